Background: an optimization exercise with open tools, aiming at small area. Do not read the settings as production practice.
RTL that was checked went through simulation tests only; none was proved equivalent to the original.
Runs are listed by start time; runs that overlapped did not see each other's results, and the first one shown may already differ from the original design.
The series may have gaps, and a smaller design here may also do less where the tests do not look.
No functional check of the RTL was part of run 2.
Power is estimated from default activity; no workload was simulated.

[constraint.sdc]
create_clock -name core_clock -period 7.0 [get_ports {PCLK}]
set_input_delay 1.4000 -clock core_clock [delete_from_list [all_inputs] [get_ports {PCLK}]]
set_output_delay 1.4000 -clock core_clock [all_outputs]
set_load 0.01 [all_outputs]
[design.v]
package gpio_pkg;
   localparam int IO_NUM     = 32;
   localparam int APB_WIDTH  = 32;
   localparam int ADDR_WIDTH = 8;
   localparam int CFG_WIDTH  = 8;
   localparam logic [7:0] OFFS_CFG_LIMIT = 8'h80;
   localparam logic [7:0] OFFS_INTR      = 8'h80;
   localparam logic [7:0] OFFS_GPIN      = 8'h90;
   localparam logic [7:0] OFFS_GPOUT     = 8'hA0;
   localparam int CFG_OUT_EN   = 0;
   localparam int CFG_IN_EN    = 1;
   localparam int CFG_OE       = 2;
   localparam int CFG_INT_EN   = 3;
   localparam int CFG_TYPE_LSB = 5;
   localparam logic [APB_WIDTH-1:0] GPOUT_RESET = '0;
   typedef enum logic [2:0] {
      IRQ_LEVEL_HIGH = 3'd0,
      IRQ_LEVEL_LOW  = 3'd1,
      IRQ_EDGE_POS   = 3'd2,
      IRQ_EDGE_NEG   = 3'd3,
      IRQ_EDGE_BOTH  = 3'd4,
      IRQ_DISABLED   = 3'd7
   } irq_type_e;
endpackage
module gpio_apb_regs(
   input  logic                             PCLK,
   input  logic                             aresetn,
   input  logic                             psel_i,
   input  logic                             penable_i,
   input  logic                             pwrite_i,
   input  logic [gpio_pkg::ADDR_WIDTH-1:0]  paddr_i,
   input  logic [gpio_pkg::APB_WIDTH-1:0]   pwdata_i,
   output logic [gpio_pkg::APB_WIDTH-1:0]   prdata_o,
   input  logic [gpio_pkg::IO_NUM-1:0]      gpin_sync_i,
   input  logic [gpio_pkg::IO_NUM-1:0]      intr_status_i,
   output logic [gpio_pkg::IO_NUM-1:0]      cfg_int_en_o,
   output logic [3*gpio_pkg::IO_NUM-1:0]    cfg_int_type_o,
   output logic                             intr_clr_we_o,
   output logic [gpio_pkg::APB_WIDTH-1:0]   clr_mask_o,
   output logic [gpio_pkg::IO_NUM-1:0]      gpio_out_o,
   output logic [gpio_pkg::IO_NUM-1:0]      gpio_oe_o
);
   logic [gpio_pkg::CFG_WIDTH-1:0]        cfg_q [gpio_pkg::IO_NUM];
   logic [gpio_pkg::APB_WIDTH-1:0]        gpout_q;
   logic                        wr_en;
   logic                        cfg_hit;
   logic [$clog2(gpio_pkg::IO_NUM)-1:0]   addr_idx;
   logic [gpio_pkg::IO_NUM-1:0]           out_en;
   logic [gpio_pkg::IO_NUM-1:0]           in_en;
   logic [gpio_pkg::IO_NUM-1:0]           oe_bit;
   assign wr_en    = psel_i & penable_i & pwrite_i;
   assign cfg_hit  = (paddr_i < gpio_pkg::OFFS_CFG_LIMIT);
   assign addr_idx = paddr_i[2 +: $clog2(gpio_pkg::IO_NUM)];
   assign intr_clr_we_o = wr_en && (paddr_i == gpio_pkg::OFFS_INTR);
   assign clr_mask_o    = pwdata_i;
   for (genvar i = 0; i < gpio_pkg::IO_NUM; i++)
   begin : g_cfg
      always_ff @(posedge PCLK or negedge aresetn)
      begin
         if (!aresetn)
         begin
            cfg_q[i] <= '0;
         end
         else if (wr_en && cfg_hit && (addr_idx == i))
         begin
            cfg_q[i] <= pwdata_i[gpio_pkg::CFG_WIDTH-1:0];
         end
      end
      assign out_en[i]         = cfg_q[i][gpio_pkg::CFG_OUT_EN];
      assign in_en[i]          = cfg_q[i][gpio_pkg::CFG_IN_EN];
      assign oe_bit[i]         = cfg_q[i][gpio_pkg::CFG_OE];
      assign cfg_int_en_o[i]   = cfg_q[i][gpio_pkg::CFG_INT_EN];
      assign cfg_int_type_o[3*i +: 3] = cfg_q[i][gpio_pkg::CFG_TYPE_LSB +: 3];
   end
   always_ff @(posedge PCLK or negedge aresetn)
   begin
      if (!aresetn)
      begin
         gpout_q <= gpio_pkg::GPOUT_RESET;
      end
      else if (wr_en && (paddr_i == gpio_pkg::OFFS_GPOUT))
      begin
         gpout_q <= pwdata_i;
      end
   end
   assign gpio_out_o = gpout_q[gpio_pkg::IO_NUM-1:0] & out_en;
   assign gpio_oe_o  = out_en & oe_bit;
   always_comb
   begin
      if (cfg_hit)
      begin
         prdata_o = gpio_pkg::APB_WIDTH'(cfg_q[addr_idx]);
      end
      else if (paddr_i == gpio_pkg::OFFS_INTR)
      begin
         prdata_o = gpio_pkg::APB_WIDTH'(intr_status_i);
      end
      else if (paddr_i == gpio_pkg::OFFS_GPIN)
      begin
         prdata_o = gpio_pkg::APB_WIDTH'(gpin_sync_i & in_en);
      end
      else if (paddr_i == gpio_pkg::OFFS_GPOUT)
      begin
         prdata_o = gpout_q;
      end
      else
      begin
         prdata_o = '0;
      end
   end
endmodule
module gpio_irq_unit(
   input  logic                             PCLK,
   input  logic                             aresetn,
   input  logic [gpio_pkg::IO_NUM-1:0]      gpio_in_i,
   input  logic [gpio_pkg::IO_NUM-1:0]      cfg_int_en_i,
   input  logic [3*gpio_pkg::IO_NUM-1:0]    cfg_int_type_i,
   input  logic                             intr_clr_we_i,
   input  logic [gpio_pkg::APB_WIDTH-1:0]   clr_mask_i,
   output logic [gpio_pkg::IO_NUM-1:0]      gpin_sync_o,
   output logic [gpio_pkg::IO_NUM-1:0]      intr_status_o,
   output logic [gpio_pkg::IO_NUM-1:0]      int_o,
   output logic                             int_or_o
);
   logic [gpio_pkg::IO_NUM-1:0] sync1_q;
   logic [gpio_pkg::IO_NUM-1:0] sync2_q;
   logic [gpio_pkg::IO_NUM-1:0] dly_q;
   logic [gpio_pkg::IO_NUM-1:0] rise;
   logic [gpio_pkg::IO_NUM-1:0] fall;
   logic [gpio_pkg::IO_NUM-1:0] clr;
   logic [gpio_pkg::IO_NUM-1:0] edge_pos_q;
   logic [gpio_pkg::IO_NUM-1:0] edge_neg_q;
   logic [gpio_pkg::IO_NUM-1:0] edge_both_q;
   logic [gpio_pkg::IO_NUM-1:0] int_src;
   always_ff @(posedge PCLK or negedge aresetn)
   begin
      if (!aresetn)
      begin
         sync1_q <= '0;
         sync2_q <= '0;
         dly_q   <= '0;
      end
      else
      begin
         sync1_q <= gpio_in_i;
         sync2_q <= sync1_q;
         dly_q   <= sync2_q;
      end
   end
   assign gpin_sync_o = dly_q;
   assign rise = sync2_q & ~dly_q;
   assign fall = ~sync2_q & dly_q;
   assign clr  = intr_clr_we_i ? clr_mask_i[gpio_pkg::IO_NUM-1:0] : '0;
   for (genvar i = 0; i < gpio_pkg::IO_NUM; i++)
   begin : g_pin
      always_ff @(posedge PCLK or negedge aresetn)
      begin
         if (!aresetn)
         begin
            edge_pos_q[i]  <= 1'b0;
            edge_neg_q[i]  <= 1'b0;
            edge_both_q[i] <= 1'b0;
         end
         else if (!cfg_int_en_i[i])
         begin
            edge_pos_q[i]  <= 1'b0;
            edge_neg_q[i]  <= 1'b0;
            edge_both_q[i] <= 1'b0;
         end
         else
         begin
            edge_pos_q[i]  <= rise[i] | (edge_pos_q[i] & ~clr[i]);
            edge_neg_q[i]  <= fall[i] | (edge_neg_q[i] & ~clr[i]);
            edge_both_q[i] <= rise[i] | fall[i] | (edge_both_q[i] & ~clr[i]);
         end
      end
      always_comb
      begin
         case (cfg_int_type_i[3*i +: 3])
            gpio_pkg::IRQ_LEVEL_HIGH: int_src[i] = dly_q[i];
            gpio_pkg::IRQ_LEVEL_LOW:  int_src[i] = ~dly_q[i];
            gpio_pkg::IRQ_EDGE_POS:   int_src[i] = edge_pos_q[i];
            gpio_pkg::IRQ_EDGE_NEG:   int_src[i] = edge_neg_q[i];
            gpio_pkg::IRQ_EDGE_BOTH:  int_src[i] = edge_both_q[i];
            default:        int_src[i] = 1'b0;
         endcase
      end
   end
   assign int_o    = int_src & cfg_int_en_i;
   assign int_or_o = |int_o;
   always_ff @(posedge PCLK or negedge aresetn)
   begin
      if (!aresetn)
      begin
         intr_status_o <= '0;
      end
      else if (intr_clr_we_i)
      begin
         intr_status_o <= intr_status_o & ~clr_mask_i[gpio_pkg::IO_NUM-1:0];
      end
      else
      begin
         intr_status_o <= int_o;
      end
   end
endmodule
module gpio_top(
   input  logic                             PCLK,
   input  logic                             aresetn,
   input  logic                             psel_i,
   input  logic                             penable_i,
   input  logic                             pwrite_i,
   input  logic [gpio_pkg::ADDR_WIDTH-1:0]  paddr_i,
   input  logic [gpio_pkg::APB_WIDTH-1:0]   pwdata_i,
   output logic [gpio_pkg::APB_WIDTH-1:0]   prdata_o,
   output logic                             pready_o,
   output logic                             pslverr_o,
   input  logic [gpio_pkg::IO_NUM-1:0]      gpio_in_i,
   output logic [gpio_pkg::IO_NUM-1:0]      gpio_out_o,
   output logic [gpio_pkg::IO_NUM-1:0]      gpio_oe_o,
   output logic [gpio_pkg::IO_NUM-1:0]      int_o,
   output logic                             int_or_o
);
   logic [gpio_pkg::IO_NUM-1:0]    cfg_int_en;
   logic [3*gpio_pkg::IO_NUM-1:0] cfg_int_type;
   logic                 intr_clr_we;
   logic [gpio_pkg::APB_WIDTH-1:0] clr_mask;
   logic [gpio_pkg::IO_NUM-1:0]    gpin_sync;
   logic [gpio_pkg::IO_NUM-1:0]    intr_status;
   assign pready_o  = 1'b1;
   assign pslverr_o = 1'b0;
   gpio_apb_regs u_regs (
      .PCLK           (PCLK),
      .aresetn        (aresetn),
      .psel_i         (psel_i),
      .penable_i      (penable_i),
      .pwrite_i       (pwrite_i),
      .paddr_i        (paddr_i),
      .pwdata_i       (pwdata_i),
      .prdata_o       (prdata_o),
      .gpin_sync_i    (gpin_sync),
      .intr_status_i  (intr_status),
      .cfg_int_en_o   (cfg_int_en),
      .cfg_int_type_o (cfg_int_type),
      .intr_clr_we_o  (intr_clr_we),
      .clr_mask_o     (clr_mask),
      .gpio_out_o     (gpio_out_o),
      .gpio_oe_o      (gpio_oe_o)
   );
   gpio_irq_unit u_irq (
      .PCLK           (PCLK),
      .aresetn        (aresetn),
      .gpio_in_i      (gpio_in_i),
      .cfg_int_en_i   (cfg_int_en),
      .cfg_int_type_i (cfg_int_type),
      .intr_clr_we_i  (intr_clr_we),
      .clr_mask_i     (clr_mask),
      .gpin_sync_o    (gpin_sync),
      .intr_status_o  (intr_status),
      .int_o          (int_o),
      .int_or_o       (int_or_o)
   );
endmodule
[run.sh]
#!/bin/bash
# synth_recipe.tcl (not shown) runs the flow's synth.tcl, then flattens the netlist and writes it again
# the make line also repeats each setting of config.mk as NAME=value (left out here)
make -C /OpenROAD-flow-scripts/flow DESIGN_CONFIG=/design/flow/config.mk WORK_HOME=/design/flow/orfs CLKGATE_MAP_FILE= SYNTH_SCRIPT=/design/flow/synth_recipe.tcl finish
[config.mk]
export PLATFORM = sky130hd
export DESIGN_NAME = gpio_top
export DESIGN_NICKNAME = gpio_top
export VERILOG_FILES = /design/flow/design.v
export SDC_FILE = /design/flow/constraint.sdc
export NUM_CORES = 4
export LEC_CHECK = 0
export CAP_MARGIN = 20
export CORE_MARGIN = 2
export CORE_UTILIZATION = 40
export SLEW_MARGIN = 20
==> results.yml, run 1 <==
sta:
  fmax_mhz: 154
  rsz0062_at_grt: "false"
  hold_viol: 0
  final_max_slew_viol_count: 0
  holdWs_ns: 0.347
  min_period_ns: 6.47
  slew_headroom_pct: 22.4
  period_share_pct: 92.5
  setup_ws_ns: 0.527
  final.setup_skew_ns: 0.0288
  tightest_slew_ns: 1.16
  setup_tns_ns: 0
  setup_viol: 0
clocking:
  htreeDepth: 2
  cts_buffers: 56
  cts_tree: "done"
  cts_sinks: 512
  clk_pin_slew_worst_paths_ns: 0.06
  post_cts_buffers: 0
  postCtsHoldBufs: 0
  cts.repair.resized: 0
  clockRootBuffer: "clkbuf_16"
  clk_latency_ns: 0.64
  clk_path_buf_depth: 3
critical_path:
  worstPathArrival_ns: 5.07
  worst-path-buf-inv: 2
  start_kind: "input port"
  crit_fanout: 28
  crit_family: "simple AND/OR/NAND/NOR gates"
  crit_chain: "buf_2 > nand2_1 > nor2_1 > nand2_1 > o21ai_0 > a2bb2oi_1 > nand4_1 > a2bb2oi_1 > clkdlybuf4s50_1"
  worst_path_max_delay_cell: "nor2_1"
  cp_slowest_stage_delay_ns: 0.71
  crit_type: "in -> out"
  endpoint_kind: "primary output"
  worstPathRequired_ns: 5.60
yosys:
  synthXorXnorAreaFrac_pct: 0.0354
  synth_warnings: 3
  synth-simple-area-share_pct: 14.7
  ys.flop_type: "dfrtp_1"
  syn_avg_cell_area_um2: 11.1
  synth_area_um2: 24700
  synthesis.nets: 2372
  muxShareOfSynthArea_pct: 15.5
  ys_async_sr_fraction_pct: 100
  ys_seq_area_share_pct: 51.8
  ys_types: 75
  synth-compound-area-share_pct: 11.1
  synth_comb_area_leader: "multiplexers"
  synth_edf_count: 0
  synthCells: 2231
  ys_seq_elements: 512
  synth_fa_ha_area_share_pct: 3.24
route:
  first_iter_violations: 1497
  drtPass1Iterations: 5
  drc: 0
  wl_um: 97500
  wire_per_inst_um: 29.6
  antenna_left: 0
  via_per_inst: 5.82
  num_vias: 19200
layout:
  synthToLayoutAreaGrowth_pct: 20.1
  instances_no_fill: 3291
  drive_above_1_share_pct: 20.0
  design_area_um2: 29700
  nNetsFinal: 2597
  final_core_util_pct: 48.4
global_routing:
  grt_pass1_vias: 19300
  grt_pass1_wl_um: 140000
  grt_antenna_before_repair: 5
  grt_overflow: 0
  grt_util_all_layers_pct: 30.7
  grt_max_degree: 154
placement:
  dp.cells: 3188
  pre_cts_slack_ns: 0.653
  hpwl_um: 72400
  portBuffers: 205
  place_area_um2: 27700
  gp_congestion: 1.01
flow_run:
  cap_viol_max_count: 0
power:
  clkPwrFrac_pct: 44.9
  peakVddDrop_v: 0.000208
  p_total_mw: 6.91
  power_leakage_nw: 13.4
  swShare_pct: 25.8
  powerDensity_nw_per_um2: 233
  combPwrFrac_pct: 8.0
  switching_power_mw: 1.79
  seq_power_share_pct: 47.1
  internal_power_mw: 5.13
floorplanning:
  start_util_pct: 40.3
  core-area_um2: 61400
  row_count: 91
  io_pins: 208
  die_area_um2: 63800
  die_x_um: 253
  die_h_um: 253
worst_hold_path:
  min_path_type: "reg -> reg"
outcome:
  status: "timing/DRC/antenna clean"
==> area by class of cell <==
type	instances	area [um2]
Clock buffer	77	1610
Antenna cell	2	5.00
Fill cell	5569	31700
Inverter	106	398
Multi-Input combinational cell	1515	11000
Sequential cell	512	12800
Tap cell	790	988
Timing Repair Buffer	265	2510
Clock inverter	24	313
==> state kept, by name, summed over array words and instances, names as in the netlist <==
register	count
u_regs.cfg_q	256
u_irq.dly_q	32
u_regs.gpout_q	32
u_irq.edge_pos_q	32
u_irq.sync2_q	32
u_irq.edge_both_q	32
u_irq.intr_status_o	32
u_irq.sync1_q	32
u_irq.edge_neg_q	32
==> worst reg2reg max path: cells and delay by family (launching register included) <==
kind               cells  cell delay, ns
AOI/OAI and AO/OA      3            1.09
muxes                  1            0.23
DFF                    1            0.57
==> logic make-up (layout without fill, tap and decap cells) <==
kind of cell / Yosys count / count (layout)
AO/OA/AOI/OAI: 434 / 434
multiplexers: 348 / 348
buffers and inverters: 204 / 472
XOR/XNOR: 1 / 1
flip-flops: 512 / 512
other: 2 / 4
AND/OR/NAND/NOR: 666 / 666
adder cells (fa/ha/maj): 64 / 64
==> placed cells by master (no fill, tap or decap), types with 47 or more instances in the layout <==
cell and instances:
and2_1 68, ha_1 64, nor2b_1 77, nand3_1 76, nand2b_1 47, clkdlybuf4s50_1 195, o21ai_0 86, clkbuf_16 56
nor2_1 82, mux2_2 284, mux2i_1 64, buf_4 57, inv_1 104, a21oi_1 162, nand2_1 147, dfrtp_1 512
==> synth_stat cells, types with 5 or more instances <==
library cell	instances	share of area (%)
a211oi_1	7	0.21
a21boi_0	32	0.97
a21oi_1	162	3.3
a221o_1	5	0.20
a22o_1	11	0.39
a22oi_1	37	1.1
a31oi_1	15	0.38
a32oi_1	15	0.53
and2_1	68	1.7
and3_1	9	0.23
buf_1	6	0.091
buf_2	36	0.73
buf_4	8	0.24
buf_6	5	0.23
clkbuf_1	42	0.64
dfrtp_1	512	52
ha_1	64	3.2
inv_1	104	1.6
mux2_2	284	13
mux2i_1	64	2.6
nand2_1	148	2.2
nand2b_1	47	1.2
nand3_1	76	1.5
nand3b_1	34	1.0
nand4_1	22	0.56
nor2_1	82	1.2
nor2_2	26	0.66
nor2b_1	78	2.0
nor3_1	28	0.57
nor3_2	6	0.24
nor3b_1	9	0.27
nor4_1	7	0.18
nor4b_1	7	0.25
o2111ai_1	6	0.21
o21ai_0	86	1.7
o22ai_1	5	0.13
o311ai_0	8	0.28
o31ai_1	6	0.18
o32ai_1	11	0.39
==> per-layer routing <==
layer,share of wire (%),routed length (um),vias up,global-route usage [%]
li1,-,-,8392,-
met1,45,43400,10000,42.5
met2,48,46500,578,50.0
met3,4.8,4700,136,4.09
met4,3.0,2900,4,9.26
met5,0.028,27,-,0
==> path summary, 6_finish.rpt <==
kind,slack (ns),startpoint,depth (start not counted),end
worst min-delay path,0.35,u_irq.sync1_q[15]$_DFF_PN0_,0,u_irq.sync2_q[15]$_DFF_PN0_
worst min register to register,0.35,u_irq.sync1_q[15]$_DFF_PN0_,0,u_irq.sync2_q[15]$_DFF_PN0_
worst max-delay path,0.53,paddr_i[5],9,prdata_o[2]
min in group asynchronous,0.77,aresetn,1,u_irq.edge_neg_q[9]$_DFF_PN0_
worst max register to register,4.94,u_regs.cfg_q[12][7]$_DFFE_PN0P_,4,u_irq.intr_status_o[12]$_DFF_PN0_
max in group asynchronous,4.92,aresetn,2,u_regs.cfg_q[24][4]$_DFFE_PN0P_
==> power groups by stage <==
stage               Sequential [mW]  Clock, mW  Combinational (mW)
finish                         3.26       3.10               0.553
global route                   3.26       3.27               0.599
CTS                            3.25       3.15               0.555
detailed placement             3.31          0               0.553
global placement               3.30          0               0.540
floorplan                      3.21          0               0.282
==> inputs of run 2 (changes only) <==
==> design.v (replaced) <==
package gpio_pkg;
   localparam int IO_NUM     = 32;
   localparam int APB_WIDTH  = 32;
   localparam int ADDR_WIDTH = 8;
endpackage
module gpio_top(
   input  logic                             PCLK,
   input  logic                             aresetn,
   input  logic                             psel_i,
   input  logic                             penable_i,
   input  logic                             pwrite_i,
   input  logic [gpio_pkg::ADDR_WIDTH-1:0]  paddr_i,
   input  logic [gpio_pkg::APB_WIDTH-1:0]   pwdata_i,
   output logic [gpio_pkg::APB_WIDTH-1:0]   prdata_o,
   output logic                             pready_o,
   output logic                             pslverr_o,
   input  logic [gpio_pkg::IO_NUM-1:0]      gpio_in_i,
   output logic [gpio_pkg::IO_NUM-1:0]      gpio_out_o,
   output logic [gpio_pkg::IO_NUM-1:0]      gpio_oe_o,
   output logic [gpio_pkg::IO_NUM-1:0]      int_o,
   output logic                             int_or_o
);
   logic [31:0] out_en, in_en, oe, int_en, spare;
   logic [31:0] ty0, ty1, ty2;
   logic [31:0] gpout;
   logic [31:0] sync1, sync2, dly;
   logic [31:0] pos, neg;       
   logic [31:0] status;
   logic        wr;
   logic [31:0] sel;           
   logic        cfg_hit, hit80, hit90, hitA0;
   logic [31:0] clr, src;
   assign pready_o  = 1'b1;
   assign pslverr_o = 1'b0;
   assign wr      = psel_i & penable_i & pwrite_i;
   assign cfg_hit = ~paddr_i[7];
   assign hit80   = paddr_i == 8'h80;
   assign hit90   = paddr_i == 8'h90;
   assign hitA0   = paddr_i == 8'hA0;
   always_comb
      for (int i = 0; i < 32; i++)
         sel[i] = paddr_i[6:2] == 5'(i);
   always_ff @(posedge PCLK or negedge aresetn)
      if (!aresetn)
      begin
         out_en <= '0; in_en <= '0; oe <= '0; int_en <= '0; spare <= '0;
         ty0 <= '0; ty1 <= '0; ty2 <= '0;
      end
      else
         for (int i = 0; i < 32; i++)
            if (wr && cfg_hit && sel[i])
            begin
               out_en[i] <= pwdata_i[0];
               in_en[i]  <= pwdata_i[1];
               oe[i]     <= pwdata_i[2];
               int_en[i] <= pwdata_i[3];
               spare[i]  <= pwdata_i[4];
               ty0[i]    <= pwdata_i[5];
               ty1[i]    <= pwdata_i[6];
               ty2[i]    <= pwdata_i[7];
            end
   always_ff @(posedge PCLK or negedge aresetn)
      if (!aresetn)
         gpout <= '0;
      else if (wr && hitA0)
         gpout <= pwdata_i;
   assign gpio_out_o = gpout & out_en;
   assign gpio_oe_o  = out_en & oe;
   assign clr = (wr && hit80) ? pwdata_i : '0;
   always_ff @(posedge PCLK or negedge aresetn)
      if (!aresetn)
      begin
         sync1 <= '0; sync2 <= '0; dly <= '0;
         status <= '0;
      end
      else
      begin
         sync1  <= gpio_in_i;
         sync2  <= sync1;
         dly    <= sync2;
         status <= (wr && hit80) ? (status & ~pwdata_i) : int_o;
      end
   always_ff @(posedge PCLK)
   begin
      pos <= int_en & ((sync2 & ~dly) | (pos & ~clr));
      neg <= int_en & ((~sync2 & dly) | (neg & ~clr));
   end
   always_comb
      for (int i = 0; i < 32; i++)
         case ({ty2[i], ty1[i], ty0[i]})
            3'd0:    src[i] = dly[i];
            3'd1:    src[i] = ~dly[i];
            3'd2:    src[i] = pos[i];
            3'd3:    src[i] = neg[i];
            3'd4:    src[i] = pos[i] | neg[i];
            default: src[i] = 1'b0;
         endcase
   assign int_o    = int_en & src;
   assign int_or_o = |int_o;
   always_comb
   begin
      prdata_o = '0;
      if (cfg_hit)
      begin
         for (int i = 0; i < 32; i++)
            if (sel[i])
               prdata_o[7:0] = {ty2[i], ty1[i], ty0[i], spare[i], int_en[i], oe[i], in_en[i], out_en[i]};
      end
      else if (hit80)
         prdata_o = status;
      else if (hit90)
         prdata_o = dly & in_en;
      else if (hitA0)
         prdata_o = gpout;
   end
endmodule
--- a/config.mk
+++ b/config.mk
@@ -7,2 +7,3 @@
 export LEC_CHECK = 0
+export ABC_AREA = 1
 export CAP_MARGIN = 20
==> results.yml, run 2 <==
sta:
  period_share_pct: 93.6
  final_max_slew_viol_count: 0
  setup_viol: 0
  slew_headroom_pct: 31.0
  setup_tns_ns: 0
  final.setup_skew_ns: 0.0123
  hold_viol: 0
  holdWs_ns: 0.343
  tightest_slew_ns: 1.03
  fmax_mhz: 153
  rsz0062_at_grt: "false"
  setup_ws_ns: 0.451
  min_period_ns: 6.55
floorplanning:
  row_count: 85
  start_util_pct: 40.7
  die_area_um2: 56800
  die_h_um: 238
  core-area_um2: 54000
  die_x_um: 238
  io_pins: 208
worst_hold_path:
  hold_start: "sync1[31]$_DFF_PN0_"
  worstHoldPathCells: 0
  hold_end: "sync2[31]$_DFF_PN0_"
  min_path_type: "reg -> reg"
power:
  powerDensity_nw_per_um2: 245
  combPwrFrac_pct: 9.3
  p_total_mw: 6.51
  peakVddDrop_v: 0.000213
  power_leakage_nw: 12.2
  seq_power_share_pct: 47.2
  clkPwrFrac_pct: 43.6
  internal_power_mw: 4.81
  swShare_pct: 26.0
  switching_power_mw: 1.69
critical_path:
  crit_chain: "clkdlybuf4s50_1 > inv_2 > nor2_4 > nand2_1 > nor2_1 > a21oi_1 > nand4_1 > nand2_1 > nand3_1 > nand2_1 > nand3_1 > nand2_1 > nand4_1 > nand2_1 > nand4_1 > nand2_1 > nand4_1 > nand2_1 > nand3_1 > nand2_1 > nand4_1 > nor2_1 > nor2_1 > clkdlybuf4s50_1"
  worstPathArrival_ns: 5.15
  worstPathRequired_ns: 5.60
  rr_startpoint: "ty2[7]$_DFFE_PN0P_"
  crit_fanout: 11
  worst_path_max_delay_cell: "clkdlybuf4s50_1"
  ff2ff_setup_slack_ns: 5.50
  endpoint_kind: "primary output"
  crit_top_cell: "nand2_1"
  r2r_cells: 7
  reg2reg_to: "status[7]$_DFF_PN0_"
  start_kind: "input port"
  cp_slowest_stage_delay_ns: 0.63
  crit_type: "in -> out"
clocking:
  postCtsHoldBufs: 0
  htreeDepth: 2
  clk_path_buf_depth: 3
  clk_latency_ns: 0.61
  clk_pin_slew_worst_paths_ns: 0.06
  cts.repair.resized: 0
  post_cts_buffers: 0
  cts_tree: "done"
  clockRootBuffer: "clkbuf_16"
  cts_sinks: 480
  cts_buffers: 53
layout:
  layout_common_cells: "748 x nand2_1, 426 x o21ai_0, 416 x dfrtp_1"
  nNetsFinal: 3044
  layout_commonest_cell: "nand2_1"
  synthToLayoutAreaGrowth_pct: 20.7
  drive_above_1_share_pct: 6.38
outcome:
  status: "timing/DRC/antenna clean"
yosys:
  synthesis.nets: 2852
  synthMostInstantiatedCell: "nand2_1"
  synth_common_cells: "748 x nand2_1, 426 x o21ai_0, 416 x dfrtp_1, 379 x inv_1, 146 x nor2_1"
  synthTopCellsByArea: "dfrtp_1 47%, nand2_1 13%, o21ai_0 9.7%"
  synth_area_um2: 22000
  ys_async_sr_fraction_pct: 86.7
  syn_avg_cell_area_um2: 7.92
  ys_types: 36
  synth_top_area_share_pct: 47.4
  synthCells: 2775
  yosysTopAreaCell: "dfrtp_1"
  ys_seq_elements: 480
  ys.flop_type: "dfrtp_1"
  synth_edf_count: 0
  synth_warnings: 1
  ys_seq_area_share_pct: 53.2
flow_run:
  cap_viol_max_count: 0
placement:
  portBuffers: 205
  pre_cts_slack_ns: 0.565
  gp_congestion: 0.933
  hpwl_um: 54100
global_routing:
  grt_max_degree: 148
  grt_pass1_vias: 19400
  grt_antenna_before_repair: 3
  grt_pass1_wl_um: 115000
  grt_overflow: 0
  grt_util_all_layers_pct: 26.7
route:
  wire_per_inst_um: 20.5
  drc: 0
  num_vias: 20100
  drtPass1Iterations: 8
  via_per_inst: 5.42
  antenna_left: 0
  wl_um: 75900
  first_iter_violations: 1918
[run 2: cell types whose count changed in the layout (fill, tap and decap cells not counted), moves of 64 or more]
cell,before,now
and2_1,68,0
dfrtp_1,512,416
dfxtp_1,0,64
ha_1,64,0
inv_1,104,377
mux2_2,284,0
mux2i_1,64,0
nand2_1,147,748
nor2b_1,77,0
o21ai_0,86,426
[run 2: cells by family (layout without fill, tap and decap cells)]
logic type / count (synthesis) / in the layout / synth area share [%]
AND/OR/NAND/NOR: 1112 / 1112 / 21.2
AO/OA/AOI/OAI: 688 / 688 / 17.0
buffers and inverters: 493 / 729 / 8.56
flip-flops: 480 / 480 / 53.2
other: 2 / 3 / 0.0342
[run 2: final cells by class]
cell class / count / area, um2
diodes: 1 / 2.50
clock buffers: 82 / 1590
clock inverters: 17 / 174
fillers: 5168 / 27500
inverters: 392 / 1470
multi-input cells: 1802 / 8410
flip-flops and latches: 480 / 11700
well taps: 696 / 871
repair buffers: 238 / 2320
[run 2: layer usage]
layer / wire length [um] / track usage (%)
met1: 32400 / 36.5
met2: 34900 / 43.2
met3: 6050 / 4.27
met4: 2500 / 9.20
met5: 12 / 0
[run 2: through the flow]
| stage | std cells | utilization, % | instance area, um2 |
|---|---|---|---|
| CTS | 3707 | 49.1 | 26500 |
| global placement | 3608 | 45.8 | 24800 |
| floorplan | 2775 | - | 22000 |
| global route | 3707 | 49.1 | 26500 |
| finish | 3708 | 49.1 | 26500 |
| detailed placement | 3608 | 45.8 | 24800 |
[run 2: worst max path at each step]
stage | start | end | slack (ns) | depth (start not counted)
6_report | paddr_i[3] | prdata_o[7] | 0.45 | 24
5_1_grt | paddr_i[3] | prdata_o[7] | 0.24 | 24
3_3_place_gp | paddr_i[3] | prdata_o[7] | 0.65 | 24
3_5_place_dp | paddr_i[3] | prdata_o[7] | 0.56 | 24
2_1_floorplan | paddr_i[6] | prdata_o[7] | 2.39 | 15
4_1_cts | paddr_i[3] | prdata_o[7] | 0.54 | 24
[run 2: power by group through the flow]
stage | combinational [mW] | clock, mW | sequential (mW)
final | 0.602 | 2.84 | 3.07
after global routing | 0.668 | 3.00 | 3.08
after CTS | 0.602 | 2.88 | 3.06
after detailed placement | 0.598 | 0 | 3.11
after global placement | 0.582 | 0 | 3.11
after floorplan | 0.311 | 0 | 3.06
[run 2: worst max-delay path, delay by kind of cell]
kind | cells | cell delay [ns]
AND/OR/NAND/NOR | 20 | 2.35
AO/OA/AOI/OAI | 1 | 0.10
buffers and inverters | 3 | 1.31
==> inputs of run 3 (changes only) <==
--- a/design.v
+++ b/design.v
@@ -23,3 +23,3 @@
    logic [31:0] out_en, in_en, oe, int_en, spare;
-   logic [31:0] ty0, ty1, ty2;
+   logic [31:0] tx, ty, tz;
    logic [31:0] gpout;
@@ -30,4 +30,6 @@
    logic [31:0] sel;           
-   logic        cfg_hit, hit80, hit90, hitA0;
-   logic [31:0] clr, src;
+   logic        cfg_hit, hit80, hit90, hitA0, clr_we;
+   logic [31:0] nclr;
+   logic [2:0]  wtype, rtype;
+   logic [7:0]  rcfg;
    assign pready_o  = 1'b1;
@@ -39,2 +41,3 @@
    assign hitA0   = paddr_i == 8'hA0;
+   assign clr_we  = wr & hit80;
    always_comb
@@ -42,2 +45,16 @@
          sel[i] = paddr_i[6:2] == 5'(i);
+   always_comb
+      if (!pwdata_i[3])
+         wtype = pwdata_i[7:5];
+      else
+         case (pwdata_i[7:5])
+            3'd0: wtype = 3'b100;
+            3'd1: wtype = 3'b110;
+            3'd2: wtype = 3'b010;
+            3'd3: wtype = 3'b001;
+            3'd4: wtype = 3'b011;
+            3'd5: wtype = 3'b000;
+            3'd6: wtype = 3'b101;
+            default: wtype = 3'b111;
+         endcase
    always_ff @(posedge PCLK or negedge aresetn)
@@ -46,3 +63,3 @@
          out_en <= '0; in_en <= '0; oe <= '0; int_en <= '0; spare <= '0;
-         ty0 <= '0; ty1 <= '0; ty2 <= '0;
+         tx <= '0; ty <= '0; tz <= '0;
       end
@@ -57,5 +74,5 @@
                spare[i]  <= pwdata_i[4];
-               ty0[i]    <= pwdata_i[5];
-               ty1[i]    <= pwdata_i[6];
-               ty2[i]    <= pwdata_i[7];
+               tx[i]     <= wtype[2];
+               ty[i]     <= wtype[1];
+               tz[i]     <= wtype[0];
             end
@@ -68,3 +85,3 @@
    assign gpio_oe_o  = out_en & oe;
-   assign clr = (wr && hit80) ? pwdata_i : '0;
+   assign nclr = ~({32{clr_we}} & pwdata_i);
    always_ff @(posedge PCLK or negedge aresetn)
@@ -80,3 +97,3 @@
          dly    <= sync2;
-         status <= (wr && hit80) ? (status & ~pwdata_i) : int_o;
+         status <= clr_we ? (status & ~pwdata_i) : int_o;
       end
@@ -84,17 +101,28 @@
    begin
-      pos <= int_en & ((sync2 & ~dly) | (pos & ~clr));
-      neg <= int_en & ((~sync2 & dly) | (neg & ~clr));
+      pos <= int_en & ((sync2 & ~dly) | (pos & nclr));
+      neg <= int_en & ((~sync2 & dly) | (neg & nclr));
+   end
+   assign int_o    = int_en & ((tx & ~tz & (dly ^ ty)) | (~tx & ((ty & pos) | (tz & neg))));
+   assign int_or_o = |int_o;
+   always_comb
+   begin
+      rcfg = '0;
+      for (int i = 0; i < 32; i++)
+         if (sel[i])
+            rcfg = rcfg | {tx[i], ty[i], tz[i], spare[i], int_en[i], oe[i], in_en[i], out_en[i]};
    end
    always_comb
-      for (int i = 0; i < 32; i++)
-         case ({ty2[i], ty1[i], ty0[i]})
-            3'd0:    src[i] = dly[i];
-            3'd1:    src[i] = ~dly[i];
-            3'd2:    src[i] = pos[i];
-            3'd3:    src[i] = neg[i];
-            3'd4:    src[i] = pos[i] | neg[i];
-            default: src[i] = 1'b0;
+      if (!rcfg[3])
+         rtype = rcfg[7:5];
+      else
+         case (rcfg[7:5])
+            3'b100: rtype = 3'd0;
+            3'b110: rtype = 3'd1;
+            3'b010: rtype = 3'd2;
+            3'b001: rtype = 3'd3;
+            3'b011: rtype = 3'd4;
+            3'b000: rtype = 3'd5;
+            3'b101: rtype = 3'd6;
+            default: rtype = 3'd7;
          endcase
-   assign int_o    = int_en & src;
-   assign int_or_o = |int_o;
    always_comb
@@ -103,7 +131,3 @@
       if (cfg_hit)
-      begin
-         for (int i = 0; i < 32; i++)
-            if (sel[i])
-               prdata_o[7:0] = {ty2[i], ty1[i], ty0[i], spare[i], int_en[i], oe[i], in_en[i], out_en[i]};
-      end
+         prdata_o[7:0] = {rtype, rcfg[4:0]};
       else if (hit80)
--- a/config.mk
+++ b/config.mk
@@ -11,2 +11,3 @@
 export CORE_UTILIZATION = 40
+export CTS_BUF_LIST = sky130_fd_sc_hd__clkbuf_4
 export SLEW_MARGIN = 20
==> results.yml, run 3 <==
outcome:
  status: "timing/DRC/antenna clean"
critical_path:
  rr_startpoint: "ty[11]$_DFFE_PN0P_"
  worstPathRequired_ns: 5.60
  endpoint_kind: "primary output"
  r2r_cells: 5
  worstPathArrival_ns: 4.93
  crit_fanout: 9
  startpoint: "paddr_i[3]"
  ff2ff_setup_slack_ns: 5.45
  crit_type: "in -> out"
  start_kind: "input port"
  reg2reg_to: "status[11]$_DFF_PN0_"
worst_hold_path:
  hold_end: "sync2[24]$_DFF_PN0_"
  min_path_type: "reg -> reg"
  worstHoldPathCells: 0
  hold_start: "sync1[24]$_DFF_PN0_"
sta:
  period_share_pct: 90.4
  fmax_mhz: 158
  rsz0062_at_grt: "false"
  slew_headroom_pct: 27.4
  min_period_ns: 6.33
  setup_ws_ns: 0.671
  setup_tns_ns: 0
  final_max_slew_viol_count: 0
  tightest_slew_ns: 1.08
  final.setup_skew_ns: 0.0458
  setup_viol: 0
  hold_viol: 0
route:
  antenna_left: 0
  via_per_inst: 5.50
  drtPass1Iterations: 6
  first_iter_violations: 2114
  wire_per_inst_um: 24.3
  wl_um: 92400
  num_vias: 20900
  drc: 0
yosys:
  synthCells: 2727
  synth_common_cells: "699 x nand2_1, 420 x o21ai_0, 416 x dfrtp_1, 332 x inv_1, 155 x a21oi_1"
  ys.flop_type: "dfrtp_1"
  synth_warnings: 1
  syn_avg_cell_area_um2: 8.01
  ys_seq_area_share_pct: 53.5
  synth_edf_count: 0
  synth_area_um2: 21800
  synthesis.nets: 2804
  yosysTopAreaCell: "dfrtp_1"
  ys_async_sr_fraction_pct: 86.7
  synthTopCellsByArea: "dfrtp_1 48%, nand2_1 12%, o21ai_0 9.6%"
  ys_seq_elements: 480
  synthMostInstantiatedCell: "nand2_1"
  ys_types: 37
  synth_top_area_share_pct: 47.7
clocking:
  cts_buffers: 135
  cts.repair.resized: 0
  clk_latency_ns: 0.98
  post_cts_buffers: 0
  clk_pin_slew_worst_paths_ns: 0.06
  clk_path_buf_depth: 3
  cts_tree: "done"
  postCtsHoldBufs: 0
  clockRootBuffer: "clkbuf_4"
  cts_sinks: 480
  htreeDepth: 4
global_routing:
  grt_pass1_vias: 20100
  grt_antenna_before_repair: 5
  grt_util_all_layers_pct: 32.9
  grt_max_degree: 155
  grt_pass1_wl_um: 134000
  grt_overflow: 0
power:
  combPwrFrac_pct: 10.9
  switching_power_mw: 1.91
  peakVddDrop_v: 0.000125
  clkPwrFrac_pct: 41.8
  seq_power_share_pct: 47.3
  p_total_mw: 6.64
  power_leakage_nw: 12.7
  swShare_pct: 28.7
  powerDensity_nw_per_um2: 250
  internal_power_mw: 4.73
layout:
  layout_common_cells: "697 x nand2_1, 420 x o21ai_0, 416 x dfrtp_1"
  nNetsFinal: 3073
  drive_above_1_share_pct: 11.2
  n_fill_cell: 5311
  layout_commonest_cell: "nand2_1"
  synthToLayoutAreaGrowth_pct: 21.4
floorplanning:
  row_count: 85
  core-area_um2: 53900
  die_area_um2: 56500
  io_pins: 208
  die_x_um: 238
  die_h_um: 238
  start_util_pct: 40.5
placement:
  hpwl_um: 67100
  gp_congestion: 1.02
  portBuffers: 205
  pre_cts_slack_ns: 0.761
flow_run:
  cap_viol_max_count: 0
[run 3: cell types whose count changed after synthesis, sizes merged, moves of 28 or more]
cell	previous run	this run
a22o	0	28
inv	390	343
nand2	750	701
nand3	71	127
o211ai	29	0
[run 3: worst max-delay path: stages]
cell             delay, ns
clkdlybuf4s50_1       0.58
inv_1                 0.09
nor2_2                0.46
nand3_1               0.36
inv_1                 0.25
nand2_1               0.10
nand2_1               0.18
nor2_1                0.10
nand2_1               0.07
inv_1                 0.05
nand2_1               0.06
nor2_1                0.07
o21ai_0               0.15
nor2_1                0.06
nor2_1                0.30
clkdlybuf4s50_1       0.62
[run 3: area by class of cell]
cell class	count	area, um2	area share, %
diodes	3	7.51	0.0283
repair buffers	248	2410	9.10
well taps	696	871	3.29
inverters	344	1290	4.87
multi-input cells	1787	8400	31.7
clock inverters	41	309	1.17
flip-flops and latches	480	11700	44.1
clock buffers	203	1520	5.75
[run 3: power by group through the flow]
stage / registers [mW] / logic [mW] / clock network (mW)
finish: 3.14 / 0.724 / 2.77
global route: 3.15 / 0.792 / 2.99
CTS: 3.13 / 0.722 / 2.83
detailed placement: 3.18 / 0.719 / 0
global placement: 3.18 / 0.702 / 0
floorplan: 3.10 / 0.356 / 0
[run 3: worst max path at each step]
stage | to | slack, ns | depth (start not counted)
after floorplan | prdata_o[5] | 2.73 | 16
after global placement | prdata_o[5] | 0.76 | 16
after detailed placement | prdata_o[5] | 0.76 | 16
after CTS | prdata_o[5] | 0.76 | 16
after global routing | prdata_o[5] | 0.57 | 16
final | prdata_o[5] | 0.67 | 16
[run 3: cell families after synthesis]
kind of cell,count (synthesis),synth area share [%]
buffers and inverters,460,8.10
xor gates and xnor gates,2,0.0802
AOI/OAI and AO/OA,683,16.9
other,2,0.0344
and+or+nand+nor,1100,21.3
DFF,480,53.5
[run 3: per-layer routing]
layer	GRT usage [%]	wire length, um
met2	50.2	41600
met4	13.7	3360
met5	0	41
met3	6.81	7050
met1	45.8	40400
[run 3: through the flow]
| step | util [%] | cells | cell area, um2 | hold WS (ns) |
|---|---|---|---|---|
| 2_1_floorplan | - | 2727 | 21800 | 0.331 |
| 3_3_place_gp | 45.7 | 3555 | 24700 | 0.331 |
| 3_5_place_dp | 45.7 | 3555 | 24700 | 0.335 |
| 4_1_cts | 49.1 | 3799 | 26500 | 0.348 |
| 5_1_grt | 49.1 | 3800 | 26500 | 0.346 |
| 6_report | 49.2 | 3802 | 26500 | 0.347 |
==> inputs of run 4 (changes only) <==
==> flow/run.sh (new file) <==
#!/bin/bash
# Own layout flow: the standard synthesis, then its combinational logic re-mapped
# for area (flip-flops untouched), then the standard layout with the port
# buffers made from the smallest buffer cell. Each tool's output goes to its own log.
set -euo pipefail
W=$PWD
R=$W/orfs/results/$FLOW_PLATFORM/gpio_top/base
LIB=$FLOW_HOME/platforms/$FLOW_PLATFORM/lib/sky130_fd_sc_hd__tt_025C_1v80.lib
YOSYS=$FLOW_HOME/../tools/install/yosys/bin/yosys

# 1. standard synthesis
bash standard.sh synth > synth.log 2>&1
cp "$R/1_2_yosys.v" std_1_2_yosys.v

# 2. re-map the combinational logic
DU=$(sed -n '/DONT_USE_CELLS += /,/^#/p' "$FLOW_HOME/platforms/$FLOW_PLATFORM/config.mk" \
     | grep -o 'sky130_fd_sc_hd__[a-z0-9_]*' | sed 's/^/-dont_use /' | tr '\n' ' ')
sed -e "s#@LIB@#$LIB#g" -e "s#@DU@#$DU#" -e "s#@TOP@#$FLOW_TOP#g" \
    -e "s#@SCRIPT@#$W/flow/abc_area.script#" flow/resyn.ys > resyn_run.ys
"$YOSYS" -s resyn_run.ys > resyn.log 2>&1
cp resyn_out.v "$R/1_2_yosys.v"

# 3. the standard layout from the re-mapped netlist
export BUFFER_PORTS_ARGS="-buffer_cell sky130_fd_sc_hd__buf_1"
bash standard.sh finish > layout.log 2>&1
==> flow/abc_area.script (new file) <==
strash
&get -n
&st
&dch
&nf -R 1000
&put
topo
==> flow/resyn.ys (new file) <==
# Re-map the combinational logic of the standard synthesis netlist with an
# area-oriented ABC script. Flip-flop instances keep their cells and names.
read_liberty -ignore_miss_func @LIB@
read_verilog std_1_2_yosys.v
hierarchy -top @TOP@
setattr -mod -set keep_hierarchy 1 sky130_fd_sc_hd__df*
flatten
opt_clean
tee -o resyn_before.txt stat -liberty @LIB@
abc -liberty @LIB@ -script @SCRIPT@ @DU@
opt_clean -purge
hilomap -singleton -hicell sky130_fd_sc_hd__conb_1 HI -locell sky130_fd_sc_hd__conb_1 LO
splitnets
opt_clean -purge
select @TOP@
tee -o resyn_after.txt stat -liberty @LIB@
write_verilog -noattr -nohex -nodec -selected resyn_out.v
==> standard.sh (new file) <==
#!/bin/bash
# synth_recipe.tcl (not shown) runs the flow's synth.tcl, then flattens the netlist and writes it again
# the make line also repeats each setting of config.mk as NAME=value (left out here)
make -C /OpenROAD-flow-scripts/flow DESIGN_CONFIG=/design/flow/config.mk WORK_HOME=/design/flow/orfs CLKGATE_MAP_FILE= SYNTH_SCRIPT=/design/flow/synth_recipe.tcl "${@:-finish}"
removed: run.sh
==> results.yml, run 4 <==
outcome:
  status: "timing/DRC/antenna clean"
power:
  peakVddDrop_v: 0.000169
  seq_power_share_pct: 50.2
  swShare_pct: 26.9
  switching_power_mw: 1.65
  p_total_mw: 6.14
  powerDensity_nw_per_um2: 256
  combPwrFrac_pct: 5.5
  clkPwrFrac_pct: 44.3
  internal_power_mw: 4.49
  power_leakage_nw: 10.7
critical_path:
  crit_fanout: 9
  cp_slowest_stage_delay_ns: 0.48
  endpoint_kind: "primary output"
  worstPathArrival_ns: 4.78
  worst_path_max_delay_cell: "nor3_1"
  worst-path-buf-inv: 5
  crit_family: "simple AND/OR/NAND/NOR gates"
  crit_chain: "buf_1 > clkinv_1 > nand2_1 > nor3_1 > buf_4 > a22o_1 > a221oi_1 > nand4_1 > nor3_1 > clkinv_1 > a21boi_0 > xor2_1 > o21ai_0 > buf_1"
  start_kind: "input port"
  worstPathRequired_ns: 5.60
  ff2ff_setup_slack_ns: 5.34
  crit_type: "in -> out"
sta:
  min_period_ns: 6.18
  fmax_mhz: 162
  setup_tns_ns: 0
  final.setup_skew_ns: 0.0538
  hold_viol: 0
  tightest_slew_ns: 1.10
  rsz0062_at_grt: "false"
  slew_headroom_pct: 26.8
  final_max_slew_viol_count: 0
  period_share_pct: 88.2
  setup_viol: 0
global_routing:
  grt_util_all_layers_pct: 30.8
  grt_pass1_vias: 17100
  met2_usage_pct: 47.2
  grt_max_degree: 144
  grt_pass1_wl_um: 114000
  grt_antenna_before_repair: 3
  met1_usage_pct: 41.9
  use_met3_pct: 7.50
  grt_busiest_layer: "met2"
  grt_overflow: 0
route:
  first_iter_violations: 1636
  wl_um: 78500
  drc: 0
  antenna_left: 0
  drtPass1Iterations: 7
  via_per_inst: 5.75
  wire_per_inst_um: 25.6
  num_vias: 17600
clocking:
  postCtsHoldBufs: 0
  clk_pin_slew_worst_paths_ns: 0.06
  htreeDepth: 4
  clk_path_buf_depth: 3
  cts_buffers: 136
  clockRootBuffer: "clkbuf_4"
  cts.repair.resized: 0
  post_cts_buffers: 0
  clk_latency_ns: 0.98
  cts_tree: "done"
  cts_sinks: 480
worst_hold_path:
  min_path_type: "reg -> reg"
yosys:
  synthesis.nets: 1960
  synth_area_um2: 19900
  synthCells: 1883
  syn_avg_cell_area_um2: 10.6
  synth_warnings: 1
layout:
  drive_above_1_share_pct: 13.2
  n_fill_cell: 4702
  nNetsFinal: 2366
  synthToLayoutAreaGrowth_pct: 20.4
  layout_common_cells: "416 x dfrtp_1, 243 x nand2_1, 212 x clkbuf_4"
  design_area_um2: 24000
  layout_commonest_cell: "dfrtp_1"
floorplanning:
  core-area_um2: 49100
  start_util_pct: 40.7
  die_x_um: 227
  die_h_um: 227
  die_area_um2: 51700
  row_count: 81
  io_pins: 208
placement:
  hpwl_um: 55700
  gp_congestion: 0.999
  portBuffers: 205
  place_area_um2: 22200
flow_run:
  cap_viol_max_count: 0
-- run 4: path summary, 6_finish.rpt --
check,start,end,depth (start not counted)
worst max-delay path,paddr_i[5],prdata_o[6],14
worst min-delay path,sync1[10]$_DFF_PN0_,sync2[10]$_DFF_PN0_,0
worst max register to register,ty[3]$_DFFE_PN0P_,status[3]$_DFF_PN0_,4
worst min register to register,sync1[10]$_DFF_PN0_,sync2[10]$_DFF_PN0_,0
max in group asynchronous,aresetn,gpout[18]$_DFFE_PN0P_,2
min in group asynchronous,aresetn,sync1[3]$_DFF_PN0_,1
-- run 4: worst reg2reg max path, cell delays in order (launching register included) --
cell and delay (ns):
dfrtp_1 0.45, a22oi_1 0.23, nor2_1 0.05, o21ai_0 0.54, o32ai_1 0.19
-- run 4: through the flow --
stage	setup WS (ns)	hold WS, ns	util [%]	std cells
after floorplan	1.95	0.331	-	1883
after global placement	0.979	0.332	45.2	2815
after detailed placement	0.929	0.336	45.2	2815
after CTS	0.912	0.323	49.0	3061
after global routing	0.662	0.328	49.0	3067
final	0.824	0.324	49.0	3067
-- run 4: metal layers --
| layer | part of all wire [%] | routed length, um | vias to the layer above |
|---|---|---|---|
| li1 | - | - | 7862 |
| met1 | 43 | 33700 | 8842 |
| met2 | 46 | 36200 | 777 |
| met3 | 7.8 | 6140 | 140 |
| met4 | 3.2 | 2500 | 0 |
| met5 | 0 | 0 | - |
-- run 4: cell type report --
class | count | area, um2 | area share [%]
Sequential cell | 480 | 11700 | 48.7
Multi-Input combinational cell | 1373 | 8270 | 34.4
Clock buffer | 211 | 1580 | 6.59
Timing Repair Buffer | 268 | 1290 | 5.35
Tap cell | 664 | 831 | 3.46
Clock inverter | 35 | 234 | 0.974
Inverter | 30 | 113 | 0.469
Antenna cell | 6 | 15.0 | 0.0625
-- run 4: power by group through the flow --
stage | Clock (mW) | Combinational, mW | Sequential [mW]
global placement | 0 | 0.329 | 3.12
finish | 2.72 | 0.338 | 3.08
floorplan | 0 | 0.156 | 3.03
detailed placement | 0 | 0.337 | 3.13
global route | 2.93 | 0.374 | 3.09
CTS | 2.78 | 0.339 | 3.07
==> inputs of run 5 (changes only) <==
--- a/flow/run.sh
+++ b/flow/run.sh
@@ -3,3 +3,4 @@
 # for area (flip-flops untouched), then the standard layout with the port
-# buffers made from the smallest buffer cell. Each tool's output goes to its own log.
+# buffers made from the smallest buffer cell, a smaller clock tree and
+# smaller repair buffers. Each tool's output goes to its own log.
 set -euo pipefail
@@ -20,3 +21,5 @@
 "$YOSYS" -s resyn_run.ys > resyn.log 2>&1
-cp resyn_out.v "$R/1_2_yosys.v"
+# enable muxes (a flip-flop's output fed back through a 2:1 mux) as nor2 + a21oi
+python3 flow/muxfb.py resyn_out.v muxfb_out.v > muxfb.log 2>&1
+cp muxfb_out.v "$R/1_2_yosys.v"
 
@@ -24,2 +27,7 @@
 export BUFFER_PORTS_ARGS="-buffer_cell sky130_fd_sc_hd__buf_1"
+# clock tree: fewer, larger sink clusters and no dummy loads
+export CTS_ARGS="-sink_clustering_enable -repair_clock_nets -dont_use_dummy_load -buf_list sky130_fd_sc_hd__clkbuf_4 -sink_clustering_size 10 -sink_clustering_max_diameter 40"
+# keep the placement-time repair from picking the largest buffers
+export PRE_GLOBAL_PLACE_TCL=$W/flow/dontbig.tcl
+export PRE_RESIZE_TCL=$W/flow/dontbig.tcl
 bash standard.sh finish > layout.log 2>&1
==> flow/dontbig.tcl (new file) <==
# keep repair from picking large buffers
set_dont_use [get_lib_cells {sky130_fd_sc_hd__buf_6 sky130_fd_sc_hd__buf_8 sky130_fd_sc_hd__buf_12 sky130_fd_sc_hd__buf_16 sky130_fd_sc_hd__bufinv_8 sky130_fd_sc_hd__bufinv_16 sky130_fd_sc_hd__clkbuf_8 sky130_fd_sc_hd__clkbuf_16 sky130_fd_sc_hd__bufbuf_8 sky130_fd_sc_hd__bufbuf_16}]
==> flow/muxfb.py (new file) <==
#!/usr/bin/env python3
"""Rewrite each 2:1 mux cell that holds a flip-flop's own output (an enable
mux) into nor2 + a21oi, sharing one inverter per inverted signal.
Same function: D = w ? d : q  ==  ~((w & ~d) | ~(w | q))."""
import re, sys
src, dst = sys.argv[1], sys.argv[2]
text = open(src).read()
cell_re = re.compile(r'^(\s*)(sky130_fd_sc_hd__\w+)\s+(\S+)\s*\((.*?)\);\n', re.S | re.M)
pin_re = re.compile(r'\.(\w+)\((.*?)\)\s*(?:,|$)', re.S)
cells = []
for m in cell_re.finditer(text):
    pins = {p: n.strip() for p, n in pin_re.findall(m.group(4))}
    cells.append((m.start(), m.end(), m.group(2), m.group(3), pins))
d2q = {}
for _, _, t, n, p in cells:
    if re.match(r'sky130_fd_sc_hd__(dfrtp|dfxtp|dfstp|dfrbp)', t):
        d2q[p['D']] = p['Q']
inv_of = {}
for _, _, t, n, p in cells:
    if re.match(r'sky130_fd_sc_hd__(clk)?inv_\d', t):
        inv_of.setdefault(p['A'], p['Y'])
new_cells = []
def f(net):
    return net + ' ' if net.startswith('\\') else net
cnt = [0]
def inv(net):
    if net not in inv_of:
        cnt[0] += 1
        y = f'mxfb_n{cnt[0]}'
        new_cells.append(('wire', y))
        new_cells.append(f'  sky130_fd_sc_hd__clkinv_1 mxfb_i{cnt[0]} (\n    .A({f(net)}),\n    .Y({y})\n  );\n')
        inv_of[net] = y
    return inv_of[net]
out = []; pos = 0; nrew = 0
for s, e, t, n, p in cells:
    if re.match(r'sky130_fd_sc_hd__mux2_\d$', t) and p.get('X') in d2q:
        q = d2q[p['X']]
        if p['A0'] == q:
            w, d = p['S'], p['A1']
        elif p['A1'] == q:
            w, d = inv(p['S']), p['A0']
        else:
            continue
        nd = inv(d)
        cnt[0] += 1
        k = cnt[0]
        h = f'mxfb_h{k}'
        new_cells.append(('wire', h))
        out.append(text[pos:s])
        out.append(f'  sky130_fd_sc_hd__nor2_1 mxfb_o{k} (\n    .A({f(w)}),\n    .B({f(q)}),\n    .Y({h})\n  );\n')
        out.append(f'  sky130_fd_sc_hd__a21oi_1 mxfb_a{k} (\n    .A1({f(w)}),\n    .A2({f(nd)}),\n    .B1({h}),\n    .Y({f(p["X"])})\n  );\n')
        pos = e; nrew += 1
out.append(text[pos:])
res = ''.join(out)
wires = ''.join(f'  wire {c[1]};\n' for c in new_cells if isinstance(c, tuple))
insts = ''.join(c for c in new_cells if isinstance(c, str))
i = res.rindex('endmodule')
res = res[:i] + insts + res[i:]
# declare the new wires after the module header
j = res.index(');', res.index('module ')) + 3
res = res[:j] + wires + res[j:]
open(dst, 'w').write(res)
print(f'rewrote {nrew} enable muxes, {sum(1 for c in new_cells if isinstance(c,str) and "clkinv" in c)} new inverters')
--- a/config.mk
+++ b/config.mk
@@ -11,3 +11,2 @@
 export CORE_UTILIZATION = 40
-export CTS_BUF_LIST = sky130_fd_sc_hd__clkbuf_4
 export SLEW_MARGIN = 20
==> results.yml, run 5 <==
outcome:
  status: "timing/DRC/antenna clean"
worst_hold_path:
  worstHoldPathCells: 0
  min_path_type: "reg -> reg"
critical_path:
  worstPathRequired_ns: 5.60
  crit_type: "in -> out"
  crit_fanout: 15
  endpoint_kind: "primary output"
  r2r_cells: 4
  start_kind: "input port"
  worstPathArrival_ns: 4.93
layout:
  final_core_util_pct: 45.8
  multiInputGateArea_um2: 7950
  synthToLayoutAreaGrowth_pct: 13.2
  n_fill_cell: 4785
  nNetsFinal: 2471
  layout_commonest_cell: "dfrtp_1"
  regArea_um2: 11700
  drive_above_1_share_pct: 5.69
  layout_common_cells: "416 x dfrtp_1, 258 x a21oi_1, 250 x nor2_1"
global_routing:
  grt_pass1_vias: 16900
  grt_util_all_layers_pct: 31.1
  grt_pass1_wl_um: 115000
  grt_max_degree: 69
  grt_antenna_before_repair: 8
  grt_overflow: 0
route:
  num_vias: 17900
  antenna_left: 0
  drc: 0
  wire_per_inst_um: 25.7
  wl_um: 78800
  drtPass1Iterations: 8
  via_per_inst: 5.85
  first_iter_violations: 1921
power:
  power_leakage_nw: 9.54
  swShare_pct: 28.9
  peakVddDrop_v: 0.000159
  switching_power_mw: 1.44
  combPwrFrac_pct: 7.6
  clkPwrFrac_pct: 29.2
  internal_power_mw: 3.54
  seq_power_share_pct: 63.3
  powerDensity_nw_per_um2: 222
floorplanning:
  die_x_um: 227
  die_h_um: 227
  io_pins: 208
  row_count: 81
  die_area_um2: 51300
  start_util_pct: 40.5
  core-area_um2: 49000
clocking:
  postCtsHoldBufs: 0
  cts_sinks: 480
  clk_latency_ns: 0.87
  cts.repair.resized: 0
  clk_path_buf_depth: 3
  htreeDepth: 3
  cts_buffers: 77
  post_cts_buffers: 0
  clockRootBuffer: "clkbuf_4"
  cts_tree: "done"
  clk_pin_slew_worst_paths_ns: 0.09
sta:
  rsz0062_at_grt: "false"
  final.setup_skew_ns: 0.0820
  tightest_slew_ns: 1.11
  slew_headroom_pct: 26.2
  min_period_ns: 6.33
  final_max_slew_viol_count: 0
  hold_viol: 0
  setup_viol: 0
  setup_tns_ns: 0
  holdWs_ns: 0.303
  fmax_mhz: 158
  period_share_pct: 90.4
yosys:
  synth_area_um2: 19800
  syn_avg_cell_area_um2: 9.67
  synthesis.nets: 2125
  synth_warnings: 1
  synthCells: 2048
flow_run:
  cap_viol_max_count: 0
placement:
  portBuffers: 205
  hpwl_um: 58700
  gp_congestion: 0.955
## run 5: power by group through the flow
stage | logic (mW) | registers [mW] | clock network, mW
after global routing | 0.422 | 3.16 | 1.60
after CTS | 0.375 | 3.14 | 1.49
after floorplan | 0.197 | 3.07 | 0
final | 0.376 | 3.15 | 1.45
after detailed placement | 0.374 | 3.20 | 0
after global placement | 0.364 | 3.20 | 0
## run 5: worst max-delay path, cell delays in order
cell,delay (ns)
buf_1,0.29
clkinv_1,0.10
buf_1,0.55
nor3_1,0.13
buf_1,0.25
a22o_1,0.32
a221oi_1,0.21
nand4_1,0.23
nor3_1,0.41
clkinv_1,0.21
a21boi_0,0.26
xor2_1,0.10
o21ai_0,0.25
buf_1,0.19
## run 5: worst paths after layout
path	start	endpoint	slack [ns]
max	paddr_i[6]	prdata_o[6]	0.67
min	sync1[19]$_DFF_PN0_	sync2[19]$_DFF_PN0_	0.30
max reg2reg	ty[26]$_DFFE_PN0P_	status[26]$_DFF_PN0_	5.33
min reg2reg	sync1[19]$_DFF_PN0_	sync2[19]$_DFF_PN0_	0.30
max in group asynchronous	aresetn	out_en[31]$_DFFE_PN0P_	4.77
min in group asynchronous	aresetn	sync1[28]$_DFF_PN0_	0.65
## run 5: routing by layer
metal | up-vias | GRT usage [%] | share of wire, %
met3 | 134 | 5.43 | 7.0
li1 | 8093 | - | -
met1 | 8937 | 43.4 | 44
met4 | 2 | 11.3 | 3.4
met2 | 780 | 48.6 | 46
met5 | - | 0 | 0.020
## run 5: cell type report
type,instances,area share (%)
Sequential cell,480,52.1
Multi-Input combinational cell,1495,35.4
Timing Repair Buffer,267,4.80
Tap cell,664,3.70
Clock buffer,77,2.58
Inverter,73,1.22
Antenna cell,10,0.112
## run 5: stage by stage
| stage | total power [mW] | setup WS, ns | cell area [um2] | cells |
|---|---|---|---|---|
| 5_1_grt | 5.19 | 0.430 | 22400 | 3064 |
| 3_3_place_gp | 3.56 | 0.726 | 21800 | 2979 |
| 2_1_floorplan | 3.27 | 1.95 | 19800 | 2048 |
| 4_1_cts | 5.00 | 0.771 | 22400 | 3056 |
| 3_5_place_dp | 3.57 | 0.793 | 21800 | 2979 |
| 6_report | 4.98 | 0.675 | 22400 | 3066 |
==> inputs of run 6 (changes only) <==
--- a/design.v
+++ b/design.v
@@ -34,2 +34,3 @@
    logic [7:0]  rcfg;
+   logic [10:0][7:0] rgrp;
    assign pready_o  = 1'b1;
@@ -89,3 +90,3 @@
       begin
-         sync1 <= '0; sync2 <= '0; dly <= '0;
+         sync1 <= '0; sync2 <= '0;
          status <= '0;
@@ -96,3 +97,2 @@
          sync2  <= sync1;
-         dly    <= sync2;
          status <= clr_we ? (status & ~pwdata_i) : int_o;
@@ -101,2 +101,3 @@
    begin
+      dly <= sync2;
       pos <= int_en & ((sync2 & ~dly) | (pos & nclr));
@@ -108,6 +109,14 @@
    begin
-      rcfg = '0;
-      for (int i = 0; i < 32; i++)
-         if (sel[i])
-            rcfg = rcfg | {tx[i], ty[i], tz[i], spare[i], int_en[i], oe[i], in_en[i], out_en[i]};
+      for (int k = 0; k < 11; k++)
+      begin
+         rgrp[k] = '0;
+         for (int j = 0; j < 3; j++)
+            if (3*k + j < 32)
+               rgrp[k] = rgrp[k] | ({8{sel[3*k+j]}} &
+                  {tx[3*k+j], ty[3*k+j], tz[3*k+j], spare[3*k+j],
+                   int_en[3*k+j], oe[3*k+j], in_en[3*k+j], out_en[3*k+j]});
+      end
+      rcfg = ((rgrp[0] | rgrp[1] | rgrp[2] | rgrp[3]) |
+              (rgrp[4] | rgrp[5] | rgrp[6] | rgrp[7])) |
+             (rgrp[8] | rgrp[9] | rgrp[10]);
    end
==> flow/run.sh (replaced) <==
#!/bin/bash
# Own layout flow. Synthesis: the standard synthesis, plus two area-mapped
# netlists with the same flip-flops (same instances, names and cells):
#   a) ORFS's synthesis script with an area-oriented ABC script in place of the
#      standard one,
#   b) the standard netlist's combinational logic re-mapped with that script.
# In both, each enable mux (a flip-flop's output fed back through a 2:1 mux) is
# then built as nor2 + a21oi. The smaller netlist whose flip-flops match the
# standard synthesis's is laid out with the standard layout, with port
# buffers of the smallest buffer cell, a smaller clock tree and smaller repair
# buffers. Each tool's output goes to its own log in this folder.
set -euo pipefail
W=$PWD
R=$W/orfs/results/$FLOW_PLATFORM/gpio_top/base
LIB=$FLOW_HOME/platforms/$FLOW_PLATFORM/lib/sky130_fd_sc_hd__tt_025C_1v80.lib
YOSYS=$FLOW_HOME/../tools/install/yosys/bin/yosys
ABC_SCRIPT=$W/flow/abc_area.script

# 1. standard synthesis
bash standard.sh synth > synth.log 2>&1
cp "$R/1_2_yosys.v" std_1_2_yosys.v
python3 flow/flops.py std_1_2_yosys.v > flops_std.txt

area() {  # netlist -> cell area
  sed -e "s#@LIB@#$LIB#g" -e "s#@NET@#$1#" -e "s#@TOP@#$FLOW_TOP#" -e "s#@OUT@#$1.stat#" flow/area.ys > "$1.area.ys"
  "$YOSYS" -q -s "$1.area.ys" > "$1.area.log" 2>&1
  awk '/Chip area/ {print $NF}' "$1.stat"
}

# 2a. ORFS's synthesis with the area-oriented ABC script
mkdir -p orfs_my/results/$FLOW_PLATFORM/gpio_top/base
cp -p "$R"/1_1_yosys_canonicalize.rtlil orfs_my/results/$FLOW_PLATFORM/gpio_top/base/
cp -rp orfs/objects orfs_my/ 2>/dev/null || true
sed -e "s#log_cmd abc {\*}\$abc_args#log_cmd abc {*}[lreplace \$abc_args 1 1 $ABC_SCRIPT]#" \
    "$FLOW_HOME/scripts/synth.tcl" > synth_mod.tcl
grep -q "lreplace" synth_mod.tcl
sed -e "s#source \$::env(SCRIPTS_DIR)/synth.tcl#source $W/synth_mod.tcl#" synth_recipe.tcl > my_synth.tcl
grep -q synth_mod my_synth.tcl
sed -n '/^make /p' standard.sh | sed -e "s#WORK_HOME=[^ ]*#WORK_HOME=$W/orfs_my#" \
    -e "s#SYNTH_SCRIPT=[^ ]*#SYNTH_SCRIPT=$W/my_synth.tcl#" -e 's#"${@:-finish}"#do-yosys#' > my_synth.sh
CAND=""
if bash my_synth.sh > my_synth.log 2>&1; then
  python3 flow/muxfb.py orfs_my/results/$FLOW_PLATFORM/gpio_top/base/1_2_yosys.v cand_a.v > muxfb_a.log 2>&1 \
    && CAND="$CAND cand_a.v"
fi

# 2b. the standard netlist's combinational logic re-mapped
DU=$(sed -n '/DONT_USE_CELLS += /,/^#/p' "$FLOW_HOME/platforms/$FLOW_PLATFORM/config.mk" \
     | grep -o 'sky130_fd_sc_hd__[a-z0-9_]*' | sed 's/^/-dont_use /' | tr '\n' ' ')
sed -e "s#@LIB@#$LIB#g" -e "s#@DU@#$DU#" -e "s#@TOP@#$FLOW_TOP#g" \
    -e "s#@SCRIPT@#$ABC_SCRIPT#" flow/resyn.ys > resyn_run.ys
if "$YOSYS" -s resyn_run.ys > resyn.log 2>&1; then
  python3 flow/muxfb.py resyn_out.v cand_b.v > muxfb_b.log 2>&1 && CAND="$CAND cand_b.v"
fi

# 2c. pick the smallest candidate that keeps the standard flip-flops
BEST=std_1_2_yosys.v
BESTA=$(area std_1_2_yosys.v)
for c in $CAND; do
  python3 flow/flops.py "$c" > "flops_$c.txt"
  if cmp -s flops_std.txt "flops_$c.txt"; then
    a=$(area "$c")
    echo "$c $a" >> candidates.txt
    if awk -v a="$a" -v b="$BESTA" 'BEGIN {exit !(a < b)}'; then BEST=$c; BESTA=$a; fi
  else
    echo "$c flip-flops differ from the standard synthesis" >> candidates.txt
  fi
done
echo "chosen $BEST $BESTA" >> candidates.txt
cp "$BEST" "$R/1_2_yosys.v"

# 3. the standard layout from the chosen netlist
export BUFFER_PORTS_ARGS="-buffer_cell sky130_fd_sc_hd__buf_1"
# clock tree: sink clusters of ten and no dummy loads
export CTS_ARGS="-sink_clustering_enable -repair_clock_nets -dont_use_dummy_load -buf_list sky130_fd_sc_hd__clkbuf_4 -sink_clustering_size 10 -sink_clustering_max_diameter 40"
# keep the placement-time repair from picking the largest buffers
export PRE_GLOBAL_PLACE_TCL=$W/flow/dontbig.tcl
export PRE_RESIZE_TCL=$W/flow/dontbig.tcl
bash standard.sh finish > layout.log 2>&1
==> flow/area.ys (new file) <==
read_liberty -lib @LIB@
read_verilog @NET@
hierarchy -top @TOP@
tee -o @OUT@ stat -liberty @LIB@
==> flow/flops.py (new file) <==
#!/usr/bin/env python3
"""Print the flip-flop instances (name and cell type) of a netlist written by
Yosys, one per line, sorted; used to check a netlist keeps the standard
synthesis's registers."""
import re, sys
text = open(sys.argv[1]).read()
ffs = sorted(f'{m.group(2)} {m.group(1)}' for m in
             re.finditer(r'^\s*(sky130_fd_sc_hd__df\w+)\s+(\S+)\s*\(', text, re.M))
print('\n'.join(ffs))
--- a/config.mk
+++ b/config.mk
@@ -10,3 +10,3 @@
 export CORE_MARGIN = 2
-export CORE_UTILIZATION = 40
+export CORE_UTILIZATION = 65
 export SLEW_MARGIN = 20
==> results.yml, run 6 <==
critical_path:
  path_depth: 11
  crit_fanout: 10
  r2r_cells: 5
  worstPathRequired_ns: 5.60
  worst_path_max_delay_cell: "or2_0"
  crit_family: "simple AND/OR/NAND/NOR gates"
  rr_startpoint: "ty[8]$_DFFE_PN0P_"
  cp_slowest_stage_delay_ns: 0.52
  crit_type: "in -> out"
  startpoint: "paddr_i[3]"
  worst-path-buf-inv: 2
  endpoint_kind: "primary output"
  worstPathArrival_ns: 4.83
  start_kind: "input port"
  crit_chain: "buf_1 > or2_0 > nor3_1 > a222oi_1 > nand4_1 > nor2_1 > nand4_1 > nand2b_1 > nand2_1 > o31ai_1 > buf_1"
route:
  first_iter_violations: 2393
  antenna_left: 0
  wire_per_inst_um: 23.6
  drtPass1Iterations: 14
  via_per_inst: 6.61
  num_vias: 17700
  drc: 0
  wl_um: 63100
sta:
  fmax_mhz: 161
  final_max_slew_viol_count: 0
  slew_headroom_pct: 22.4
  final.setup_skew_ns: 0.0493
  setup_viol: 0
  rsz0062_at_grt: "false"
  setup_ws_ns: 0.773
  setup_tns_ns: 0
  hold_viol: 0
  tightest_slew_ns: 1.15
  period_share_pct: 89.0
  min_period_ns: 6.23
clocking:
  clk_path_buf_depth: 3
  cts_tree: "done"
  cts.repair.resized: 0
  cts_buffers: 59
  cts_sinks: 480
  postCtsHoldBufs: 0
  post_cts_buffers: 0
  clockRootBuffer: "clkbuf_4"
  clk_pin_slew_worst_paths_ns: 0.10
  htreeDepth: 2
  clk_latency_ns: 0.78
layout:
  nNetsFinal: 2363
  design_area_um2: 21500
  synthToLayoutAreaGrowth_pct: 9.72
  final_core_util_pct: 72.5
  drive_above_1_share_pct: 3.94
  layout_common_cells: "387 x a21oi_1, 384 x dfrtp_1, 256 x nor2_1"
  layout_commonest_cell: "a21oi_1"
  n_fill_cell: 2272
floorplanning:
  die_area_um2: 31500
  core-area_um2: 29600
  row_count: 63
  io_pins: 208
  die_x_um: 178
  start_util_pct: 66.1
  die_h_um: 178
placement:
  pre_cts_slack_ns: 0.873
  gp_congestion: 0.979
  portBuffers: 205
  hpwl_um: 45700
  place_area_um2: 21000
power:
  peakVddDrop_v: 0.000174
  p_total_mw: 4.78
  power_leakage_nw: 9.13
  powerDensity_nw_per_um2: 223
global_routing:
  grt_max_degree: 76
  grt_pass1_vias: 16900
  grt_pass1_wl_um: 95600
  grt_util_all_layers_pct: 40.2
  grt_antenna_before_repair: 2
  grt_overflow: 0
worst_hold_path:
  hold_start: "sync2[7]$_DFF_PN0_"
  worstHoldPathCells: 0
  min_path_type: "reg -> reg"
yosys:
  syn_avg_cell_area_um2: 9.82
  synthesis.nets: 2071
  synthCells: 1994
  synth_area_um2: 19600
  synth_warnings: 1
outcome:
  status: "timing/DRC/antenna clean"
flow_run:
  cap_viol_max_count: 0
## run 6: worst register-to-register path, delay by kind of cell (launching register included)
kind / cells / cell delay, ns
flops: 1 / 0.49
simple gates: 2 / 0.39
compound gates: 3 / 0.52
## run 6: final cells by class
class | instances | area, um2 | area share [%]
multi-input combinational | 1450 | 7870 | 36.6
antenna | 1 | 2.50 | 0.0116
inverter | 62 | 233 | 1.08
tap | 390 | 488 | 2.27
sequential | 480 | 11500 | 53.7
timing repair buffer | 233 | 923 | 4.30
clock buffer | 59 | 443 | 2.06
## run 6: layer usage
layer	vias to the layer above	part of all wire (%)	global-route usage, %
met3	261	9.0	7.43
met2	1134	48	66.9
li1	7790	-	-
met4	2	5.7	20.4
met5	-	0.016	0
met1	8499	37	50.6
## run 6: path summary, 6_finish.rpt
kind / end / slack [ns]
worst max-delay path: prdata_o[5] / 0.77
worst min-delay path: dly[7]$_DFF_P_ / 0.34
worst max register to register: status[8]$_DFF_PN0_ / 5.53
worst min register to register: dly[7]$_DFF_P_ / 0.34
max in group asynchronous: ty[28]$_DFFE_PN0P_ / 4.72
min in group asynchronous: ty[27]$_DFFE_PN0P_ / 0.75
## run 6: where the power goes
part           switching [mW]  total (mW)  internal [mW]
clock                   0.863        1.25          0.385
combinational           0.270       0.410          0.139
sequential              0.205        3.13           2.92
## run 6: stage by stage
stage | hold WS, ns | cells
5_1_grt | 0.338 | 2675
6_report | 0.339 | 2675
3_3_place_gp | 0.331 | 2613
3_5_place_dp | 0.335 | 2615
2_1_floorplan | 0.331 | 1994
4_1_cts | 0.346 | 2674
==> inputs of run 7 (changes only) <==
==> flow/run.sh (replaced) <==
#!/bin/bash
# Own layout flow. Synthesis: the standard synthesis, plus area-mapped
# netlists with the same flip-flops (same instances, names and cells), made
# with a few area-oriented ABC scripts (step 2). In each, every enable mux (a
# flip-flop's output fed back through a 2:1 mux) is then built as nor2 + a21oi.
# The smallest netlist whose flip-flops match the
# standard synthesis's is laid out with the standard layout, with port
# buffers of the smallest buffer cell, a smaller clock tree and smaller repair
# buffers. Each tool's output goes to its own log in this folder.
set -euo pipefail
W=$PWD
R=$W/orfs/results/$FLOW_PLATFORM/gpio_top/base
LIB=$FLOW_HOME/platforms/$FLOW_PLATFORM/lib/sky130_fd_sc_hd__tt_025C_1v80.lib
YOSYS=$FLOW_HOME/../tools/install/yosys/bin/yosys

# 1. standard synthesis
bash standard.sh synth > synth.log 2>&1
cp "$R/1_2_yosys.v" std_1_2_yosys.v
python3 flow/flops.py std_1_2_yosys.v > flops_std.txt

area() {  # netlist -> cell area
  sed -e "s#@LIB@#$LIB#g" -e "s#@NET@#$1#" -e "s#@TOP@#$FLOW_TOP#" -e "s#@OUT@#$1.stat#" flow/area.ys > "$1.area.ys"
  "$YOSYS" -q -s "$1.area.ys" > "$1.area.log" 2>&1
  awk '/Chip area/ {print $NF}' "$1.stat"
}

# 2. candidates: for each area-oriented ABC script flow/abc_N.script,
#   a) ORFS's synthesis script with that ABC script in place of the standard one,
#   b) the standard netlist's combinational logic re-mapped with it;
# each followed by the enable-mux rewrite.
sed -e "s#source \$::env(SCRIPTS_DIR)/synth.tcl#source $W/synth_mod.tcl#" synth_recipe.tcl > my_synth.tcl
grep -q synth_mod my_synth.tcl
DU=$(sed -n '/DONT_USE_CELLS += /,/^#/p' "$FLOW_HOME/platforms/$FLOW_PLATFORM/config.mk" \
     | grep -o 'sky130_fd_sc_hd__[a-z0-9_]*' | sed 's/^/-dont_use /' | tr '\n' ' ')
CAND=""
for S in flow/abc_*.script; do
  k=$(basename "$S" .script)
  O=$W/orfs_$k
  mkdir -p "$O/results/$FLOW_PLATFORM/gpio_top/base"
  cp -p "$R"/1_1_yosys_canonicalize.rtlil "$O/results/$FLOW_PLATFORM/gpio_top/base/"
  cp -rp orfs/objects "$O/" 2>/dev/null || true
  sed -e "s#log_cmd abc {\*}\$abc_args#log_cmd abc {*}[lreplace \$abc_args 1 1 $W/$S]#" \
      "$FLOW_HOME/scripts/synth.tcl" > "synth_mod_$k.tcl"
  grep -q "lreplace" "synth_mod_$k.tcl"
  sed -e "s#synth_mod.tcl#synth_mod_$k.tcl#" my_synth.tcl > "my_synth_$k.tcl"
  sed -n '/^make /p' standard.sh | sed -e "s#WORK_HOME=[^ ]*#WORK_HOME=$O#" \
      -e "s#SYNTH_SCRIPT=[^ ]*#SYNTH_SCRIPT=$W/my_synth_$k.tcl#" -e 's#"${@:-finish}"#do-yosys#' > "my_synth_$k.sh"
  if bash "my_synth_$k.sh" > "my_synth_$k.log" 2>&1; then
    python3 flow/muxfb.py "$O/results/$FLOW_PLATFORM/gpio_top/base/1_2_yosys.v" "cand_a_$k.v" > "muxfb_a_$k.log" 2>&1 \
      && CAND="$CAND cand_a_$k.v"
  fi
  sed -e "s#@LIB@#$LIB#g" -e "s#@DU@#$DU#" -e "s#@TOP@#$FLOW_TOP#g" -e "s#@SCRIPT@#$W/$S#" \
      -e "s#resyn_out.v#resyn_out_$k.v#" -e "s#resyn_before.txt#resyn_before_$k.txt#" \
      -e "s#resyn_after.txt#resyn_after_$k.txt#" flow/resyn.ys > "resyn_$k.ys"
  if "$YOSYS" -s "resyn_$k.ys" > "resyn_$k.log" 2>&1; then
    python3 flow/muxfb.py "resyn_out_$k.v" "cand_b_$k.v" > "muxfb_b_$k.log" 2>&1 && CAND="$CAND cand_b_$k.v"
  fi
done

# pick the smallest candidate that keeps the standard flip-flops
BEST=std_1_2_yosys.v
BESTA=$(area std_1_2_yosys.v)
for c in $CAND; do
  python3 flow/flops.py "$c" > "flops_$c.txt"
  if cmp -s flops_std.txt "flops_$c.txt"; then
    a=$(area "$c")
    echo "$c $a" >> candidates.txt
    if awk -v a="$a" -v b="$BESTA" 'BEGIN {exit !(a < b)}'; then BEST=$c; BESTA=$a; fi
  else
    echo "$c flip-flops differ from the standard synthesis" >> candidates.txt
  fi
done
echo "chosen $BEST $BESTA" >> candidates.txt
cp "$BEST" "$R/1_2_yosys.v"

# 3. the standard layout from the chosen netlist
export BUFFER_PORTS_ARGS="-buffer_cell sky130_fd_sc_hd__buf_1"
# clock tree: sink clusters of ten and no dummy loads
export CTS_ARGS="-sink_clustering_enable -repair_clock_nets -dont_use_dummy_load -buf_list sky130_fd_sc_hd__clkbuf_4 -sink_clustering_size 10 -sink_clustering_max_diameter 40"
# keep the placement-time repair from picking the largest buffers
export PRE_GLOBAL_PLACE_TCL=$W/flow/dontbig.tcl
export PRE_RESIZE_TCL=$W/flow/dontbig.tcl
bash standard.sh finish > layout.log 2>&1
==> flow/abc_1.script (new file) <==
strash
&get -n
&st
&dch
&nf -R 1000
&put
topo
==> flow/abc_2.script (new file) <==
strash
&get -n
&st
&dch
&nf -R 1000
&put
strash
&get -n
&st
&dch
&nf -R 1000
&put
topo
==> flow/abc_3.script (new file) <==
strash
&get -n
&st
&dch
&nf -R 1000 -p -C 32
&put
strash
&get -n
&st
&dch
&nf -R 1000 -p -C 32
&put
strash
&get -n
&st
&dch
&nf -R 1000 -p -C 32
&put
topo
==> flow/abc_4.script (new file) <==
strash
&get -n
&st
&dch
&nf -R 1000
&put
strash
&get -n
&st
&dch
&nf -R 1000
&put
strash
&get -n
&st
&dch
&nf -R 1000
&put
strash
&get -n
&st
&dch
&nf -R 1000
&put
topo
--- a/flow/muxfb.py
+++ b/flow/muxfb.py
@@ -30,3 +30,3 @@
         new_cells.append(('wire', y))
-        new_cells.append(f'  sky130_fd_sc_hd__clkinv_1 mxfb_i{cnt[0]} (\n    .A({f(net)}),\n    .Y({y})\n  );\n')
+        new_cells.append(f'  sky130_fd_sc_hd__inv_2 mxfb_i{cnt[0]} (\n    .A({f(net)}),\n    .Y({y})\n  );\n')
         inv_of[net] = y
removed: flow/abc_area.script
==> results.yml, run 7 <==
power:
  combPwrFrac_pct: 8.0
  internal_power_mw: 3.41
  switching_power_mw: 1.37
  seq_power_share_pct: 66.1
  powerDensity_nw_per_um2: 222
  swShare_pct: 28.7
  clkPwrFrac_pct: 26.0
  peakVddDrop_v: 0.000203
  power_leakage_nw: 9.45
floorplanning:
  row_count: 63
  die_area_um2: 31300
  die_h_um: 177
  start_util_pct: 65.7
  io_pins: 208
  die_x_um: 177
  core-area_um2: 29600
sta:
  setup_tns_ns: 0
  min_period_ns: 6.17
  hold_viol: 0
  setup_ws_ns: 0.828
  tightest_slew_ns: 1.20
  setup_viol: 0
  slew_headroom_pct: 20.3
  fmax_mhz: 162
  final.setup_skew_ns: 0.0613
  period_share_pct: 88.2
  final_max_slew_viol_count: 0
  holdWs_ns: 0.339
  rsz0062_at_grt: "false"
yosys:
  synth_warnings: 1
  syn_avg_cell_area_um2: 9.66
  synthCells: 2011
  synthesis.nets: 2088
  synth_area_um2: 19400
clocking:
  cts_tree: "done"
  post_cts_buffers: 0
  htreeDepth: 2
  clockRootBuffer: "clkbuf_4"
  cts_sinks: 480
  postCtsHoldBufs: 0
  cts_buffers: 58
  clk_path_buf_depth: 3
  clk_latency_ns: 0.73
  cts.repair.resized: 0
  clk_pin_slew_worst_paths_ns: 0.10
worst_hold_path:
  worstHoldPathCells: 0
  min_path_type: "reg -> reg"
  hold_end: "sync2[8]$_DFF_PN0_"
  hold_start: "sync1[8]$_DFF_PN0_"
layout:
  synthToLayoutAreaGrowth_pct: 10.8
  n_fill_cell: 1972
  layout_commonest_cell: "dfrtp_1"
  layout_common_cells: "384 x dfrtp_1, 286 x nor2_1, 268 x a21oi_1"
  drive_above_1_share_pct: 6.57
  final_core_util_pct: 72.9
  design_area_um2: 21500
  nNetsFinal: 2391
critical_path:
  endpoint_kind: "primary output"
  start_kind: "input port"
  r2r_cells: 5
  rr_startpoint: "ty[20]$_DFFE_PN0P_"
  crit_type: "in -> out"
  reg2reg_to: "status[20]$_DFF_PN0_"
  ff2ff_setup_slack_ns: 5.22
  crit_fanout: 13
  worstPathRequired_ns: 5.60
  worstPathArrival_ns: 4.77
  startpoint: "paddr_i[5]"
global_routing:
  grt_overflow: 0
  grt_util_all_layers_pct: 48.7
  grt_pass1_wl_um: 111000
  grt_max_degree: 77
  grt_antenna_before_repair: 1
  grt_pass1_vias: 18400
route:
  wl_um: 75600
  via_per_inst: 7.09
  num_vias: 19200
  drc: 0
  wire_per_inst_um: 28.0
  first_iter_violations: 3276
  antenna_left: 0
  drtPass1Iterations: 10
placement:
  portBuffers: 205
  place_area_um2: 21100
  pre_cts_slack_ns: 1.04
  hpwl_um: 54600
  gp_congestion: 1.01
outcome:
  status: "timing/DRC/antenna clean"
flow_run:
  cap_viol_max_count: 0
-- run 7: cell types whose count changed in the layout (fill, tap and decap cells not counted), sizes merged, moves of 18 or more --
cell	previous run	this run
nand2	188	264
and2	82	64
inv	3	47
nor2b	133	3
a22oi	9	74
nand3	32	120
nor2	258	288
nand3b	18	65
a21oi	388	269
and3	18	0
clkinv	59	20
a222oi	78	48
-- run 7: worst max-delay path by stage --
stage,endpoint,depth (start not counted)
6_report,prdata_o[5],12
5_1_grt,prdata_o[5],12
4_1_cts,prdata_o[5],12
3_5_place_dp,prdata_o[5],12
3_3_place_gp,prdata_o[6],12
2_1_floorplan,prdata_o[3],4
-- run 7: critical path, cell delays in order --
cell,delay [ns]
buf_1,0.14
nand2b_1,0.62
nor2_1,0.42
a22oi_1,0.32
nand3_1,0.10
a221oi_1,0.43
nand4_1,0.40
nand2b_1,0.21
nand2_1,0.09
or3_1,0.36
nand4_1,0.09
buf_1,0.18
-- run 7: power by group through the flow --
stage,Sequential (mW),Clock [mW],Combinational [mW]
after floorplan,3.07,0,0.195
after global placement,3.19,0,0.342
after detailed placement,3.19,0,0.366
after CTS,3.14,1.22,0.369
after global routing,3.16,1.34,0.414
final,3.16,1.24,0.380
-- run 7: final cells by class --
| class | count | area [um2] | area share, % |
|---|---|---|---|
| clock buffers | 58 | 435 | 2.02 |
| repair buffers | 243 | 961 | 4.46 |
| diodes | 1 | 2.50 | 0.0116 |
| well taps | 390 | 488 | 2.27 |
| inverters | 67 | 251 | 1.17 |
| flip-flops and latches | 480 | 11500 | 53.5 |
| multi-input cells | 1464 | 7870 | 36.5 |
-- run 7: stage by stage --
step / instances / total power, mW
final: 2703 / 4.78
after detailed placement: 2644 / 3.56
after CTS: 2702 / 4.73
after global routing: 2703 / 4.91
after floorplan: 2011 / 3.27
after global placement: 2644 / 3.53
-- run 7: per-layer routing --
layer | up-vias | track usage [%] | part of all wire, %
li1 | 7915 | - | -
met1 | 9197 | 64.2 | 36
met2 | 1660 | 75.1 | 45
met3 | 394 | 11.4 | 13
met4 | 0 | 27.1 | 6.6
met5 | - | 0 | 0
==> inputs of run 8 (changes only) <==
--- a/config.mk
+++ b/config.mk
@@ -8,5 +8,5 @@
 export ABC_AREA = 1
-export CAP_MARGIN = 20
+export CAP_MARGIN = 0
 export CORE_MARGIN = 2
 export CORE_UTILIZATION = 65
-export SLEW_MARGIN = 20
+export SLEW_MARGIN = 0
==> results.yml, run 8 <==
clocking:
  cts_buffers: 58
  clk_pin_slew_worst_paths_ns: 0.09
  cts_tree: "done"
  htreeDepth: 2
  cts.repair.resized: 0
  clk_path_buf_depth: 3
  postCtsHoldBufs: 0
  clk_latency_ns: 0.72
  cts_sinks: 480
  clockRootBuffer: "clkbuf_4"
  post_cts_buffers: 0
placement:
  pre_cts_slack_ns: 1.04
  place_area_um2: 21100
  hpwl_um: 54600
  gp_congestion: 1.01
  portBuffers: 205
  dp.cells: 2644
layout:
  regArea_um2: 11500
  final_core_util_pct: 72.8
  layout_common_cells: "384 x dfrtp_1, 286 x nor2_1, 268 x a21oi_1"
  layout_commonest_cell: "dfrtp_1"
  n_fill_cell: 1973
  instances_no_fill: 2703
  nNetsFinal: 2391
  synthToLayoutAreaGrowth_pct: 10.8
  design_area_um2: 21500
  drive_above_1_share_pct: 6.49
  multiInputGateArea_um2: 7860
critical_path:
  worstPathArrival_ns: 4.73
  crit_type: "in -> out"
  rr_startpoint: "ty[20]$_DFFE_PN0P_"
  worstPathRequired_ns: 5.60
  ff2ff_setup_slack_ns: 5.22
  r2r_cells: 5
  start_kind: "input port"
  crit_fanout: 11
  endpoint_kind: "primary output"
  reg2reg_to: "status[20]$_DFF_PN0_"
worst_hold_path:
  min_path_type: "reg -> reg"
  hold_end: "sync2[8]$_DFF_PN0_"
  hold_start: "sync1[8]$_DFF_PN0_"
  worstHoldPathCells: 0
global_routing:
  grt_max_degree: 77
  grt_antenna_before_repair: 1
  grt_overflow: 0
  grt_pass1_vias: 18400
  grt_pass1_wl_um: 111000
  grt_util_all_layers_pct: 48.7
sta:
  setup_tns_ns: 0
  rsz0062_at_grt: "false"
  final_max_slew_viol_count: 0
  min_period_ns: 6.13
  slew_headroom_pct: 9.63
  holdWs_ns: 0.341
  period_share_pct: 87.6
  setup_ws_ns: 0.869
  tightest_slew_ns: 1.36
  final.setup_skew_ns: 0.0553
  hold_viol: 0
  setup_viol: 0
  fmax_mhz: 163
power:
  p_total_mw: 4.77
  switching_power_mw: 1.36
  power_leakage_nw: 9.44
  swShare_pct: 28.6
  peakVddDrop_v: 0.000203
  internal_power_mw: 3.41
  combPwrFrac_pct: 8.0
  clkPwrFrac_pct: 25.9
  seq_power_share_pct: 66.2
  powerDensity_nw_per_um2: 222
route:
  via_per_inst: 7.07
  wire_per_inst_um: 28.0
  num_vias: 19100
  wl_um: 75600
  antenna_left: 0
  drtPass1Iterations: 9
  first_iter_violations: 3297
  drc: 0
floorplanning:
  die_h_um: 177
  start_util_pct: 65.7
  io_pins: 208
  row_count: 63
  die_x_um: 177
  core-area_um2: 29600
  die_area_um2: 31300
yosys:
  syn_avg_cell_area_um2: 9.66
  synth_area_um2: 19400
  synthesis.nets: 2088
  synth_warnings: 1
  synthCells: 2011
flow_run:
  cap_viol_max_count: 0
outcome:
  status: "timing/DRC/antenna clean"
-- run 8: worst max-delay path by stage --
| stage | startpoint | to | slack [ns] | cells after the start |
|---|---|---|---|---|
| finish | paddr_i[5] | prdata_o[5] | 0.87 | 12 |
| global route | paddr_i[5] | prdata_o[5] | 0.77 | 12 |
| CTS | paddr_i[4] | prdata_o[5] | 1.02 | 12 |
| detailed placement | paddr_i[4] | prdata_o[5] | 1.04 | 12 |
| global placement | paddr_i[4] | prdata_o[6] | 1.10 | 12 |
| floorplan | paddr_i[6] | prdata_o[3] | 1.37 | 4 |
-- run 8: critical path, cell delays in order --
cell,delay (ns)
buf_1,0.14
or2_0,0.66
nor2_1,0.40
a22oi_1,0.31
nand3_1,0.17
a221oi_1,0.34
nand4_1,0.36
nand2b_1,0.21
nand2_1,0.09
or3_1,0.36
nand4_1,0.09
buf_1,0.18
-- run 8: area by class of cell --
cell class | count | share of cell area, %
flip-flops and latches | 480 | 53.6
inverters | 67 | 1.17
diodes | 1 | 0.0116
repair buffers | 243 | 4.46
clock buffers | 58 | 2.02
well taps | 390 | 2.27
multi-input cells | 1464 | 36.5
-- run 8: power groups by stage --
stage / clock (mW) / sequential, mW / combinational [mW]
finish: 1.23 / 3.16 / 0.380
global route: 1.34 / 3.16 / 0.413
CTS: 1.22 / 3.14 / 0.369
detailed placement: 0 / 3.19 / 0.366
global placement: 0 / 3.19 / 0.342
floorplan: 0 / 3.07 / 0.195
-- run 8: metal layers --
layer | track usage [%] | share of wire (%) | vias to the layer above
met4 | 27.1 | 6.4 | 0
met3 | 11.4 | 13 | 378
met2 | 75.1 | 45 | 1612
li1 | - | - | 7901
met5 | 0 | 0 | -
met1 | 64.2 | 36 | 9218
==> inputs of run 9 (changes only) <==
--- a/design.v
+++ b/design.v
@@ -136,14 +136,6 @@
          endcase
-   always_comb
-   begin
-      prdata_o = '0;
-      if (cfg_hit)
-         prdata_o[7:0] = {rtype, rcfg[4:0]};
-      else if (hit80)
-         prdata_o = status;
-      else if (hit90)
-         prdata_o = dly & in_en;
-      else if (hitA0)
-         prdata_o = gpout;
-   end
+   assign prdata_o = ({32{cfg_hit}} & {24'd0, rtype, rcfg[4:0]}) |
+                     ({32{hit80}} & status) |
+                     ({32{hit90}} & dly & in_en) |
+                     ({32{hitA0}} & gpout);
 endmodule
--- a/config.mk
+++ b/config.mk
@@ -8,5 +8,5 @@
 export ABC_AREA = 1
-export CAP_MARGIN = 0
+export CAP_MARGIN = 20
 export CORE_MARGIN = 2
 export CORE_UTILIZATION = 65
-export SLEW_MARGIN = 0
+export SLEW_MARGIN = 20
==> results.yml, run 9 <==
placement:
  gp_congestion: 1.00
  hpwl_um: 43000
  place_area_um2: 21000
  portBuffers: 205
layout:
  nNetsFinal: 2364
  multiInputGateArea_um2: 7790
  layout_common_cells: "384 x dfrtp_1, 362 x a21oi_1, 283 x nor2_1"
  n_fill_cell: 2262
  drive_above_1_share_pct: 6.21
  design_area_um2: 21400
  regArea_um2: 11500
  synthToLayoutAreaGrowth_pct: 10.3
  layout_commonest_cell: "dfrtp_1"
yosys:
  synth_warnings: 1
  synthesis.nets: 2065
  syn_avg_cell_area_um2: 9.76
  synth_area_um2: 19400
  synthCells: 1988
power:
  powerDensity_nw_per_um2: 222
  peakVddDrop_v: 0.000167
  power_leakage_nw: 9.18
clocking:
  clk_path_buf_depth: 3
  htreeDepth: 2
  cts_sinks: 480
  clk_pin_slew_worst_paths_ns: 0.10
  cts.repair.resized: 0
  postCtsHoldBufs: 0
  clk_latency_ns: 0.76
  post_cts_buffers: 0
  cts_tree: "done"
  cts_buffers: 57
  clockRootBuffer: "clkbuf_4"
sta:
  tightest_slew_ns: 1.13
  fmax_mhz: 161
  slew_headroom_pct: 24.4
  period_share_pct: 88.7
  final.setup_skew_ns: 0.0447
  hold_viol: 0
  setup_tns_ns: 0
  rsz0062_at_grt: "false"
  min_period_ns: 6.21
  setup_viol: 0
  final_max_slew_viol_count: 0
worst_hold_path:
  worstHoldPathCells: 0
  hold_end: "sync2[12]$_DFF_PN0_"
  min_path_type: "reg -> reg"
  hold_start: "sync1[12]$_DFF_PN0_"
global_routing:
  grt_overflow: 0
  grt_pass1_wl_um: 93900
  grt_util_all_layers_pct: 39.4
  grt_antenna_before_repair: 5
  grt_max_degree: 70
  grt_pass1_vias: 16500
critical_path:
  crit_type: "in -> out"
  crit_family: "simple AND/OR/NAND/NOR gates"
  rr_startpoint: "ty[30]$_DFFE_PN0P_"
  cp_slowest_stage_delay_ns: 0.92
  worst-path-buf-inv: 2
  endpoint_kind: "primary output"
  reg2reg_to: "status[30]$_DFF_PN0_"
  crit_fanout: 10
  worstPathRequired_ns: 5.60
  ff2ff_setup_slack_ns: 5.53
  r2r_cells: 5
  start_kind: "input port"
  worst_path_max_delay_cell: "nor3_1"
  worstPathArrival_ns: 4.81
  crit_chain: "buf_1 > or2_0 > nor3_1 > a222oi_1 > nand4_1 > nor2_1 > nand4_1 > o21ai_0 > o221ai_1 > nand3_1 > buf_1"
  path_depth: 11
route:
  wl_um: 61300
  num_vias: 17500
  antenna_left: 0
  wire_per_inst_um: 22.9
  drc: 0
  via_per_inst: 6.52
  first_iter_violations: 2414
  drtPass1Iterations: 15
floorplanning:
  die_x_um: 177
  row_count: 63
  die_area_um2: 31300
  core-area_um2: 29600
  start_util_pct: 65.7
  io_pins: 208
  die_h_um: 177
outcome:
  status: "timing/DRC/antenna clean"
flow_run:
  cap_viol_max_count: 0
==> run 9: per-layer routing <==
layer	vias to the layer above	part of all wire, %	global-route usage, %
li1	7780	-	-
met1	8388	39	53.1
met2	1083	46	62.6
met3	215	11	8.35
met4	2	4.4	16.3
met5	-	0.026	0
==> run 9: report_power, final <==
part | switching, mW | internal, mW
Clock | 0.863 | 0.372
Combinational | 0.269 | 0.135
Sequential | 0.190 | 2.92
==> run 9: worst max-delay path by stage <==
stage / start / endpoint / slack, ns
6_report: paddr_i[2] / prdata_o[7] / 0.79
5_1_grt: paddr_i[2] / prdata_o[7] / 0.70
4_1_cts: paddr_i[2] / prdata_o[7] / 0.97
3_5_place_dp: paddr_i[2] / prdata_o[7] / 0.97
3_3_place_gp: paddr_i[3] / prdata_o[6] / 1.14
2_1_floorplan: paddr_i[4] / neg[0]$_DFF_P_ / 1.13
==> run 9: cell type report <==
class | instances | area share (%)
clock buffer | 57 | 2.00
multi-input combinational | 1448 | 36.4
inverter | 58 | 1.02
antenna | 4 | 0.0467
timing repair buffer | 242 | 4.45
sequential | 480 | 53.8
tap | 390 | 2.28
==> run 9: through the flow <==
stage	setup slack (ns)	utilization [%]	total power, mW	hold WS [ns]	instances
after floorplan	1.13	-	3.30	0.331	1988
after global placement	1.14	70.9	3.53	0.332	2617
after detailed placement	0.966	71.0	3.55	0.335	2618
after CTS	0.967	72.4	4.74	0.335	2675
after global routing	0.704	72.4	4.93	0.343	2676
final	0.789	72.5	4.75	0.330	2679
==> inputs of run 10 (changes only) <==
==> flow/run.sh: back to that of run 6 <==
==> flow/abc_area.script (new file) <==
strash
&get -n
&st
&dch
&nf -R 1000
&put
topo
--- a/flow/muxfb.py
+++ b/flow/muxfb.py
@@ -30,3 +30,3 @@
         new_cells.append(('wire', y))
-        new_cells.append(f'  sky130_fd_sc_hd__inv_2 mxfb_i{cnt[0]} (\n    .A({f(net)}),\n    .Y({y})\n  );\n')
+        new_cells.append(f'  sky130_fd_sc_hd__clkinv_1 mxfb_i{cnt[0]} (\n    .A({f(net)}),\n    .Y({y})\n  );\n')
         inv_of[net] = y
removed: flow/abc_1.script
removed: flow/abc_2.script
removed: flow/abc_3.script
removed: flow/abc_4.script
==> results.yml, run 10 <==
route:
  drc: 0
  first_iter_violations: 2386
  drtPass1Iterations: 13
  wl_um: 61200
  num_vias: 17600
  antenna_left: 0
  via_per_inst: 6.58
  wire_per_inst_um: 22.9
floorplanning:
  die_x_um: 177
  io_pins: 208
  core-area_um2: 29600
  start_util_pct: 65.9
  row_count: 63
  die_area_um2: 31500
  die_h_um: 177
placement:
  dp.cells: 2613
  place_area_um2: 21000
  portBuffers: 205
  hpwl_um: 43400
  gp_congestion: 1.02
  pre_cts_slack_ns: 0.760
sta:
  tightest_slew_ns: 1.15
  rsz0062_at_grt: "false"
  setup_tns_ns: 0
  slew_headroom_pct: 23.3
  fmax_mhz: 164
  setup_ws_ns: 0.918
  min_period_ns: 6.08
  hold_viol: 0
  period_share_pct: 86.9
  holdWs_ns: 0.335
  final.setup_skew_ns: 0.0554
  final_max_slew_viol_count: 0
  setup_viol: 0
clocking:
  clk_latency_ns: 0.77
  cts_buffers: 59
  clockRootBuffer: "clkbuf_4"
  cts.repair.resized: 0
  htreeDepth: 2
  cts_sinks: 480
  clk_pin_slew_worst_paths_ns: 0.08
  postCtsHoldBufs: 0
  post_cts_buffers: 0
  cts_tree: "done"
  clk_path_buf_depth: 3
yosys:
  synth_warnings: 1
  synthesis.nets: 2071
  synth_area_um2: 19500
  synthCells: 1994
  syn_avg_cell_area_um2: 9.80
layout:
  nNetsFinal: 2362
  layout_common_cells: "390 x a21oi_1, 384 x dfrtp_1, 278 x nor2_1"
  instances_no_fill: 2677
  synthToLayoutAreaGrowth_pct: 9.90
  layout_commonest_cell: "a21oi_1"
  multiInputGateArea_um2: 7900
  final_core_util_pct: 72.5
  design_area_um2: 21500
  n_fill_cell: 2308
  regArea_um2: 11500
  drive_above_1_share_pct: 3.85
critical_path:
  crit_type: "in -> out"
  worstPathRequired_ns: 5.60
  rr_startpoint: "ty[8]$_DFFE_PN0P_"
  cp_slowest_stage_delay_ns: 0.87
  startpoint: "paddr_i[2]"
  worstPathArrival_ns: 4.68
  worst_path_max_delay_cell: "nor3_1"
  crit_fanout: 9
  start_kind: "input port"
  endpoint_kind: "primary output"
  crit_chain: "buf_1 > or2_0 > nor3_1 > a222oi_1 > nand4_1 > nor2_1 > nand4_1 > o21ai_0 > o21ai_0 > nand3_1 > buf_1"
outcome:
  status: "timing/DRC/antenna clean"
global_routing:
  grt_overflow: 0
  grt_max_degree: 75
  grt_pass1_vias: 16500
  grt_util_all_layers_pct: 39.1
  grt_antenna_before_repair: 3
  grt_pass1_wl_um: 93200
worst_hold_path:
  hold_start: "sync1[14]$_DFF_PN0_"
  min_path_type: "reg -> reg"
power:
  powerDensity_nw_per_um2: 222
  peakVddDrop_v: 0.000156
  power_leakage_nw: 9.14
  p_total_mw: 4.77
flow_run:
  cap_viol_max_count: 0
[run 10: cell count changes in the layout (fill, tap and decap cells not counted), sizes merged, moves of 21 or more]
cell,before,now
nand2,223,183
clkinv,11,47
nand2b,4,27
a21oi,363,391
inv,47,3
o21ai,107,86
[run 10: worst paths after layout]
check / to / slack (ns) / depth (start not counted)
min reg2reg: sync2[14]$_DFF_PN0_ / 0.34 / 0
min in group asynchronous: sync2[21]$_DFF_PN0_ / 0.70 / 1
max reg2reg: status[8]$_DFF_PN0_ / 5.48 / 5
max in group asynchronous: tx[9]$_DFFE_PN0P_ / 4.91 / 2
max: prdata_o[7] / 0.92 / 11
min: sync2[14]$_DFF_PN0_ / 0.34 / 0
[run 10: critical path, delay by kind of cell]
kind / cells / cell delay (ns)
AOI/OAI and AO/OA: 3 / 1.02
and+or+nand+nor: 6 / 1.91
buffers and inverters: 2 / 0.34
[run 10: area by class of cell]
| cell class | count | share of cell area [%] |
|---|---|---|
| multi-input cells | 1462 | 36.8 |
| inverters | 50 | 0.874 |
| clock buffers | 59 | 2.06 |
| repair buffers | 232 | 4.28 |
| diodes | 4 | 0.0466 |
| flip-flops and latches | 480 | 53.7 |
| well taps | 390 | 2.27 |
[run 10: layer usage]
layer	part of all wire, %	GRT usage [%]	vias up
met5	0.021	0	-
met4	4.7	16.8	2
met3	11	8.68	212
met2	45	59.4	1146
met1	40	54.6	8464
li1	-	-	7786
[run 10: report_power, final]
part / switching [mW] / internal [mW] / total [mW]
registers: 0.200 / 2.92 / 3.12
logic: 0.268 / 0.138 / 0.406
clock network: 0.864 / 0.384 / 1.25
==> inputs of run 11 (changes only) <==
==> flow/run.sh (replaced) <==
#!/bin/bash
# Own layout flow. Synthesis: the standard synthesis, plus area-mapped
# netlists with the same flip-flops (same instances, names and cells), made
# with a few area-oriented ABC scripts (step 2). In each, every enable mux (a
# flip-flop's output fed back through a 2:1 mux) is then built as nor2 + a21oi.
# Of the netlists whose flip-flops match the standard synthesis's, the three
# smallest are placed, and the one that places smallest is laid out with the standard layout, with port
# buffers of the smallest buffer cell, a smaller clock tree and smaller repair
# buffers. Each tool's output goes to its own log in this folder.
set -euo pipefail
W=$PWD
R=$W/orfs/results/$FLOW_PLATFORM/gpio_top/base
LIB=$FLOW_HOME/platforms/$FLOW_PLATFORM/lib/sky130_fd_sc_hd__tt_025C_1v80.lib
YOSYS=$FLOW_HOME/../tools/install/yosys/bin/yosys

# 1. standard synthesis
bash standard.sh synth > synth.log 2>&1
cp "$R/1_2_yosys.v" std_1_2_yosys.v
python3 flow/flops.py std_1_2_yosys.v > flops_std.txt

area() {  # netlist -> cell area
  sed -e "s#@LIB@#$LIB#g" -e "s#@NET@#$1#" -e "s#@TOP@#$FLOW_TOP#" -e "s#@OUT@#$1.stat#" flow/area.ys > "$1.area.ys"
  "$YOSYS" -q -s "$1.area.ys" > "$1.area.log" 2>&1
  awk '/Chip area/ {print $NF}' "$1.stat"
}

# 2. candidates: for each area-oriented ABC script flow/abc_N.script,
#   a) ORFS's synthesis script with that ABC script in place of the standard one,
#   b) the standard netlist's combinational logic re-mapped with it;
# each followed by the enable-mux rewrite.
sed -e "s#source \$::env(SCRIPTS_DIR)/synth.tcl#source $W/synth_mod.tcl#" synth_recipe.tcl > my_synth.tcl
grep -q synth_mod my_synth.tcl
DU=$(sed -n '/DONT_USE_CELLS += /,/^#/p' "$FLOW_HOME/platforms/$FLOW_PLATFORM/config.mk" \
     | grep -o 'sky130_fd_sc_hd__[a-z0-9_]*' | sed 's/^/-dont_use /' | tr '\n' ' ')
CAND=""
for S in flow/abc_*.script; do
  k=$(basename "$S" .script)
  O=$W/orfs_$k
  mkdir -p "$O/results/$FLOW_PLATFORM/gpio_top/base"
  cp -p "$R"/1_1_yosys_canonicalize.rtlil "$O/results/$FLOW_PLATFORM/gpio_top/base/"
  cp -rp orfs/objects "$O/" 2>/dev/null || true
  sed -e "s#log_cmd abc {\*}\$abc_args#log_cmd abc {*}[lreplace \$abc_args 1 1 $W/$S]#" \
      "$FLOW_HOME/scripts/synth.tcl" > "synth_mod_$k.tcl"
  grep -q "lreplace" "synth_mod_$k.tcl"
  sed -e "s#synth_mod.tcl#synth_mod_$k.tcl#" my_synth.tcl > "my_synth_$k.tcl"
  sed -n '/^make /p' standard.sh | sed -e "s#WORK_HOME=[^ ]*#WORK_HOME=$O#" \
      -e "s#SYNTH_SCRIPT=[^ ]*#SYNTH_SCRIPT=$W/my_synth_$k.tcl#" -e 's#"${@:-finish}"#do-yosys#' > "my_synth_$k.sh"
  if bash "my_synth_$k.sh" > "my_synth_$k.log" 2>&1; then
    python3 flow/muxfb.py "$O/results/$FLOW_PLATFORM/gpio_top/base/1_2_yosys.v" "cand_a_$k.v" > "muxfb_a_$k.log" 2>&1 \
      && CAND="$CAND cand_a_$k.v"
  fi
  sed -e "s#@LIB@#$LIB#g" -e "s#@DU@#$DU#" -e "s#@TOP@#$FLOW_TOP#g" -e "s#@SCRIPT@#$W/$S#" \
      -e "s#resyn_out.v#resyn_out_$k.v#" -e "s#resyn_before.txt#resyn_before_$k.txt#" \
      -e "s#resyn_after.txt#resyn_after_$k.txt#" flow/resyn.ys > "resyn_$k.ys"
  if "$YOSYS" -s "resyn_$k.ys" > "resyn_$k.log" 2>&1; then
    python3 flow/muxfb.py "resyn_out_$k.v" "cand_b_$k.v" > "muxfb_b_$k.log" 2>&1 && CAND="$CAND cand_b_$k.v"
  fi
done

# keep the candidates that keep the standard flip-flops, by cell area
: > cand_ok.txt
for c in $CAND; do
  python3 flow/flops.py "$c" > "flops_$c.txt"
  if cmp -s flops_std.txt "flops_$c.txt"; then
    a=$(area "$c")
    echo "$c $a" >> candidates.txt
    echo "$a $c" >> cand_ok.txt
  else
    echo "$c flip-flops differ from the standard synthesis" >> candidates.txt
  fi
done

# layout settings (used by the trial placements below and the final layout)
export BUFFER_PORTS_ARGS="-buffer_cell sky130_fd_sc_hd__buf_1"
# clock tree: sink clusters of ten and no dummy loads
export CTS_ARGS="-sink_clustering_enable -repair_clock_nets -dont_use_dummy_load -buf_list sky130_fd_sc_hd__clkbuf_4 -sink_clustering_size 10 -sink_clustering_max_diameter 40"
# keep the placement-time repair from picking the largest buffers
export PRE_GLOBAL_PLACE_TCL=$W/flow/dontbig.tcl
export PRE_RESIZE_TCL=$W/flow/dontbig.tcl

# place the three smallest candidates (with placement's repair) and keep the
# one whose placed cells take the least area
BEST=std_1_2_yosys.v
BESTA=
i=0
for c in $(sort -n cand_ok.txt | head -3 | awk '{print $2}'); do
  i=$((i+1))
  O=$W/orfs_place$i
  rm -rf "$O"
  cp -rp orfs "$O"
  cp "$c" "$O/results/$FLOW_PLATFORM/gpio_top/base/1_2_yosys.v"
  sed -n '/^make /p' standard.sh | sed -e "s#WORK_HOME=[^ ]*#WORK_HOME=$O#" \
      -e 's#"${@:-finish}"#place#' > "place_$i.sh"
  if bash "place_$i.sh" > "place_$i.log" 2>&1; then
    a=$(ODB="$O/results/$FLOW_PLATFORM/gpio_top/base/3_place.odb" openroad -no_init -exit flow/placearea.tcl 2> "placearea_$i.log" \
        | awk '/PLACEAREA/ {print $2}')
    echo "placed $c $a" >> candidates.txt
    if [[ -n "$a" ]] && { [[ -z "$BESTA" ]] || awk -v a="$a" -v b="$BESTA" 'BEGIN {exit !(a < b)}'; }; then
      BEST=$c; BESTA=$a
    fi
  fi
done
if [[ -z "$BESTA" ]]; then
  BEST=$(sort -n cand_ok.txt | head -1 | awk '{print $2}')
  [[ -n "$BEST" ]] || BEST=std_1_2_yosys.v
fi
echo "chosen $BEST $BESTA" >> candidates.txt
cp "$BEST" "$R/1_2_yosys.v"

# 3. the standard layout from the chosen netlist
bash standard.sh finish > layout.log 2>&1
==> flow/abc_1.script (new file) <==
strash
&get -n
&st
&dch
&nf -R 1000
&put
topo
==> flow/abc_2.script (new file) <==
strash
&get -n
&st
&dch
&nf -R 1000
&put
strash
&get -n
&st
&dch
&nf -R 1000
&put
topo
==> flow/abc_3.script (new file) <==
strash
&get -n
&st
&dch
&nf -R 1000 -p -C 32
&put
strash
&get -n
&st
&dch
&nf -R 1000 -p -C 32
&put
strash
&get -n
&st
&dch
&nf -R 1000 -p -C 32
&put
topo
==> flow/abc_4.script (new file) <==
strash
&get -n
&st
&dch
&nf -R 1000
&put
strash
&get -n
&st
&dch
&nf -R 1000
&put
strash
&get -n
&st
&dch
&nf -R 1000
&put
strash
&get -n
&st
&dch
&nf -R 1000
&put
topo
--- a/flow/muxfb.py
+++ b/flow/muxfb.py
@@ -30,3 +30,3 @@
         new_cells.append(('wire', y))
-        new_cells.append(f'  sky130_fd_sc_hd__clkinv_1 mxfb_i{cnt[0]} (\n    .A({f(net)}),\n    .Y({y})\n  );\n')
+        new_cells.append(f'  sky130_fd_sc_hd__inv_2 mxfb_i{cnt[0]} (\n    .A({f(net)}),\n    .Y({y})\n  );\n')
         inv_of[net] = y
==> flow/placearea.tcl (new file) <==
read_db $::env(ODB)
set a 0
foreach inst [[ord::get_db_block] getInsts] {
  set m [$inst getMaster]
  set n [$m getName]
  if {[regexp {tapvpwrvgnd|fill_|decap|diode} $n]} continue
  set a [expr {$a + [$m getWidth]*[$m getHeight]/1e6}]
}
puts "PLACEAREA $a"
removed: flow/abc_area.script
==> results.yml, run 11 <==
sta:
  min_period_ns: 6.21
  setup_tns_ns: 0
  final.setup_skew_ns: 0.0447
  rsz0062_at_grt: "false"
  holdWs_ns: 0.330
  tightest_slew_ns: 1.13
  slew_headroom_pct: 24.4
  period_share_pct: 88.7
  setup_viol: 0
  setup_ws_ns: 0.789
  fmax_mhz: 161
  hold_viol: 0
  final_max_slew_viol_count: 0
critical_path:
  crit_fanout: 10
  endpoint_kind: "primary output"
  worstPathArrival_ns: 4.81
  rr_startpoint: "ty[30]$_DFFE_PN0P_"
  crit_chain: "buf_1 > or2_0 > nor3_1 > a222oi_1 > nand4_1 > nor2_1 > nand4_1 > o21ai_0 > o221ai_1 > nand3_1 > buf_1"
  crit_type: "in -> out"
  worst-path-buf-inv: 2
  worstPathRequired_ns: 5.60
  cp_slowest_stage_delay_ns: 0.92
  worst_path_max_delay_cell: "nor3_1"
  startpoint: "paddr_i[2]"
  crit_family: "simple AND/OR/NAND/NOR gates"
  start_kind: "input port"
clocking:
  cts_sinks: 480
  clk_latency_ns: 0.76
  htreeDepth: 2
  postCtsHoldBufs: 0
  cts_buffers: 57
  cts.repair.resized: 0
  clk_pin_slew_worst_paths_ns: 0.10
  clk_path_buf_depth: 3
  clockRootBuffer: "clkbuf_4"
  cts_tree: "done"
  post_cts_buffers: 0
power:
  power_leakage_nw: 9.18
  seq_power_share_pct: 65.5
  peakVddDrop_v: 0.000167
  swShare_pct: 27.8
  internal_power_mw: 3.43
  clkPwrFrac_pct: 26.0
  powerDensity_nw_per_um2: 222
  switching_power_mw: 1.32
  combPwrFrac_pct: 8.5
placement:
  gp_congestion: 1.00
  portBuffers: 205
  hpwl_um: 43000
  pre_cts_slack_ns: 0.966
route:
  first_iter_violations: 2414
  wl_um: 61300
  wire_per_inst_um: 22.9
  drtPass1Iterations: 15
  num_vias: 17500
  via_per_inst: 6.52
  antenna_left: 0
  drc: 0
yosys:
  synth_area_um2: 19400
  synth_warnings: 1
  synthCells: 1988
  synthesis.nets: 2065
  syn_avg_cell_area_um2: 9.76
worst_hold_path:
  min_path_type: "reg -> reg"
  hold_start: "sync1[12]$_DFF_PN0_"
floorplanning:
  io_pins: 208
  core-area_um2: 29600
  die_x_um: 177
  row_count: 63
  die_h_um: 177
  die_area_um2: 31300
  start_util_pct: 65.7
global_routing:
  grt_max_degree: 70
  grt_util_all_layers_pct: 39.4
  grt_pass1_vias: 16500
  grt_antenna_before_repair: 5
  grt_overflow: 0
  grt_pass1_wl_um: 93900
layout:
  nNetsFinal: 2364
  synthToLayoutAreaGrowth_pct: 10.3
  layout_commonest_cell: "dfrtp_1"
  layout_common_cells: "384 x dfrtp_1, 362 x a21oi_1, 283 x nor2_1"
  drive_above_1_share_pct: 6.21
outcome:
  status: "timing/DRC/antenna clean"
flow_run:
  cap_viol_max_count: 0
## run 11: cell type report
type / instances / area (um2)
antenna: 4 / 10.0
clock buffer: 57 / 428
fill: 2262 / 8140
inverter: 58 / 218
multi-input combinational: 1448 / 7790
sequential: 480 / 11500
tap: 390 / 488
timing repair buffer: 242 / 953
## run 11: power groups by stage
stage / sequential [mW] / combinational [mW] / clock, mW
6_report: 3.11 / 0.404 / 1.24
5_1_grt: 3.12 / 0.451 / 1.36
4_1_cts: 3.10 / 0.399 / 1.24
3_5_place_dp: 3.16 / 0.398 / 0
3_3_place_gp: 3.15 / 0.378 / 0
2_1_floorplan: 3.07 / 0.230 / 0
## run 11: routing by layer
| metal | part of all wire [%] | GRT usage (%) | up-vias | wire, um |
|---|---|---|---|---|
| met4 | 4.4 | 16.3 | 2 | 2710 |
| met2 | 46 | 62.6 | 1083 | 28300 |
| li1 | - | - | 7780 | - |
| met5 | 0.026 | 0 | - | 16 |
| met3 | 11 | 8.35 | 215 | 6570 |
| met1 | 39 | 53.1 | 8388 | 23700 |
## run 11: metrics by stage
step | cell area, um2 | cells | utilization [%] | total power [mW]
2_1_floorplan | 19400 | 1988 | - | 3.30
3_3_place_gp | 21000 | 2617 | 70.9 | 3.53
3_5_place_dp | 21000 | 2618 | 71.0 | 3.55
4_1_cts | 21400 | 2675 | 72.4 | 4.74
5_1_grt | 21400 | 2676 | 72.4 | 4.93
6_report | 21400 | 2679 | 72.5 | 4.75
## run 11: path summary, 6_finish.rpt
check,to,slack (ns),cells past startpoint
max,prdata_o[7],0.79,11
min,sync2[12]$_DFF_PN0_,0.33,0
max reg2reg,status[30]$_DFF_PN0_,5.53,5
min reg2reg,sync2[12]$_DFF_PN0_,0.33,0
max in group asynchronous,sync2[31]$_DFF_PN0_,4.73,2
min in group asynchronous,ty[8]$_DFFE_PN0P_,0.81,1
## run 11: worst reg2reg max path: cells and delay by family (launching register included)
family	cells	cell delay, ns
flip-flops	1	0.44
AND/OR/NAND/NOR	1	0.11
AO/OA/AOI/OAI	4	0.86
==> inputs of run 12 (changes only) <==
--- a/flow/run.sh
+++ b/flow/run.sh
@@ -5,3 +5,3 @@
 # flip-flop's output fed back through a 2:1 mux) is then built as nor2 + a21oi.
-# Of the netlists whose flip-flops match the standard synthesis's, the three
+# Of the netlists whose flip-flops match the standard synthesis's, the six
 # smallest are placed, and the one that places smallest is laid out with the standard layout, with port
@@ -80,3 +80,3 @@
 
-# place the three smallest candidates (with placement's repair) and keep the
+# place the six smallest candidates (with placement's repair) and keep the
 # one whose placed cells take the least area
@@ -85,3 +85,3 @@
 i=0
-for c in $(sort -n cand_ok.txt | head -3 | awk '{print $2}'); do
+for c in $(sort -n cand_ok.txt | head -6 | awk '{print $2}'); do
   i=$((i+1))
==> results.yml, run 12 <==
sta:
  setup_ws_ns: 0.789
  tightest_slew_ns: 1.13
  final_max_slew_viol_count: 0
  setup_tns_ns: 0
  fmax_mhz: 161
  min_period_ns: 6.21
  hold_viol: 0
  final.setup_skew_ns: 0.0447
  setup_viol: 0
  slew_headroom_pct: 24.4
  period_share_pct: 88.7
  rsz0062_at_grt: "false"
power:
  powerDensity_nw_per_um2: 222
  switching_power_mw: 1.32
  internal_power_mw: 3.43
  swShare_pct: 27.8
  peakVddDrop_v: 0.000167
  clkPwrFrac_pct: 26.0
  seq_power_share_pct: 65.5
  power_leakage_nw: 9.18
  combPwrFrac_pct: 8.5
worst_hold_path:
  min_path_type: "reg -> reg"
  hold_end: "sync2[12]$_DFF_PN0_"
  worstHoldPathCells: 0
  hold_start: "sync1[12]$_DFF_PN0_"
outcome:
  status: "timing/DRC/antenna clean"
route:
  wl_um: 61300
  via_per_inst: 6.52
  drtPass1Iterations: 15
  antenna_left: 0
  first_iter_violations: 2414
  num_vias: 17500
  wire_per_inst_um: 22.9
  drc: 0
critical_path:
  reg2reg_to: "status[30]$_DFF_PN0_"
  ff2ff_setup_slack_ns: 5.53
  start_kind: "input port"
  crit_type: "in -> out"
  r2r_cells: 5
  worstPathArrival_ns: 4.81
  endpoint_kind: "primary output"
  worstPathRequired_ns: 5.60
  rr_startpoint: "ty[30]$_DFFE_PN0P_"
  crit_fanout: 10
layout:
  nNetsFinal: 2364
  layout_common_cells: "384 x dfrtp_1, 362 x a21oi_1, 283 x nor2_1"
  synthToLayoutAreaGrowth_pct: 10.3
  n_fill_cell: 2262
  final_core_util_pct: 72.5
  layout_commonest_cell: "dfrtp_1"
  drive_above_1_share_pct: 6.21
floorplanning:
  io_pins: 208
  row_count: 63
  start_util_pct: 65.7
  die_h_um: 177
  core-area_um2: 29600
  die_area_um2: 31300
  die_x_um: 177
clocking:
  clk_latency_ns: 0.76
  post_cts_buffers: 0
  cts_tree: "done"
  postCtsHoldBufs: 0
  cts_sinks: 480
  cts.repair.resized: 0
  cts_buffers: 57
  htreeDepth: 2
  clk_path_buf_depth: 3
  clk_pin_slew_worst_paths_ns: 0.10
  clockRootBuffer: "clkbuf_4"
global_routing:
  grt_util_all_layers_pct: 39.4
  grt_max_degree: 70
  grt_antenna_before_repair: 5
  grt_pass1_vias: 16500
  grt_overflow: 0
  grt_pass1_wl_um: 93900
flow_run:
  cap_viol_max_count: 0
placement:
  hpwl_um: 43000
  portBuffers: 205
  gp_congestion: 1.00
  pre_cts_slack_ns: 0.966
yosys:
  syn_avg_cell_area_um2: 9.76
  synth_warnings: 1
  synth_area_um2: 19400
  synthCells: 1988
  synthesis.nets: 2065
==> run 12: cell counts in the layout (fill, tap and decap cells not counted) <==
No cell type changed its count.
==> run 12: critical path, cell delays in order <==
cell and delay [ns]:
buf_1 0.10, or2_0 0.54, nor3_1 0.92, a222oi_1 0.30, nand4_1 0.24, nor2_1 0.08, nand4_1 0.26, o21ai_0 0.18
o221ai_1 0.48, nand3_1 0.13, buf_1 0.16
==> run 12: worst max-delay path by stage <==
stage,cells past startpoint,endpoint,startpoint,slack (ns)
floorplan,7,neg[0]$_DFF_P_,paddr_i[4],1.13
CTS,11,prdata_o[7],paddr_i[2],0.97
finish,11,prdata_o[7],paddr_i[2],0.79
global placement,12,prdata_o[6],paddr_i[3],1.14
detailed placement,11,prdata_o[7],paddr_i[2],0.97
global route,11,prdata_o[7],paddr_i[2],0.70
==> run 12: area by class of cell <==
class	count	area, um2	share of cell area [%]
clock buffer	57	428	2.00
tap	390	488	2.28
antenna	4	10.0	0.0467
timing repair buffer	242	953	4.45
multi-input combinational	1448	7790	36.4
inverter	58	218	1.02
sequential	480	11500	53.8
==> run 12: routing by layer <==
metal	global-route usage (%)	routed length [um]	part of all wire, %
met5	0	16	0.026
met4	16.3	2710	4.4
met3	8.35	6570	11
met2	62.6	28300	46
met1	53.1	23700	39
==> run 12: per-stage QoR <==
step	power [mW]	cells	cell area [um2]	hold slack, ns
6_report	4.75	2679	21400	0.330
5_1_grt	4.93	2676	21400	0.343
4_1_cts	4.74	2675	21400	0.335
3_5_place_dp	3.55	2618	21000	0.335
3_3_place_gp	3.53	2617	21000	0.332
2_1_floorplan	3.30	1988	19400	0.331
==> run 12: power groups by stage <==
stage                     Combinational [mW]  Clock (mW)  Sequential [mW]
after CTS                              0.399        1.24             3.10
after floorplan                        0.230           0             3.07
after detailed placement               0.398           0             3.16
final                                  0.404        1.24             3.11
after global placement                 0.378           0             3.15
after global routing                   0.451        1.36             3.12

-- re-timing with driven ports --
No port has a modelled driver above. Below, the same layouts with a new extraction and two added sets of constraints. Step 1 sets driving cells, clkbuf_16 on the clock port and buf_2 on the other inputs (assumed; they add their load-dependent delay and slew). Step 2 moves the port delays by t, midway between the first and last clock arrival at a register: inputs arrive t later, outputs are due t later. That takes back most of the time a late clock gives input paths. a / b / c = no drivers / after step 1 / after step 2; a / b = the first two.
run	shift t [ns]	slack for setup (ns)	hold WS [ns]	worst slew at a driven data input, ns
run 1	0.683	0.527 / 0.464 / 0.464	0.347 / 0.347 / 0.347	0.06
run 2	0.664	0.451 / 0.346 / 0.346	0.343 / 0.343 / 0.343	0.10
run 3	1.010	0.671 / 0.580 / 0.580	0.347 / 0.347 / 0.347	0.09
run 4	1.015	0.824 / 0.802 / 0.802	0.324 / 0.324 / 0.324	0.07
run 5	0.891	0.675 / 0.615 / 0.615	0.303 / 0.303 / 0.303	0.09
run 6	0.807	0.773 / 0.704 / 0.704	0.339 / 0.339 / 0.339	0.07
run 7	0.770	0.828 / 0.782 / 0.782	0.339 / 0.339 / 0.339	0.05
run 8	0.766	0.869 / 0.821 / 0.821	0.341 / 0.341 / 0.341	0.06
run 9	0.784	0.789 / 0.733 / 0.733	0.330 / 0.330 / 0.330	0.08
run 10	0.789	0.918 / 0.855 / 0.855	0.335 / 0.335 / 0.335	0.09
run 11	0.784	0.789 / 0.733 / 0.733	0.330 / 0.330 / 0.330	0.08
run 12	0.784	0.789 / 0.733 / 0.733	0.330 / 0.330 / 0.330	0.08
After both steps setup and hold are still met in every run listed. For run 2, which loses most, drivers alone change the setup slack by -0.105 ns; drivers and shift together by -0.105 ns.
